Source: an optimization exercise on an open RTL-to-GDS flow (aim: small area, a short achievable clock period and few clock cycles per item). Production flows keep margins and buffers that such runs may drop. Function was checked by simulation only, so behaviour that the tests miss may differ from the original. Runs are listed by start time; runs that overlapped did not see each other's results, and the first one shown may already differ from the original design. The series may have gaps, and a smaller design here may also do less where the tests do not look.

==> design.v <==
package pdl_pkg;
   localparam logic [14:0] ONE14 = 15'd16384;
   localparam logic [15:0] SAT16 = 16'hFFFF;
   localparam logic [2:0] CSR_OBS_X   = 3'd0;
   localparam logic [2:0] CSR_OBS_Y   = 3'd1;
   localparam logic [2:0] CSR_OBS_Z   = 3'd2;
   localparam logic [2:0] CSR_KD      = 3'd3;
   localparam logic [2:0] CSR_KS      = 3'd4;
   localparam logic [2:0] CSR_SHINE   = 3'd5;
   localparam logic [2:0] CSR_SURFACE = 3'd6;
   typedef struct packed {
      logic signed [31:0] point_x;
      logic signed [31:0] point_y;
      logic signed [31:0] point_z;
      logic signed [15:0] normal_x;
      logic signed [15:0] normal_y;
      logic signed [15:0] normal_z;
      logic signed [31:0] light_x;
      logic signed [31:0] light_y;
      logic signed [31:0] light_z;
      logic [47:0]        light_rgb;
      logic               occluded;
      logic               last_light;
   } req_type;
   typedef struct packed {
      logic [15:0] direct_r;
      logic [15:0] direct_g;
      logic [15:0] direct_b;
   } rsp_type;
   typedef struct packed {
      logic             start;
      logic [2:0][32:0] vec;
   } norm_req_type;
   typedef struct packed {
      logic             done;
      logic [2:0][15:0] unit;
   } norm_rsp_type;
endpackage
module pdl_norm
(
   input  logic                  clock,
   input  logic                  reset,
   input  pdl_pkg::norm_req_type norm_req,
   output pdl_pkg::norm_rsp_type norm_rsp
);
   localparam logic [2:0] N_IDLE  = 3'd0;
   localparam logic [2:0] N_SHIFT = 3'd1;
   localparam logic [2:0] N_SQ    = 3'd2;
   localparam logic [2:0] N_ROOT  = 3'd3;
   localparam logic [2:0] N_DIV   = 3'd4;
   logic [2:0]       st_ff, st_in;
   logic [2:0]       neg_ff, neg_in;
   logic [2:0][32:0] a_ff, a_in;
   logic [43:0]      sq_ff, sq_in;
   logic [43:0]      rv_ff, rv_in;
   logic [43:0]      res_ff, res_in;
   logic [43:0]      bit_ff, bit_in;
   logic [20:0]      len_ff, len_in;
   logic [20:0]      rem_ff, rem_in;
   logic [13:0]      q_ff, q_in;
   logic [3:0]       cnt_ff, cnt_in;
   logic [1:0]       idx_ff, idx_in;
   logic [2:0][15:0] u_ff, u_in;
   logic             done_ff, done_in;
   logic [39:0] sqr;
   logic [43:0] trial;
   logic [21:0] shifted;
   logic        ge;
   logic [14:0] qfin, qc;
   assign sqr     = a_ff[idx_ff][19:0] * a_ff[idx_ff][19:0];
   assign trial   = res_ff + bit_ff;
   assign shifted = {rem_ff, (cnt_ff == 4'd0) ? a_ff[idx_ff][0] : 1'b0};
   assign ge      = shifted >= {1'b0, len_ff};
   assign qfin    = {q_ff, ge};
   assign qc      = (len_ff == 21'd0) ? 15'd0 : ((qfin > pdl_pkg::ONE14) ? pdl_pkg::ONE14 : qfin);
   always_comb begin
      st_in   = st_ff;
      neg_in  = neg_ff;
      a_in    = a_ff;
      sq_in   = sq_ff;
      rv_in   = rv_ff;
      res_in  = res_ff;
      bit_in  = bit_ff;
      len_in  = len_ff;
      rem_in  = rem_ff;
      q_in    = q_ff;
      cnt_in  = cnt_ff;
      idx_in  = idx_ff;
      u_in    = u_ff;
      done_in = 1'b0;
      case (st_ff)
         N_IDLE: begin
            if (norm_req.start) begin
               for (int i = 0; i < 3; i++) begin
                  neg_in[i] = norm_req.vec[i][32];
                  a_in[i]   = norm_req.vec[i][32] ? (~norm_req.vec[i] + 33'd1)
                                                  : norm_req.vec[i];
               end
               st_in = N_SHIFT;
            end
         end
         N_SHIFT: begin
            if ((a_ff[0][32:20] | a_ff[1][32:20] | a_ff[2][32:20]) != 13'd0) begin
               for (int i = 0; i < 3; i++) a_in[i] = a_ff[i] >> 1;
            end else begin
               sq_in  = 44'd0;
               idx_in = 2'd0;
               st_in  = N_SQ;
            end
         end
         N_SQ: begin
            sq_in = sq_ff + 44'(sqr);
            if (idx_ff == 2'd2) begin
               rv_in  = sq_ff + 44'(sqr);
               res_in = 44'd0;
               bit_in = 44'd1 << 42;
               st_in  = N_ROOT;
            end else begin
               idx_in = idx_ff + 2'd1;
            end
         end
         N_ROOT: begin
            if (rv_ff >= trial) begin
               rv_in  = rv_ff - trial;
               res_in = (res_ff >> 1) + bit_ff;
            end else begin
               res_in = res_ff >> 1;
            end
            bit_in = bit_ff >> 2;
            if (bit_ff[0]) begin
               len_in = res_in[20:0];
               idx_in = 2'd0;
               cnt_in = 4'd0;
               q_in   = 14'd0;
               rem_in = a_ff[0][20:0] >> 1;
               st_in  = N_DIV;
            end
         end
         N_DIV: begin
            rem_in = ge ? 21'(shifted - {1'b0, len_ff}) : shifted[20:0];
            q_in   = qfin[13:0];
            cnt_in = cnt_ff + 4'd1;
            if (cnt_ff == 4'd14) begin
               u_in[idx_ff] = neg_ff[idx_ff] ? 16'(-{1'b0, qc}) : {1'b0, qc};
               cnt_in = 4'd0;
               q_in   = 14'd0;
               if (idx_ff == 2'd2) begin
                  done_in = 1'b1;
                  st_in   = N_IDLE;
               end else begin
                  idx_in = idx_ff + 2'd1;
                  rem_in = a_ff[idx_ff + 2'd1][20:0] >> 1;
               end
            end
         end
         default: begin
            st_in = N_IDLE;
         end
      endcase
   end
   always_ff @(posedge clock) begin
      if (reset) begin
         st_ff   <= N_IDLE;
         done_ff <= 1'b0;
      end else begin
         st_ff   <= st_in;
         done_ff <= done_in;
      end
      neg_ff <= neg_in;
      a_ff   <= a_in;
      sq_ff  <= sq_in;
      rv_ff  <= rv_in;
      res_ff <= res_in;
      bit_ff <= bit_in;
      len_ff <= len_in;
      rem_ff <= rem_in;
      q_ff   <= q_in;
      cnt_ff <= cnt_in;
      idx_ff <= idx_in;
      u_ff   <= u_in;
   end
   assign norm_rsp.done = done_ff;
   assign norm_rsp.unit = u_ff;
endmodule
module phong_direct_lighting
(
   input  logic             clock,
   input  logic             reset,
   input  logic             req_valid,
   output logic             req_stall,
   input  logic [289:0]     req_data,
   output logic             rsp_valid,
   input  logic             rsp_stall,
   output logic [47:0]      rsp_data,
   input  logic             csr_valid,
   output logic             csr_ready,
   input  logic [2:0]       csr_index,
   input  logic [47:0]      csr_data
);
   localparam logic [3:0] S_IDLE = 4'd0;
   localparam logic [3:0] S_LS   = 4'd1;
   localparam logic [3:0] S_NL   = 4'd2;
   localparam logic [3:0] S_NDL  = 4'd3;
   localparam logic [3:0] S_DIF  = 4'd4;
   localparam logic [3:0] S_RV   = 4'd5;
   localparam logic [3:0] S_RS   = 4'd6;
   localparam logic [3:0] S_NR   = 4'd7;
   localparam logic [3:0] S_VS   = 4'd8;
   localparam logic [3:0] S_NV   = 4'd9;
   localparam logic [3:0] S_VR   = 4'd10;
   localparam logic [3:0] S_POW  = 4'd11;
   localparam logic [3:0] S_KS   = 4'd12;
   localparam logic [3:0] S_SPC  = 4'd13;
   localparam logic [3:0] S_FIN  = 4'd14;
   logic [3:0]         state_ff, state_in;
   pdl_pkg::req_type            item_ff, item_in;
   logic [2:0][15:0]   l_ff, l_in, r_ff, r_in, v_ff, v_in;
   logic [2:0][32:0]   d_ff, d_in;
   logic signed [34:0] dot_ff, dot_in;
   logic signed [17:0] ndl_ff, ndl_in;
   logic [14:0]        vv_ff, vv_in, pw_ff, pw_in;
   logic [27:0]        t_ff, t_in;
   logic [7:0]         cnt_ff, cnt_in;
   logic [1:0]         idx_ff, idx_in, step_ff, step_in;
   logic [2:0][15:0]   sum_ff, sum_in;
   logic signed [31:0] obs_x_ff, obs_x_in, obs_y_ff, obs_y_in, obs_z_ff, obs_z_in;
   logic [15:0]        kd_ff, kd_in, ks_ff, ks_in;
   logic [7:0]         shine_ff, shine_in;
   logic [47:0]        surf_ff, surf_in;
   logic               rsp_valid_ff, rsp_valid_in;
   pdl_pkg::rsp_type            rsp_data_ff, rsp_data_in;
   pdl_pkg::norm_req_type       norm_req;
   pdl_pkg::norm_rsp_type       norm_rsp;
   logic signed [24:0] mul_a, mul_b;
   logic signed [49:0] prod;
   logic signed [34:0] dot_total;
   logic signed [17:0] dot_q14;
   logic               accept;
   pdl_pkg::req_type            req_in;
   assign req_in = pdl_pkg::req_type'(req_data);
   function automatic logic [15:0] chan(input logic [47:0] packed_rgb,
                                        input logic [1:0] k);
      logic [15:0] c;
      case (k)
         2'd0:    c = packed_rgb[47:32];
         2'd1:    c = packed_rgb[31:16];
         default: c = packed_rgb[15:0];
      endcase
      chan = c;
   endfunction
   function automatic logic [15:0] sat_add(input logic [15:0] acc,
                                           input logic [27:0] val);
      logic [28:0] t;
      t = {13'd0, acc} + {1'b0, val};
      sat_add = (t > 29'(pdl_pkg::SAT16)) ? pdl_pkg::SAT16 : t[15:0];
   endfunction
   function automatic logic [15:0] nsel(input pdl_pkg::req_type it, input logic [1:0] k);
      logic [15:0] c;
      case (k)
         2'd0:    c = it.normal_x;
         2'd1:    c = it.normal_y;
         default: c = it.normal_z;
      endcase
      nsel = c;
   endfunction
   assign accept    = req_valid && !req_stall;
   assign req_stall = (state_ff != S_IDLE) || rsp_valid_ff;
   assign csr_ready = 1'b1;
   assign rsp_valid = rsp_valid_ff;
   assign rsp_data  = rsp_data_ff;
   always_comb begin
      mul_a = 25'sd0;
      mul_b = 25'sd0;
      case (state_ff)
         S_NDL: begin
            mul_a = 25'($signed(nsel(item_ff, idx_ff)));
            mul_b = 25'($signed(l_ff[idx_ff]));
         end
         S_DIF: begin
            case (step_ff)
               2'd0: begin
                  mul_a = $signed({9'd0, kd_ff});
                  mul_b = $signed({9'd0, chan(surf_ff, idx_ff)});
               end
               2'd1: begin
                  mul_a = $signed({1'b0, t_ff[23:0]});
                  mul_b = 25'(ndl_ff);
               end
               default: begin
                  mul_a = $signed({1'b0, t_ff[23:0]});
                  mul_b = $signed({9'd0, chan(item_ff.light_rgb, idx_ff)});
               end
            endcase
         end
         S_RV: begin
            mul_a = 25'($signed(nsel(item_ff, idx_ff)));
            mul_b = 25'(ndl_ff);
         end
         S_VR: begin
            mul_a = 25'($signed(v_ff[idx_ff]));
            mul_b = 25'($signed(r_ff[idx_ff]));
         end
         S_POW: begin
            mul_a = $signed({10'd0, pw_ff});
            mul_b = $signed({10'd0, vv_ff});
         end
         S_KS: begin
            mul_a = $signed({9'd0, ks_ff});
            mul_b = $signed({10'd0, pw_ff});
         end
         S_SPC: begin
            mul_a = $signed({1'b0, t_ff[23:0]});
            mul_b = $signed({9'd0, chan(item_ff.light_rgb, idx_ff)});
         end
         default: begin
            mul_a = 25'sd0;
            mul_b = 25'sd0;
         end
      endcase
   end
   assign prod      = mul_a * mul_b;
   assign dot_total = dot_ff + 35'(prod);
   assign dot_q14   = dot_total[31:14];
   assign norm_req.start = (state_ff == S_LS) || (state_ff == S_RS) ||
                           (state_ff == S_VS);
   assign norm_req.vec   = d_ff;
   pdl_norm u_norm (
      .clock    (clock),
      .reset    (reset),
      .norm_req (norm_req),
      .norm_rsp (norm_rsp)
   );
   always_comb begin
      state_in     = state_ff;
      item_in      = item_ff;
      l_in         = l_ff;
      r_in         = r_ff;
      v_in         = v_ff;
      d_in         = d_ff;
      dot_in       = dot_ff;
      ndl_in       = ndl_ff;
      vv_in        = vv_ff;
      pw_in        = pw_ff;
      t_in         = t_ff;
      cnt_in       = cnt_ff;
      idx_in       = idx_ff;
      step_in      = step_ff;
      sum_in       = sum_ff;
      obs_x_in     = obs_x_ff;
      obs_y_in     = obs_y_ff;
      obs_z_in     = obs_z_ff;
      kd_in        = kd_ff;
      ks_in        = ks_ff;
      shine_in     = shine_ff;
      surf_in      = surf_ff;
      rsp_data_in  = rsp_data_ff;
      rsp_valid_in = rsp_valid_ff && rsp_stall;
      if (csr_valid && csr_ready) begin
         case (csr_index)
            pdl_pkg::CSR_OBS_X:   obs_x_in = csr_data[31:0];
            pdl_pkg::CSR_OBS_Y:   obs_y_in = csr_data[31:0];
            pdl_pkg::CSR_OBS_Z:   obs_z_in = csr_data[31:0];
            pdl_pkg::CSR_KD:      kd_in    = csr_data[15:0];
            pdl_pkg::CSR_KS:      ks_in    = csr_data[15:0];
            pdl_pkg::CSR_SHINE:   shine_in = csr_data[7:0];
            pdl_pkg::CSR_SURFACE: surf_in  = csr_data;
            default:     ;
         endcase
      end
      case (state_ff)
         S_IDLE: begin
            if (accept) begin
               item_in = req_in;
               d_in[0] = 33'(req_in.light_x) - 33'(req_in.point_x);
               d_in[1] = 33'(req_in.light_y) - 33'(req_in.point_y);
               d_in[2] = 33'(req_in.light_z) - 33'(req_in.point_z);
               state_in = req_in.occluded ? S_FIN : S_LS;
            end
         end
         S_LS: state_in = S_NL;
         S_NL: begin
            if (norm_rsp.done) begin
               l_in     = norm_rsp.unit;
               idx_in   = 2'd0;
               dot_in   = 35'sd0;
               state_in = S_NDL;
            end
         end
         S_NDL: begin
            dot_in = dot_total;
            if (idx_ff == 2'd2) begin
               ndl_in   = dot_q14;
               idx_in   = 2'd0;
               step_in  = 2'd0;
               state_in = (dot_q14 > 18'sd0) ? S_DIF : S_RV;
            end else begin
               idx_in = idx_ff + 2'd1;
            end
         end
         S_DIF: begin
            case (step_ff)
               2'd0: begin
                  t_in    = {8'd0, prod[31:12]};
                  step_in = 2'd1;
               end
               2'd1: begin
                  t_in    = {5'd0, prod[36:14]};
                  step_in = 2'd2;
               end
               default: begin
                  sum_in[idx_ff] = sat_add(sum_ff[idx_ff], prod[39:12]);
                  step_in = 2'd0;
                  if (idx_ff == 2'd2) begin
                     idx_in   = 2'd0;
                     state_in = S_RV;
                  end else begin
                     idx_in = idx_ff + 2'd1;
                  end
               end
            endcase
         end
         S_RV: begin
            d_in[idx_ff] = 33'($signed(prod[33:13])) - 33'($signed(l_ff[idx_ff]));
            if (idx_ff == 2'd2) begin
               idx_in   = 2'd0;
               state_in = S_RS;
            end else begin
               idx_in = idx_ff + 2'd1;
            end
         end
         S_RS: state_in = S_NR;
         S_NR: begin
            if (norm_rsp.done) begin
               r_in     = norm_rsp.unit;
               d_in[0]  = 33'(obs_x_ff) - 33'(item_ff.point_x);
               d_in[1]  = 33'(obs_y_ff) - 33'(item_ff.point_y);
               d_in[2]  = 33'(obs_z_ff) - 33'(item_ff.point_z);
               state_in = S_VS;
            end
         end
         S_VS: state_in = S_NV;
         S_NV: begin
            if (norm_rsp.done) begin
               v_in     = norm_rsp.unit;
               idx_in   = 2'd0;
               dot_in   = 35'sd0;
               state_in = S_VR;
            end
         end
         S_VR: begin
            dot_in = dot_total;
            if (idx_ff == 2'd2) begin
               idx_in = 2'd0;
               if (dot_q14 > 18'sd0) begin
                  vv_in    = (dot_q14 > 18'sd16384) ? pdl_pkg::ONE14 : dot_q14[14:0];
                  pw_in    = pdl_pkg::ONE14;
                  cnt_in   = shine_ff;
                  state_in = S_POW;
               end else begin
                  state_in = S_FIN;
               end
            end else begin
               idx_in = idx_ff + 2'd1;
            end
         end
         S_POW: begin
            if (cnt_ff == 8'd0) begin
               state_in = S_KS;
            end else begin
               pw_in  = prod[28:14];
               cnt_in = cnt_ff - 8'd1;
            end
         end
         S_KS: begin
            t_in     = {12'd0, prod[29:14]};
            idx_in   = 2'd0;
            state_in = S_SPC;
         end
         S_SPC: begin
            sum_in[idx_ff] = sat_add(sum_ff[idx_ff], prod[39:12]);
            if (idx_ff == 2'd2) begin
               idx_in   = 2'd0;
               state_in = S_FIN;
            end else begin
               idx_in = idx_ff + 2'd1;
            end
         end
         S_FIN: begin
            if (item_ff.last_light) begin
               rsp_data_in.direct_r = sum_ff[0];
               rsp_data_in.direct_g = sum_ff[1];
               rsp_data_in.direct_b = sum_ff[2];
               rsp_valid_in         = 1'b1;
               sum_in               = '0;
            end
            state_in = S_IDLE;
         end
         default: begin
            state_in = S_IDLE;
         end
      endcase
   end
   always_ff @(posedge clock) begin
      if (reset) begin
         state_ff     <= S_IDLE;
         sum_ff       <= '0;
         obs_x_ff     <= 32'sd0;
         obs_y_ff     <= 32'sd0;
         obs_z_ff     <= 32'sd0;
         kd_ff        <= 16'd0;
         ks_ff        <= 16'd0;
         shine_ff     <= 8'd1;
         surf_ff      <= 48'd0;
         rsp_valid_ff <= 1'b0;
      end else begin
         state_ff     <= state_in;
         sum_ff       <= sum_in;
         obs_x_ff     <= obs_x_in;
         obs_y_ff     <= obs_y_in;
         obs_z_ff     <= obs_z_in;
         kd_ff        <= kd_in;
         ks_ff        <= ks_in;
         shine_ff     <= shine_in;
         surf_ff      <= surf_in;
         rsp_valid_ff <= rsp_valid_in;
      end
      item_ff     <= item_in;
      l_ff        <= l_in;
      r_ff        <= r_in;
      v_ff        <= v_in;
      d_ff        <= d_in;
      dot_ff      <= dot_in;
      ndl_ff      <= ndl_in;
      vv_ff       <= vv_in;
      pw_ff       <= pw_in;
      t_ff        <= t_in;
      cnt_ff      <= cnt_in;
      idx_ff      <= idx_in;
      step_ff     <= step_in;
      rsp_data_ff <= rsp_data_in;
   end
endmodule
==> run.sh <==
#!/bin/bash
# synth_recipe.tcl (not shown) runs the flow's synth.tcl, then flattens the netlist and writes it again
# the make line also repeats each setting of config.mk as NAME=value (left out here)
make -C /OpenROAD-flow-scripts/flow DESIGN_CONFIG=/design/flow/config.mk WORK_HOME=/design/flow/orfs CLKGATE_MAP_FILE= SYNTH_SCRIPT=/design/flow/synth_recipe.tcl finish
==> config.mk <==
export PLATFORM = sky130hd
export DESIGN_NAME = phong_direct_lighting
export DESIGN_NICKNAME = phong_direct_lighting
export VERILOG_FILES = /design/flow/design.v
export SDC_FILE = /design/flow/constraint.sdc
export NUM_CORES = 4
export LEC_CHECK = 0
export CAP_MARGIN = 20
export CORE_MARGIN = 2
export CORE_UTILIZATION = 40
export SLEW_MARGIN = 20
==> constraint.sdc <==
create_clock -name core_clock -period 12.0 [get_ports {clock}]
set_input_delay 2.4000 -clock core_clock [delete_from_list [all_inputs] [get_ports {clock}]]
set_output_delay 2.4000 -clock core_clock [all_outputs]
set_load 0.01 [all_outputs]
==> results of run 1 <==
==> worst max-delay path: cells and delay by family, from the launching register on <==
kind	cells	cell delay (ns)
adders and majority gates	9	4.18
AOI/OAI and AO/OA	15	3.59
and+or+nand+nor	9	1.88
buffers and inverters	9	1.09
DFF	1	0.55
xor gates and xnor gates	1	0.21
==> flip-flops by register name, indices dropped and copies added (netlist names), 44 cells and up <==
signal / flops
u_norm.sq_ff: 44
u_norm.rv_ff: 44
u_norm.res_ff: 44
r_ff: 48
sum_ff: 48
surf_ff: 48
v_ff: 48
item_ff: 193
l_ff: 48
rsp_data_ff: 48
d_ff: 99
u_norm.a_ff: 99
u_norm.u_ff: 48
==> cell type report <==
cell class	instances	area, µm²	area share
Inverter	1519	5710	0.0486
Clock buffer	178	3760	0.0320
Timing Repair Buffer	1005	9060	0.0772
Clock inverter	78	957	0.00816
Sequential cell	1206	33800	0.288
Antenna cell	9	22.5	0.000192
Tap cell	3330	4170	0.0355
Multi-Input combinational cell	7404	59900	0.510
==> cell families after synthesis <==
| logic type | Yosys count | share of synthesized area |
|---|---|---|
| multiplexers | 131 | 0.0133 |
| AND/OR/NAND/NOR | 2962 | 0.132 |
| flip-flops | 1206 | 0.337 |
| AO/OA/AOI/OAI | 2241 | 0.144 |
| buffers and inverters | 1918 | 0.0720 |
| other | 1 | 0.0000374 |
| XOR/XNOR | 546 | 0.0479 |
| adder cells (fa/ha/maj) | 1521 | 0.254 |
==> timing repair <==
item | 4_1_cts | 5_1_grt
resized for setup | 2 | 70
pin swaps | 0 | 15
gates cloned | 0 | 2
endpoints found under the setup margin | 40 | 150
setup buffers | 0 | 4
==> cells in the mapped netlist, types with 31 or more instances <==
| cell type | n | area (µm²) |
|---|---|---|
| nor3_1 | 100 | 500 |
| a221o_1 | 67 | 671 |
| o21ai_0 | 546 | 2730 |
| nor2b_1 | 116 | 726 |
| edfxtp_1 | 965 | 29000 |
| a211oi_1 | 51 | 383 |
| o21bai_1 | 53 | 398 |
| a221oi_1 | 32 | 280 |
| xor2_1 | 268 | 2350 |
| or3_1 | 43 | 269 |
| o211ai_1 | 54 | 405 |
| a21boi_0 | 31 | 233 |
| and2_1 | 84 | 526 |
| ha_1 | 661 | 8270 |
| dfxtp_1 | 241 | 4820 |
| a31oi_1 | 72 | 450 |
| a22oi_1 | 61 | 458 |
| mux2i_1 | 110 | 1100 |
| or4_1 | 32 | 240 |
| nand3_1 | 95 | 475 |
| fa_1 | 859 | 17200 |
| and3_1 | 69 | 432 |
| nor4_1 | 45 | 282 |
| inv_1 | 1512 | 5680 |
| a21o_1 | 173 | 1300 |
| xnor2_1 | 277 | 2430 |
| buf_1 | 35 | 131 |
| nor2_1 | 888 | 3330 |
| nand4_1 | 46 | 288 |
| a21oi_1 | 635 | 3180 |
| clkbuf_1 | 358 | 1340 |
| a222oi_1 | 38 | 380 |
| or2_2 | 39 | 244 |
| nor3b_1 | 45 | 338 |
| nand2_1 | 1228 | 4610 |
| o22ai_1 | 49 | 307 |
| o31ai_1 | 65 | 488 |
| o21a_1 | 73 | 548 |
| o41ai_1 | 32 | 280 |
| nand2b_1 | 89 | 557 |
==> final timing paths <==
kind	cells past startpoint	start	slack, ns	endpoint
setup / recovery	43	state_ff[2]$_SDFFE_PP0P_	0.30	sum_ff[25]$_SDFFE_PP0P_
hold / removal	2	surf_ff[1]$_SDFFE_PP0P_	0.45	surf_ff[1]$_SDFFE_PP0P_
setup reg to reg	43	state_ff[2]$_SDFFE_PP0P_	0.30	sum_ff[25]$_SDFFE_PP0P_
hold reg to reg	2	surf_ff[1]$_SDFFE_PP0P_	0.45	surf_ff[1]$_SDFFE_PP0P_
==> per-stage QoR <==
stage          instance area (µm²)  TNS [ns]  setup WS (ns)  hold slack [ns]  instances
6_report                    117000         0          0.303            0.455      14700
2_1_floorplan               100000         0         0.0808            0.430      10500
3_3_place_gp                112000     -2.73        -0.0899            0.437      14500
3_5_place_dp                112000     -4.69         -0.137            0.444      14500
4_1_cts                     117000         0         0.0923            0.451      14700
5_1_grt                     117000    -0.110        -0.0132            0.468      14700
==> per-layer routing <==
layer	vias up	share of wire	track usage
li1	37200	-	-
met1	40200	0.45	0.376
met2	3237	0.44	0.410
met3	458	0.077	0.0409
met4	0	0.035	0.0768
met5	-	0	0
==> summary.txt, run 1 <==
Wire per inst -> 23.2 µm
Worst Setup End Kind -> register
Slew Limit Fails -> 0
TritonCTS clock tree -> built
H-tree depth -> 4
Relative slew slack -> 0.236
Inserted Clock Buffers -> 141
Core area -> 249,000 µm²
Worst Setup Start Kind -> register
Worst setup path category -> register to register
Drt initial violations -> 7,823
Core Rows -> 183
Final hold violation count -> 0
Slowest cell on crit path -> a222oi_1
Hpwl dp -> 275,000 µm
Fin crit period -> 11.70 ns
Synth Warn # -> 2
Synthesized area per cell -> 9.53 µm²
Top FF cell, synth -> edfxtp_1
Post-Syn Nets -> 12,400
Max-Cap Viols -> 0
Commonest non-fill, non-tap cell in the layout -> inv_1
Die area -> 255,000 µm²
Setup Viol. Count Final -> 0
Worst-path fanout max -> 16
# IOs -> 397
Ys async rst share -> 0
Congestion Overflow GR -> 0
Largest stage delay on the critical path -> 0.61 ns
Count of distinct cell types in the synthesized netlist -> 104
Highest-count cells in the layout ignoring fill and taps -> 1,510 x inv_1, 1,220 x nand2_1, 965 x edfxtp_1
Die X -> 505 µm
First-pass GRT wire length -> 511,000 µm
Hold buffers post-CTS -> 0
Port Buffers -> 395
Gate Count Post-Synth -> 10,500
Root Buffer -> clkbuf_16
CTS Buffer Depth -> 3
Final period util -> 0.975
Detailed Route WL -> 342,000 µm
Antenna viol nets, final -> 0
Initial DRT Pass Iterations -> 7
Initial antenna violation count -> 7
Post-synthesis instance area -> 100,000 µm²
Final Core Density -> 0.471
Skew-Pair Late Insertion Delay -> 0.83 ns
Aggregate global-route resource usage -> 0.263
Vias per inst -> 5.51
Clock Skews -> 0.0749 ns
Post-route DRC -> 0
Post-layout nets -> 13,100
Max frequency -> 0.0855 GHz
Layout cell share with drive strength beyond 1 -> 0.0915
Seq/Total Area, Yosys -> 0.337
Hold WC Path Type -> register to register
Clock Sink Count -> 1,206
Final RePlAce weighted congestion -> 0.989
Fillers -> 23,600
Clock slew at reported path FFs -> 0.06 ns
Worst-Margin Slew -> 1.13 ns
Arrival @ worst endpoint -> 12.38 ns
Number of flops mapped to enable cells by yosys -> 965
Synth-to-layout area growth -> 17.0%
Status -> timing/DRC/antenna clean
Largest net degree at the start of global routing -> 110
CP Data Required Time -> 12.68 ns
Crit-path most repeated cell -> fa_1
Die height -> 505 µm
Vias in the first global route -> 81,100
Vias -> 81,100
Starting density of the core -> 0.403
#FFs+latches synth -> 1,206
Testbench counts, summed over its fixed seeds: cycles 477,318, lights 2,304.
Power of run 1 is left out: the tool's default activity adds up to more than one toggle a clock period on the data nets, which glitch-free logic cannot reach.
==> run 2: changes to the inputs <==
==> design.v (replaced) <==
package pdl_pkg;
   localparam logic [14:0] ONE14 = 15'd16384;
   localparam logic [15:0] SAT16 = 16'hFFFF;
   localparam logic [2:0] CSR_OBS_X   = 3'd0;
   localparam logic [2:0] CSR_OBS_Y   = 3'd1;
   localparam logic [2:0] CSR_OBS_Z   = 3'd2;
   localparam logic [2:0] CSR_KD      = 3'd3;
   localparam logic [2:0] CSR_KS      = 3'd4;
   localparam logic [2:0] CSR_SHINE   = 3'd5;
   localparam logic [2:0] CSR_SURFACE = 3'd6;
endpackage
module pdl_sqrt_steps #(parameter int K = 3)
(
   input  logic [24:0]    rem_i,     
   input  logic [20:0]    root_i,    
   input  logic [2*K-1:0] pairs,     
   output logic [24:0]    rem_o,
   output logic [20:0]    root_o
);
   always_comb begin
      logic [24:0] r, t;
      logic [20:0] q;
      r = rem_i;
      q = root_i;
      for (int k = 0; k < K; k++) begin
         r = {r[22:0], pairs[2*K-1-2*k -: 2]};
         t = {2'b00, q, 2'b01};
         if (r >= t) begin
            r = r - t;
            q = {q[19:0], 1'b1};
         end else begin
            q = {q[19:0], 1'b0};
         end
      end
      rem_o  = r;
      root_o = q;
   end
endmodule
module pdl_div_steps #(parameter int K = 3)
(
   input  logic [20:0] rem_i,     
   input  logic        first,     
   input  logic [20:0] len,
   input  logic [14:0] q_i,
   output logic [20:0] rem_o,
   output logic [14:0] q_o
);
   always_comb begin
      logic [21:0] s;
      logic [20:0] r;
      logic [14:0] q;
      r = rem_i;
      q = q_i;
      for (int k = 0; k < K; k++) begin
         s = (k == 0 && first) ? {1'b0, r} : {r, 1'b0};
         if (s >= {1'b0, len}) begin
            r = 21'(s - {1'b0, len});
            q = {q[13:0], 1'b1};
         end else begin
            r = s[20:0];
            q = {q[13:0], 1'b0};
         end
      end
      rem_o = r;
      q_o   = q;
   end
endmodule
module phong_direct_lighting
(
   input  logic             clock,
   input  logic             reset,
   input  logic             req_valid,
   output logic             req_stall,
   input  logic [289:0]     req_data,
   output logic             rsp_valid,
   input  logic             rsp_stall,
   output logic [47:0]      rsp_data,
   input  logic             csr_valid,
   output logic             csr_ready,
   input  logic [2:0]       csr_index,
   input  logic [47:0]      csr_data
);
   localparam int KS = 3;                  
   localparam int KD = 3;                  
   localparam int RT_CYC = 21 / KS;        
   localparam int DV_CYC = (15 + KD - 1) / KD;
   localparam logic [3:0] S_IDLE = 4'd0;
   localparam logic [3:0] S_LD   = 4'd1;
   localparam logic [3:0] S_SQ   = 4'd2;
   localparam logic [3:0] S_RT   = 4'd3;
   localparam logic [3:0] S_DV   = 4'd4;
   localparam logic [3:0] S_NL   = 4'd5;
   localparam logic [3:0] S_DF   = 4'd6;
   localparam logic [3:0] S_VR   = 4'd7;
   localparam logic [3:0] S_PW   = 4'd8;
   localparam logic [3:0] S_KS   = 4'd9;
   localparam logic [3:0] S_SP   = 4'd10;
   localparam logic [3:0] S_AC   = 4'd11;
   localparam logic [1:0] PH_L = 2'd0;
   localparam logic [1:0] PH_R = 2'd1;
   localparam logic [1:0] PH_V = 2'd2;
   logic signed [31:0] pt [3];
   logic signed [31:0] lt [3];
   logic signed [15:0] nrm [3];
   logic [15:0]        rgb [3];
   logic               occluded, last_light;
   assign pt[0]      = req_data[289:258];
   assign pt[1]      = req_data[257:226];
   assign pt[2]      = req_data[225:194];
   assign nrm[0]     = req_data[193:178];
   assign nrm[1]     = req_data[177:162];
   assign nrm[2]     = req_data[161:146];
   assign lt[0]      = req_data[145:114];
   assign lt[1]      = req_data[113:82];
   assign lt[2]      = req_data[81:50];
   assign rgb[0]     = req_data[49:34];
   assign rgb[1]     = req_data[33:18];
   assign rgb[2]     = req_data[17:2];
   assign occluded   = req_data[1];
   assign last_light = req_data[0];
   logic [3:0]         state_ff;
   logic [1:0]         ph_ff;
   logic [1:0]         idx_ff;
   logic [1:0]         step_ff;
   logic [7:0]         cnt_ff;
   logic [32:0]        a_ff [3];       
   logic [2:0]         neg_ff;         
   logic [14:0]        q_ff [3];       
   logic [14:0]        rs_ff [3];      
   logic [2:0]         rneg_ff;        
   logic [41:0]        acc_ff;         
   logic [24:0]        srem_ff;        
   logic [20:0]        len_ff;         
   logic signed [17:0] ndl_ff;
   logic [14:0]        vv_ff, pw_ff;
   logic [22:0]        t_ff;
   logic [15:0]        sum_ff [3];
   logic               rsp_valid_ff;
   logic signed [31:0] obs_ff [3];
   logic [15:0]        kd_ff, ks_ff;
   logic [7:0]         shine_ff;
   logic [15:0]        surf_ff [3];
   logic signed [24:0] mul_a;
   logic signed [20:0] mul_b;
   logic signed [45:0] prod;
   logic               acc_neg, acc_clr;
   always_comb begin
      mul_a   = 25'sd0;
      mul_b   = 21'sd0;
      acc_neg = 1'b0;
      acc_clr = (idx_ff == 2'd0);
      case (state_ff)
         S_LD: begin
            mul_a = 25'(nrm[idx_ff]);
            mul_b = 21'(ndl_ff);
         end
         S_SQ: begin
            mul_a = $signed({5'd0, a_ff[idx_ff][19:0]});
            mul_b = $signed({1'b0, a_ff[idx_ff][19:0]});
         end
         S_NL: begin
            mul_a   = 25'(nrm[idx_ff]);
            mul_b   = $signed({6'd0, q_ff[idx_ff]});
            acc_neg = neg_ff[idx_ff];
         end
         S_DF: begin
            case (step_ff)
               2'd0: begin
                  mul_a = $signed({9'd0, kd_ff});
                  mul_b = $signed({5'd0, surf_ff[idx_ff]});
               end
               2'd1: begin
                  mul_a = $signed({2'd0, t_ff});
                  mul_b = 21'(ndl_ff);
               end
               default: begin
                  mul_a = $signed({2'd0, t_ff});
                  mul_b = $signed({5'd0, rgb[idx_ff]});
               end
            endcase
         end
         S_VR: begin
            mul_a   = $signed({10'd0, q_ff[idx_ff]});
            mul_b   = $signed({6'd0, rs_ff[idx_ff]});
            acc_neg = neg_ff[idx_ff] ^ rneg_ff[idx_ff];
         end
         S_PW: begin
            mul_a = $signed({10'd0, pw_ff});
            mul_b = $signed({6'd0, vv_ff});
         end
         S_KS: begin
            mul_a = $signed({9'd0, ks_ff});
            mul_b = $signed({6'd0, pw_ff});
         end
         S_SP: begin
            mul_a = $signed({2'd0, t_ff});
            mul_b = $signed({5'd0, rgb[idx_ff]});
         end
         default: ;
      endcase
   end
   assign prod = mul_a * mul_b;
   logic [41:0] acc_sum, prod42;
   logic [17:0] dot_q14;
   assign prod42  = prod[41:0];
   assign acc_sum = (acc_clr ? 42'd0 : acc_ff) + (acc_neg ? (42'd0 - prod42) : prod42);
   assign dot_q14 = acc_sum[31:14];
   logic signed [32:0] ld_x, ld_y, ld_d;
   logic [32:0]        ld_mag;
   always_comb begin
      case (ph_ff)
         PH_L: begin
            ld_x = 33'(lt[idx_ff]);
            ld_y = 33'(pt[idx_ff]);
         end
         PH_V: begin
            ld_x = 33'(obs_ff[idx_ff]);
            ld_y = 33'(pt[idx_ff]);
         end
         default: begin
            ld_x = 33'($signed(prod[33:13]));
            ld_y = neg_ff[idx_ff] ? -$signed({18'd0, q_ff[idx_ff]})
                                  : $signed({18'd0, q_ff[idx_ff]});
         end
      endcase
      ld_d   = ld_x - ld_y;
      ld_mag = ld_d[32] ? (33'd0 - ld_d) : ld_d;
   end
   logic [24:0] srem_nx;
   logic [20:0] len_nx;
   pdl_sqrt_steps #(.K(KS)) u_sqrt (
      .rem_i  (srem_ff),
      .root_i (len_ff),
      .pairs  (acc_ff[41 -: 2*KS]),
      .rem_o  (srem_nx),
      .root_o (len_nx)
   );
   logic [20:0] drem_nx [3];
   logic [14:0] dq_nx [3];
   logic [14:0] qc [3];
   for (genvar i = 0; i < 3; i++) begin : g_div
      pdl_div_steps #(.K(KD)) u_div (
         .rem_i (a_ff[i][20:0]),
         .first (cnt_ff == 8'd0),
         .len   (len_ff),
         .q_i   (q_ff[i]),
         .rem_o (drem_nx[i]),
         .q_o   (dq_nx[i])
      );
      assign qc[i] = (len_ff == 21'd0) ? 15'd0
                   : ((dq_nx[i] > pdl_pkg::ONE14) ? pdl_pkg::ONE14 : dq_nx[i]);
   end
   function automatic logic [15:0] sat_add(input logic [15:0] acc,
                                           input logic [27:0] val);
      logic [28:0] t;
      t = {13'd0, acc} + {1'b0, val};
      sat_add = (t > 29'(pdl_pkg::SAT16)) ? pdl_pkg::SAT16 : t[15:0];
   endfunction
   logic [15:0] sum_add;
   assign sum_add = sat_add(sum_ff[idx_ff], prod[39:12]);
   logic wide;       
   logic accept;
   assign wide      = (a_ff[0][32:20] | a_ff[1][32:20] | a_ff[2][32:20]) != 13'd0;
   assign req_stall = (state_ff != S_AC) || csr_valid;
   assign accept    = req_valid && !req_stall;
   assign csr_ready = 1'b1;
   assign rsp_valid = rsp_valid_ff;
   assign rsp_data  = {sum_ff[0], sum_ff[1], sum_ff[2]};
   always_ff @(posedge clock) begin
      if (reset) begin
         state_ff     <= S_IDLE;
         rsp_valid_ff <= 1'b0;
         for (int i = 0; i < 3; i++) begin
            sum_ff[i]  <= 16'd0;
            obs_ff[i]  <= 32'sd0;
            surf_ff[i] <= 16'd0;
         end
         kd_ff    <= 16'd0;
         ks_ff    <= 16'd0;
         shine_ff <= 8'd1;
      end else begin
         if (csr_valid) begin
            case (csr_index)
               pdl_pkg::CSR_OBS_X:   obs_ff[0] <= csr_data[31:0];
               pdl_pkg::CSR_OBS_Y:   obs_ff[1] <= csr_data[31:0];
               pdl_pkg::CSR_OBS_Z:   obs_ff[2] <= csr_data[31:0];
               pdl_pkg::CSR_KD:      kd_ff     <= csr_data[15:0];
               pdl_pkg::CSR_KS:      ks_ff     <= csr_data[15:0];
               pdl_pkg::CSR_SHINE:   shine_ff  <= csr_data[7:0];
               pdl_pkg::CSR_SURFACE: begin
                  surf_ff[0] <= csr_data[47:32];
                  surf_ff[1] <= csr_data[31:16];
                  surf_ff[2] <= csr_data[15:0];
               end
               default: ;
            endcase
         end
         if (rsp_valid_ff && !rsp_stall) begin
            rsp_valid_ff <= 1'b0;
            for (int i = 0; i < 3; i++) sum_ff[i] <= 16'd0;
         end
         case (state_ff)
            S_IDLE: begin
               if (req_valid && !rsp_valid_ff) begin
                  ph_ff  <= PH_L;
                  idx_ff <= 2'd0;
                  state_ff <= occluded ? S_AC : S_LD;
               end
            end
            S_LD: begin
               a_ff[idx_ff]   <= ld_mag;
               neg_ff[idx_ff] <= ld_d[32];
               idx_ff         <= idx_ff + 2'd1;
               if (idx_ff == 2'd2) begin
                  idx_ff   <= 2'd0;
                  state_ff <= S_SQ;
               end
            end
            S_SQ: begin
               if (idx_ff == 2'd0 && wide) begin
                  for (int i = 0; i < 3; i++) a_ff[i] <= a_ff[i] >> 1;
               end else begin
                  acc_ff <= acc_sum;
                  idx_ff <= idx_ff + 2'd1;
                  if (idx_ff == 2'd2) begin
                     idx_ff   <= 2'd0;
                     srem_ff  <= 25'd0;
                     len_ff   <= 21'd0;
                     cnt_ff   <= 8'd0;
                     state_ff <= S_RT;
                  end
               end
            end
            S_RT: begin
               srem_ff <= srem_nx;
               len_ff  <= len_nx;
               acc_ff  <= acc_ff << (2 * KS);
               cnt_ff  <= cnt_ff + 8'd1;
               if (cnt_ff == 8'(RT_CYC - 1)) begin
                  cnt_ff   <= 8'd0;
                  state_ff <= S_DV;
               end
            end
            S_DV: begin
               for (int i = 0; i < 3; i++) begin
                  a_ff[i][20:0] <= drem_nx[i];
                  q_ff[i]       <= dq_nx[i];
               end
               cnt_ff <= cnt_ff + 8'd1;
               if (cnt_ff == 8'(DV_CYC - 1)) begin
                  for (int i = 0; i < 3; i++) q_ff[i] <= qc[i];
                  cnt_ff <= 8'd0;
                  idx_ff <= 2'd0;
                  case (ph_ff)
                     PH_L: state_ff <= S_NL;
                     PH_R: begin
                        ph_ff    <= PH_V;
                        state_ff <= S_LD;
                     end
                     default: state_ff <= S_VR;
                  endcase
               end
            end
            S_NL: begin
               acc_ff <= acc_sum;
               idx_ff <= idx_ff + 2'd1;
               if (idx_ff == 2'd2) begin
                  idx_ff  <= 2'd0;
                  step_ff <= 2'd0;
                  ndl_ff  <= dot_q14;
                  ph_ff   <= PH_R;
                  state_ff <= ($signed(dot_q14) > 18'sd0) ? S_DF : S_LD;
               end
            end
            S_DF: begin
               case (step_ff)
                  2'd0: begin
                     t_ff    <= {3'd0, prod[31:12]};
                     step_ff <= 2'd1;
                  end
                  2'd1: begin
                     t_ff    <= prod[36:14];
                     step_ff <= 2'd2;
                  end
                  default: begin
                     sum_ff[idx_ff] <= sum_add;
                     step_ff <= 2'd0;
                     idx_ff  <= idx_ff + 2'd1;
                     if (idx_ff == 2'd2) begin
                        idx_ff   <= 2'd0;
                        state_ff <= S_LD;
                     end
                  end
               endcase
            end
            S_VR: begin
               acc_ff <= acc_sum;
               idx_ff <= idx_ff + 2'd1;
               if (idx_ff == 2'd2) begin
                  idx_ff <= 2'd0;
                  vv_ff  <= ($signed(dot_q14) > 18'sd16384) ? pdl_pkg::ONE14 : dot_q14[14:0];
                  if ($signed(dot_q14) > 18'sd0) begin
                     if (shine_ff == 8'd0) begin
                        pw_ff    <= pdl_pkg::ONE14;
                        state_ff <= S_KS;
                     end else begin
                        pw_ff    <= ($signed(dot_q14) > 18'sd16384) ? pdl_pkg::ONE14 : dot_q14[14:0];
                        cnt_ff   <= shine_ff - 8'd1;
                        state_ff <= (shine_ff == 8'd1) ? S_KS : S_PW;
                     end
                  end else begin
                     state_ff <= S_AC;
                  end
               end
            end
            S_PW: begin
               pw_ff  <= prod[28:14];
               cnt_ff <= cnt_ff - 8'd1;
               if (cnt_ff == 8'd1 || prod[28:14] == 15'd0) begin
                  cnt_ff   <= 8'd0;
                  state_ff <= S_KS;
               end
            end
            S_KS: begin
               t_ff     <= {7'd0, prod[29:14]};
               idx_ff   <= 2'd0;
               state_ff <= S_SP;
            end
            S_SP: begin
               sum_ff[idx_ff] <= sum_add;
               idx_ff <= idx_ff + 2'd1;
               if (idx_ff == 2'd2) begin
                  idx_ff   <= 2'd0;
                  state_ff <= S_AC;
               end
            end
            S_AC: begin
               if (accept) begin
                  if (last_light) rsp_valid_ff <= 1'b1;
                  state_ff <= S_IDLE;
               end
            end
            default: state_ff <= S_IDLE;
         endcase
         if (state_ff == S_DV && cnt_ff == 8'(DV_CYC - 1) && ph_ff == PH_R) begin
            for (int i = 0; i < 3; i++) rs_ff[i] <= qc[i];
            rneg_ff <= neg_ff;
         end
         if (csr_valid && state_ff != S_IDLE) begin
            state_ff <= S_IDLE;
            for (int i = 0; i < 3; i++) sum_ff[i] <= 16'd0;
         end
      end
   end
endmodule
==> summary.txt, run 2 <==
RSZ-0062 raised after global routing -> yes
Max frequency -> 0.0788 GHz (was 0.0855 GHz)
Slowest cell on crit path -> fa_1 (was a222oi_1)
Seq/Total Area, Yosys -> 0.235 (was 0.337)
Starting density of the core -> 0.402 (was 0.403)
Core area -> 178,000 µm² (was 249,000 µm²)
Layout cell share with drive strength beyond 1 -> 0.223 (was 0.0915)
Relative slew slack -> 0.148 (was 0.236)
Synth cell count leaders -> 1,345 x nand2_1, 809 x inv_1, 728 x a21oi_1 (was 1,512 x inv_1, 1,228 x nand2_1, 965 x edfxtp_1)
Count leader, synth -> nand2_1 (was inv_1)
Post-Syn Nets -> 9,945 (was 12,400)
Skew-Pair Late Insertion Delay -> 0.78 ns (was 0.83 ns)
Final Worst Setup Slack -> -0.689 ns (was 0.303 ns)
Inserted Clock Buffers -> 78 (was 141)
Leading post-synthesis cells by cell area -> edfxtp_1 17%, fa_1 14%, ha_1 8.3%, nand2_1 7.0%, dfxtp_1 6.7% (was edfxtp_1 29%, fa_1 17%, ha_1 8.2%, inv_1 5.7%, dfxtp_1 4.8%)
Detailed Route WL -> 316,000 µm (was 342,000 µm)
Top FF cell, synth -> edfxtp_1 (unchanged)
Congestion Overflow GR -> 0 (unchanged)
Crit-path most repeated cell -> fa_1 (unchanged)
Drt initial violations -> 8,009 (was 7,823)
Setup TNS Final -> -76.94 ns (was 0 ns)
First-pass GRT wire length -> 461,000 µm (was 511,000 µm)
Vias per inst -> 5.83 (was 5.51)
CTS Buffer Depth -> 3 (unchanged)
Placed cells -> 12,200 (was 14,500)
R2R Path Start -> idx_ff[1]$_DFFE_PP_ (was state_ff[2]$_SDFFE_PP0P_)
Reg-to-reg setup timing slack -> -0.51 ns (was 0.30 ns)
H-tree depth -> 3 (was 4)
Slew Limit Fails -> 0 (unchanged)
TritonCTS clock tree -> built (unchanged)
Die height -> 427 µm (was 505 µm)
Hpwl dp -> 253,000 µm (was 275,000 µm)
Clock Sink Count -> 641 (was 1,206)
Synth top area share -> 0.168 (was 0.289)
Highest-count cells in the layout ignoring fill and taps -> 1,304 x nand2_1, 1,239 x buf_4, 758 x inv_1 (was 1,510 x inv_1, 1,220 x nand2_1, 965 x edfxtp_1)
Critical path startpoint -> req_data[9] (was state_ff[2]$_SDFFE_PP0P_)
Post-layout nets -> 11,400 (was 13,100)
Setup WS pre-CTS -> -2.29 ns (was -0.137 ns)
Root Buffer -> clkbuf_16 (unchanged)
Antenna viol nets, final -> 0 (unchanged)
Post-route DRC -> 0 (unchanged)
Highest metal used -> met5 (was met4)
Commonest non-fill, non-tap cell in the layout -> nand2_1 (was inv_1)
#FFs+latches synth -> 641 (was 1,206)
Synth Warn # -> 23 (was 2)
Largest net degree at the start of global routing -> 97 (was 110)
Worst R2R End -> pw_ff[4]$_DFFE_PP_ (was sum_ff[25]$_SDFFE_PP0P_)
Port Buffers -> 395 (unchanged)
Max-Cap Viols -> 0 (unchanged)
Routed length on met1 -> 127,000 µm (was 153,000 µm)
Core Rows -> 155 (was 183)
Worst Setup End Kind -> register (unchanged)
Largest stage delay on the critical path -> 0.56 ns (was 0.61 ns)
CP Data Required Time -> 12.60 ns (was 12.68 ns)
Count of distinct cell types in the synthesized netlist -> 117 (was 104)
Met2 WL -> 143,000 µm (was 151,000 µm)
Clock Skews -> 0.117 ns (was 0.0749 ns)
Worst Setup Start Kind -> input pin (was register)
Setup Viol. Count Final -> 183 (was 0)
Failed Checks -> negative setup slack
Initial DRT Pass Iterations -> 9 (was 7)
Worst-path fanout max -> 8 (was 16)
Final hold violation count -> 0 (unchanged)
Clock slew at reported path FFs -> 0.06 ns (about the same)
Min-Delay Endpoint -> obs_ff[1][16]$_SDFFE_PP0P_ (was surf_ff[1]$_SDFFE_PP0P_)
Die X -> 427 µm (was 505 µm)
Fin crit period -> 12.69 ns (was 11.70 ns)
Post-Layout Cell Count -> 12,500 (was 14,700)
Ys async rst share -> 0 (unchanged)
Synth-to-layout area growth -> 31.3% (was 17.0%)
# IOs -> 397 (unchanged)
Gate Count Post-Synth -> 8,626 (was 10,500)
Min-delay src -> obs_ff[1][16]$_SDFFE_PP0P_ (was surf_ff[1]$_SDFFE_PP0P_)
Initial antenna violation count -> 11 (was 7)
Max reg flops -> 119 (was 193)
Post-synthesis instance area -> 71,600 µm² (was 100,000 µm²)
Hold WC Path Type -> register to register (unchanged)
Metal3 WL -> 25,400 µm (was 26,400 µm)
Vias in the first global route -> 71,300 (was 81,100)
Register bank with the most flops -> a_ff (was item_ff)
Final RePlAce weighted congestion -> 1.02 (was 0.989)
Die area -> 183,000 µm² (was 255,000 µm²)
Status -> finished with violations (was timing/DRC/antenna clean)
Final period util -> 1.06 (was 0.975)
Arrival @ worst endpoint -> 13.29 ns (was 12.38 ns)
Synthesized area per cell -> 8.31 µm² (was 9.53 µm²)
Worst-Margin Slew -> 1.27 ns (was 1.13 ns)
Wire per inst -> 25.3 µm (was 23.2 µm)
Worst setup path category -> input pin to register (was register to register)
Aggregate global-route resource usage -> 0.338 (was 0.263)
Vias -> 72,700 (was 81,100)
Min-Delay Path Depth -> 2 (unchanged)
Register-to-Register Path Depth -> 52 (was 43)
Most area-hungry cell type in the Yosys netlist -> edfxtp_1 (unchanged)
Regs by FF count -> a_ff: 119 flops, obs_ff: 96 flops, sum_ff: 64 flops (was item_ff: 193 flops, d_ff: 99 flops, u_norm.a_ff: 99 flops)
Number of flops mapped to enable cells by yosys -> 402 (was 965)
-- run 2: cell count changes in the layout (fill, tap and decap cells not counted), sizes merged, moves of 187 or more --
cell,delta
buf,+788
edfxtp,-563
inv,-711
nor2,-217
ha,-187
o21ai,-223
fa,-360
-- run 2: cell type report --
| cell class | instances | area (µm²) |
|---|---|---|
| fillers | 16500 | 84200 |
| multi-input cells | 6730 | 52900 |
| flip-flops and latches | 641 | 16900 |
| repair buffers | 1787 | 15600 |
| inverters | 817 | 3090 |
| well taps | 2355 | 2950 |
| clock buffers | 106 | 2220 |
| clock inverters | 34 | 407 |
| diodes | 8 | 20.0 |
-- run 2: repair_timing --
| action | CTS | global route |
|---|---|---|
| gates resized for setup | 430 | 291 |
| pin swaps | 182 | 174 |
| hold buffers | 0 | 0 |
| endpoints found under the setup margin | 261 | 304 |
| setup buffers | 101 | 62 |
| cloned | 3 | 1 |
-- run 2: kinds of logic after synthesis --
kind of cell / after synthesis / synth area share
other: 1 / 0.0000523
muxes: 239 / 0.0416
buffers and inverters: 1256 / 0.0665
and+or+nand+nor: 3006 / 0.192
AOI/OAI and AO/OA: 2141 / 0.197
adders and majority gates: 973 / 0.222
DFF: 641 / 0.235
xor gates and xnor gates: 369 / 0.0454
-- run 2: worst max-delay path by stage --
stage,to
floorplan,pw_ff[14]$_DFFE_PP_
global placement,a_ff[0][5]$_DFFE_PP_
detailed placement,a_ff[0][5]$_DFFE_PP_
CTS,sum_ff[2][9]$_SDFFE_PP0P_
global route,pw_ff[5]$_DFFE_PP_
finish,pw_ff[4]$_DFFE_PP_
-- run 2: metrics by stage --
stage | utilization | hold WS, ns | instance area [µm²]
2_1_floorplan | - | 0.433 | 71900
3_3_place_gp | 0.490 | 0.440 | 87300
3_5_place_dp | 0.490 | 0.447 | 87300
4_1_cts | 0.518 | 0.455 | 92200
5_1_grt | 0.528 | 0.473 | 94000
6_report | 0.528 | 0.457 | 94000
-- run 2: routing by layer --
metal | track usage | vias up
li1 | - | 33000
met1 | 0.439 | 35700
met2 | 0.536 | 3294
met3 | 0.0531 | 719
met4 | 0.189 | 2
met5 | 0 | -
-- run 2: critical path, delay by kind of cell --
family | cells | cell delay [ns]
adders and majority gates | 9 | 3.84
AOI/OAI and AO/OA | 12 | 2.43
xor gates and xnor gates | 3 | 0.42
buffers and inverters | 9 | 0.94
and+or+nand+nor | 14 | 3.27
Testbench counts for the RTL of run 2, summed over its fixed seeds: cycles 144,195, lights 2,304.
Power of run 2 is left out for the same reason.
==> run 3: changes to the inputs <==
==> design.v (replaced) <==
package pdl_pkg;
   localparam logic [14:0] ONE14 = 15'd16384;
   localparam logic [15:0] SAT16 = 16'hFFFF;
   localparam logic [2:0] CSR_OBS_X   = 3'd0;
   localparam logic [2:0] CSR_OBS_Y   = 3'd1;
   localparam logic [2:0] CSR_OBS_Z   = 3'd2;
   localparam logic [2:0] CSR_KD      = 3'd3;
   localparam logic [2:0] CSR_KS      = 3'd4;
   localparam logic [2:0] CSR_SHINE   = 3'd5;
   localparam logic [2:0] CSR_SURFACE = 3'd6;
endpackage
module pdl_sqrt_steps #(parameter int K = 3)
(
   input  logic [24:0]    rem_i,
   input  logic [20:0]    root_i,
   input  logic [2*K-1:0] pairs,     
   output logic [24:0]    rem_o,
   output logic [20:0]    root_o
);
   always_comb begin
      logic [24:0] r, t;
      logic [20:0] s;
      r = rem_i;
      s = root_i;
      for (int k = 0; k < K; k++) begin
         r = {r[22:0], pairs[2*K-1-2*k -: 2]};
         t = {2'b00, s, 2'b01};
         if (r >= t) begin
            r = r - t;
            s = {s[19:0], 1'b1};
         end else begin
            s = {s[19:0], 1'b0};
         end
      end
      rem_o  = r;
      root_o = s;
   end
endmodule
module pdl_div_steps #(parameter int K = 3)
(
   input  logic [20:0] rem_i,
   input  logic        bit_i,     
   input  logic [20:0] len,
   input  logic [14:0] q_i,
   output logic [20:0] rem_o,
   output logic [14:0] q_o
);
   always_comb begin
      logic [21:0] sh;
      logic [20:0] r;
      logic [14:0] q;
      r = rem_i;
      q = q_i;
      for (int k = 0; k < K; k++) begin
         sh = {r, (k == 0) ? bit_i : 1'b0};
         if (sh >= {1'b0, len}) begin
            r = 21'(sh - {1'b0, len});
            q = {q[13:0], 1'b1};
         end else begin
            r = sh[20:0];
            q = {q[13:0], 1'b0};
         end
      end
      rem_o = r;
      q_o   = q;
   end
endmodule
module pdl_mul #(parameter int NA = 25, parameter int NB = 21)
(input logic signed [NA-1:0] a, input logic signed [NB-1:0] b, output logic signed [NA+NB-1:0] p);
   localparam int NG = (NB + 1) / 2;            
   localparam int W  = NA + NB;
   localparam int NR = NG + 2;                  
   localparam int MW = NA + 2;                  
   logic [NB+1:0] bxe;
   logic [W-1:0]  row [NR];
   logic [W-1:0]  cst;
   assign bxe = {b[NB-1], b, 1'b0};
   always_comb begin
      cst = '0;
      for (int i = 0; i < NG; i++) cst = cst - (W'(1) << (MW - 1 + 2*i));
   end
   always_comb begin
      row[NG]   = '0;
      row[NG+1] = cst;
      for (int i = 0; i < NG; i++) begin
         logic [2:0] g;
         logic [MW-1:0] m;
         logic neg;
         g = bxe[2*i +: 3];
         case (g)
            3'b001, 3'b010, 3'b101, 3'b110: m = MW'($signed(a));
            3'b011, 3'b100:                 m = MW'($signed(a)) << 1;
            default:                        m = '0;
         endcase
         neg = g[2] && (g != 3'b111);
         if (neg) m = ~m;
         m[MW-1] = ~m[MW-1];
         row[i] = W'(m) << (2*i);
         row[NG][2*i] = neg;
      end
   end
   always_comb begin
      logic [W-1:0] c1_0, c1_1, c1_2, c1_3, c2_0, c2_1, c2_2, c3_0, c3_1, c4_0, c5_0;
      logic [W-1:0] s1_0, s1_1, s1_2, s1_3, s2_0, s2_1, s2_2, s3_0, s3_1, s4_0, s5_0;
      s1_0 = row[0] ^ row[1] ^ row[2];
      c1_0 = ((row[0] & row[1]) | (row[0] & row[2]) | (row[1] & row[2])) << 1;
      s1_1 = row[3] ^ row[4] ^ row[5];
      c1_1 = ((row[3] & row[4]) | (row[3] & row[5]) | (row[4] & row[5])) << 1;
      s1_2 = row[6] ^ row[7] ^ row[8];
      c1_2 = ((row[6] & row[7]) | (row[6] & row[8]) | (row[7] & row[8])) << 1;
      s1_3 = row[9] ^ row[10] ^ row[11];
      c1_3 = ((row[9] & row[10]) | (row[9] & row[11]) | (row[10] & row[11])) << 1;
      s2_0 = s1_0 ^ c1_0 ^ s1_1;
      c2_0 = ((s1_0 & c1_0) | (s1_0 & s1_1) | (c1_0 & s1_1)) << 1;
      s2_1 = c1_1 ^ s1_2 ^ c1_2;
      c2_1 = ((c1_1 & s1_2) | (c1_1 & c1_2) | (s1_2 & c1_2)) << 1;
      s2_2 = s1_3 ^ c1_3 ^ row[12];
      c2_2 = ((s1_3 & c1_3) | (s1_3 & row[12]) | (c1_3 & row[12])) << 1;
      s3_0 = s2_0 ^ c2_0 ^ s2_1;
      c3_0 = ((s2_0 & c2_0) | (s2_0 & s2_1) | (c2_0 & s2_1)) << 1;
      s3_1 = c2_1 ^ s2_2 ^ c2_2;
      c3_1 = ((c2_1 & s2_2) | (c2_1 & c2_2) | (s2_2 & c2_2)) << 1;
      s4_0 = s3_0 ^ c3_0 ^ s3_1;
      c4_0 = ((s3_0 & c3_0) | (s3_0 & s3_1) | (c3_0 & s3_1)) << 1;
      s5_0 = s4_0 ^ c4_0 ^ c3_1;
      c5_0 = ((s4_0 & c4_0) | (s4_0 & c3_1) | (c4_0 & c3_1)) << 1;
      p = s5_0 + c5_0;
   end
endmodule
module phong_direct_lighting
(
   input  logic             clock,
   input  logic             reset,
   input  logic             req_valid,
   output logic             req_stall,
   input  logic [289:0]     req_data,
   output logic             rsp_valid,
   input  logic             rsp_stall,
   output logic [47:0]      rsp_data,
   input  logic             csr_valid,
   output logic             csr_ready,
   input  logic [2:0]       csr_index,
   input  logic [47:0]      csr_data
);
   localparam int KS     = 3;                   
   localparam int KD     = 3;                   
   localparam int RT_CYC = 21 / KS;
   localparam int DV_CYC = (15 + KD - 1) / KD;
   localparam logic [4:0] S_IDLE = 5'd0;
   localparam logic [4:0] S_LD   = 5'd1;    
   localparam logic [4:0] S_SQF  = 5'd2;    
   localparam logic [4:0] S_SH   = 5'd3;    
   localparam logic [4:0] S_SQ1  = 5'd4;
   localparam logic [4:0] S_SQ2  = 5'd5;
   localparam logic [4:0] S_RQ   = 5'd6;    
   localparam logic [4:0] S_WL   = 5'd7;    
   localparam logic [4:0] S_NL1  = 5'd8;
   localparam logic [4:0] S_NL2  = 5'd9;
   localparam logic [4:0] S_NLF  = 5'd10;
   localparam logic [4:0] S_RL   = 5'd12;   
   localparam logic [4:0] S_DF   = 5'd13;   
   localparam logic [4:0] S_WR   = 5'd14;   
   localparam logic [4:0] S_VR1  = 5'd15;
   localparam logic [4:0] S_VR2  = 5'd16;
   localparam logic [4:0] S_VRF  = 5'd17;
   localparam logic [4:0] S_PP   = 5'd18;   
   localparam logic [1:0] PH_L = 2'd0;
   localparam logic [1:0] PH_R = 2'd1;
   localparam logic [1:0] PH_V = 2'd2;
   localparam logic [2:0] T_IDLE = 3'd0;
   localparam logic [2:0] T_PW   = 3'd1;    
   localparam logic [2:0] T_KS   = 3'd2;    
   localparam logic [2:0] T_SP   = 3'd3;    
   localparam logic [2:0] T_FIN  = 3'd4;    
   localparam logic [1:0] RT_IDLE = 2'd0;
   localparam logic [1:0] RT_RUN  = 2'd1;
   localparam logic [1:0] RT_PEND = 2'd2;
   logic signed [31:0] pt [3];
   logic signed [31:0] lt [3];
   logic signed [15:0] nrm [3];
   logic [15:0]        rgb [3];
   logic               occluded, last_light;
   assign pt[0]      = req_data[289:258];
   assign pt[1]      = req_data[257:226];
   assign pt[2]      = req_data[225:194];
   assign nrm[0]     = req_data[193:178];
   assign nrm[1]     = req_data[177:162];
   assign nrm[2]     = req_data[161:146];
   assign lt[0]      = req_data[145:114];
   assign lt[1]      = req_data[113:82];
   assign lt[2]      = req_data[81:50];
   assign rgb[0]     = req_data[49:34];
   assign rgb[1]     = req_data[33:18];
   assign rgb[2]     = req_data[17:2];
   assign occluded   = req_data[1];
   assign last_light = req_data[0];
   logic [4:0]         state_ff;
   logic [1:0]         ph_ff;
   logic               bk_ff;          
   logic [1:0]         idx_ff;
   logic [1:0]         step_ff;
   logic [41:0]        acc_ff;         
   logic signed [17:0] ndl_ff;         
   logic [20:0]        t_ff;           
   logic signed [24:0] mul_a_ff;
   logic signed [20:0] mul_b_ff;
   logic               mul_neg_ff;
   logic [15:0]        sum_ff [3];
   logic               rsp_valid_ff;
   logic signed [31:0] obs_ff [3];
   logic [15:0]        kd_ff, ks_ff;
   logic [7:0]         shine_ff;
   logic [15:0]        surf_ff [3];
   logic               n_kill;         
   logic [2:0]         tu_st_ff;
   logic               tu_own_ff;      
   logic [14:0]        tu_p_ff, tu_vv_ff;
   logic [7:0]         tu_cnt_ff;
   logic [15:0]        tu_s_ff;
   logic [1:0]         tu_idx_ff;
   logic [15:0]        tu_rgb_ff [3];
   logic               tu_last_ff;
   logic [32:0]        a_ff [2][3];
   logic [2:0]         neg_ff [2];
   logic [14:0]        q_ff [2][3];
   logic [1:0]         pend_ff;
   logic [1:0]         rt_st_ff;
   logic [2:0]         rt_cnt_ff;
   logic [41:0]        rad_ff;
   logic [24:0]        srem_ff;
   logic [20:0]        len_ff;
   logic               rt_bk_ff;
   logic               dv_busy_ff;
   logic [2:0]         dv_cnt_ff;
   logic [20:0]        dlen_ff;
   logic [20:0]        drem_ff [3];    
   logic [2:0]         dbit_ff;        
   logic               dv_bk_ff;
   logic signed [45:0] prod;
   logic [41:0]        acc_in, acc_add;
   logic signed [17:0] dot_q14;
   logic               acc_first;
   pdl_mul #(.NA(25), .NB(21)) u_mul (
      .a (mul_a_ff),
      .b (mul_b_ff),
      .p (prod)
   );
   assign acc_in  = acc_first ? 42'd0 : acc_ff;
   assign acc_add = acc_in + (prod[41:0] ^ {42{mul_neg_ff}}) + {41'd0, mul_neg_ff};
   assign dot_q14 = acc_add[31:14];
   logic signed [32:0] ld_x, ld_y, ld_d;
   logic [32:0]        ld_mag;
   logic [1:0]         ld_i;
   always_comb begin
      ld_i = (state_ff == S_RL) ? idx_ff - 2'd1 :
             (state_ff == S_IDLE) ? 2'd0 : idx_ff;
      case ((state_ff == S_IDLE) ? PH_L : ph_ff)
         PH_L: begin
            ld_x = 33'(lt[ld_i]);
            ld_y = 33'(pt[ld_i]);
         end
         PH_V: begin
            ld_x = 33'(obs_ff[ld_i]);
            ld_y = 33'(pt[ld_i]);
         end
         default: begin
            ld_x = 33'($signed(t_ff));
            ld_y = neg_ff[0][ld_i] ? (33'sd0 - $signed({18'd0, q_ff[0][ld_i]}))
                                   : $signed({18'd0, q_ff[0][ld_i]});
         end
      endcase
      ld_d   = ld_x - ld_y;
      ld_mag = ld_d[32] ? (33'd0 - ld_d) : ld_d;
   end
   logic [24:0] srem_nx;
   logic [20:0] len_nx;
   logic        rt_zero;    
   logic [1:0]  rt_skip;    
   logic        rt_last;
   logic [2*KS-1:0] rt_pairs;
   assign rt_zero = (len_ff == 21'd0) && (srem_ff == 25'd0);
   always_comb begin
      rt_skip = 2'd0;
      if (rt_zero && rad_ff[41 -: 4*KS] == '0 && rt_cnt_ff < 3'(RT_CYC - 2))
         rt_skip = 2'd2;
      else if (rt_zero && rad_ff[41 -: 2*KS] == '0 && rt_cnt_ff < 3'(RT_CYC - 1))
         rt_skip = 2'd1;
      case (rt_skip)
         2'd2:    rt_pairs = rad_ff[41 - 4*KS -: 2*KS];
         2'd1:    rt_pairs = rad_ff[41 - 2*KS -: 2*KS];
         default: rt_pairs = rad_ff[41 -: 2*KS];
      endcase
   end
   assign rt_last = (rt_st_ff == RT_RUN) &&
                    ((rt_cnt_ff + 3'(rt_skip)) == 3'(RT_CYC - 1));
   pdl_sqrt_steps #(.K(KS)) u_sqrt (
      .rem_i  (srem_ff),
      .root_i (len_ff),
      .pairs  (rt_pairs),
      .rem_o  (srem_nx),
      .root_o (len_nx)
   );
   logic [20:0] drem [3];
   logic [14:0] dq [3];
   logic [14:0] qc [3];
   logic        dv_last;
   assign dv_last = (dv_cnt_ff == 3'(DV_CYC - 1));
   for (genvar i = 0; i < 3; i++) begin : g_div
      pdl_div_steps #(.K(KD)) u_div (
         .rem_i (drem_ff[i]),
         .bit_i (dbit_ff[i]),
         .len   (dlen_ff),
         .q_i   (q_ff[dv_bk_ff][i]),
         .rem_o (drem[i]),
         .q_o   (dq[i])
      );
      assign qc[i] = (dlen_ff == 21'd0) ? 15'd0
                   : ((dq[i] > pdl_pkg::ONE14) ? pdl_pkg::ONE14 : dq[i]);
   end
   function automatic logic [15:0] sat_add(input logic [15:0] acc,
                                           input logic [27:0] val);
      logic [28:0] t;
      t = {13'd0, acc} + {1'b0, val};
      sat_add = (t > 29'(pdl_pkg::SAT16)) ? pdl_pkg::SAT16 : t[15:0];
   endfunction
   logic [15:0] sum_add;
   assign sum_add = sat_add(sum_ff[tu_own_ff ? tu_idx_ff : idx_ff], prod[39:12]);
   logic        wide;       
   logic        start;      
   logic        fin;        
   logic        fin_ok;     
   logic        df_ok;      
   logic        tu_busy;
   logic        tu_go;      
   logic        main_ld;    
   logic        accept;
   logic [14:0] vv;
   logic [14:0] p_nx;
   logic        rt_go;      
   logic [41:0] rt_src;
   logic        dv_go;      
   logic [20:0] dv_len;
   logic [4:0]  after_sq;   
   assign wide      = (a_ff[bk_ff][0][32:20] | a_ff[bk_ff][1][32:20] |
                       a_ff[bk_ff][2][32:20]) != 13'd0;
   assign start     = (state_ff == S_IDLE) && req_valid && !rsp_valid_ff;
   assign tu_busy   = (tu_st_ff != T_IDLE);
   assign fin_ok    = !last_light || (!tu_busy && !rsp_valid_ff);
   assign df_ok     = !(tu_busy && tu_last_ff) && !rsp_valid_ff;
   assign fin       = (start && occluded && fin_ok) ||
                      (state_ff == S_PP && ((ndl_ff > 18'sd0) ? !tu_busy : fin_ok));
   assign tu_go     = (state_ff == S_PP) && (ndl_ff > 18'sd0) && accept;
   assign req_stall = !fin || csr_valid;
   assign accept    = req_valid && !req_stall;
   assign csr_ready = 1'b1;
   assign rsp_valid = rsp_valid_ff;
   assign rsp_data  = {sum_ff[0], sum_ff[1], sum_ff[2]};
   assign n_kill    = csr_valid && (state_ff != S_IDLE);
   assign vv        = (ndl_ff > 18'sd16384) ? pdl_pkg::ONE14 : ndl_ff[14:0];
   assign p_nx      = prod[28:14];
   logic [2:0]  nt_st;
   logic [14:0] nt_p;
   logic [7:0]  nt_cnt;
   logic [15:0] nt_s;
   logic [1:0]  nt_idx;
   logic        tu_sum_we;
   logic        tu_want, tu_issue;
   always_comb begin
      nt_st     = tu_st_ff;
      nt_p      = tu_p_ff;
      nt_cnt    = tu_cnt_ff;
      nt_s      = tu_s_ff;
      nt_idx    = tu_idx_ff;
      tu_sum_we = 1'b0;
      if (tu_own_ff) begin
         case (tu_st_ff)
            T_PW: begin
               nt_p   = p_nx;
               nt_cnt = tu_cnt_ff - 8'd1;
               if (p_nx == 15'd0)          nt_st = T_FIN;
               else if (tu_cnt_ff == 8'd1) nt_st = T_KS;
            end
            T_KS: begin
               nt_s   = prod[29:14];
               nt_idx = 2'd0;
               nt_st  = T_SP;
            end
            T_SP: begin
               tu_sum_we = 1'b1;
               nt_idx    = tu_idx_ff + 2'd1;
               if (tu_idx_ff == 2'd2) nt_st = T_FIN;
            end
            default: ;
         endcase
      end
      tu_want  = (nt_st == T_PW) || (nt_st == T_KS) || (nt_st == T_SP && !rsp_valid_ff);
      tu_issue = tu_want && !main_ld;
   end
   always_comb begin
      main_ld = 1'b0;
      case (state_ff)
         S_IDLE:  main_ld = start && !occluded;
         S_LD:    main_ld = 1'b1;
         S_SH:    main_ld = !wide;
         S_SQ1:   main_ld = 1'b1;
         S_SQ2:   main_ld = 1'b1;
         S_WL:    main_ld = !pend_ff[0];
         S_NL1:   main_ld = 1'b1;
         S_NL2:   main_ld = 1'b1;
         S_NLF:   main_ld = 1'b1;
         S_RL:    main_ld = 1'b1;
         S_DF:    main_ld = (step_ff == 2'd0) ? df_ok :
                            (step_ff == 2'd3) ? (idx_ff != 2'd2) : 1'b1;
         S_WR:    main_ld = (pend_ff == 2'b00);
         S_VR1:   main_ld = 1'b1;
         S_VR2:   main_ld = 1'b1;
         default: main_ld = 1'b0;
      endcase
   end
   assign rt_go  = (rt_st_ff == RT_IDLE) &&
                   (((state_ff == S_SQF) && !wide) || (state_ff == S_RQ));
   assign rt_src = (state_ff == S_SQF) ? acc_add : acc_ff;
   always_comb begin
      dv_go  = 1'b0;
      dv_len = len_ff;
      if (!dv_busy_ff) begin
         if (rt_last) begin
            dv_go  = 1'b1;
            dv_len = len_nx;
         end else if (rt_st_ff == RT_PEND) begin
            dv_go  = 1'b1;
         end
      end
   end
   always_comb begin
      case (ph_ff)
         PH_L:    after_sq = S_LD;
         PH_V:    after_sq = S_WL;
         default: after_sq = (ndl_ff > 18'sd0) ? S_DF : S_WR;
      endcase
   end
   always_comb begin
      acc_first = 1'b0;
      case (state_ff)
         S_LD:   acc_first = (idx_ff == 2'd1);
         S_SQ1:  acc_first = 1'b1;
         S_NL1:  acc_first = 1'b1;
         S_VR1:  acc_first = 1'b1;
         S_RL:   acc_first = (idx_ff == 2'd3);
         default: ;
      endcase
   end
   always_ff @(posedge clock) begin
      if (reset) begin
         state_ff     <= S_IDLE;
         rsp_valid_ff <= 1'b0;
         rt_st_ff     <= RT_IDLE;
         dv_busy_ff   <= 1'b0;
         pend_ff      <= 2'b00;
         tu_st_ff     <= T_IDLE;
         tu_own_ff    <= 1'b0;
         for (int i = 0; i < 3; i++) begin
            sum_ff[i]  <= 16'd0;
            obs_ff[i]  <= 32'sd0;
            surf_ff[i] <= 16'd0;
         end
         kd_ff    <= 16'd0;
         ks_ff    <= 16'd0;
         shine_ff <= 8'd1;
      end else begin
         if (csr_valid) begin
            case (csr_index)
               pdl_pkg::CSR_OBS_X:   obs_ff[0] <= csr_data[31:0];
               pdl_pkg::CSR_OBS_Y:   obs_ff[1] <= csr_data[31:0];
               pdl_pkg::CSR_OBS_Z:   obs_ff[2] <= csr_data[31:0];
               pdl_pkg::CSR_KD:      kd_ff     <= csr_data[15:0];
               pdl_pkg::CSR_KS:      ks_ff     <= csr_data[15:0];
               pdl_pkg::CSR_SHINE:   shine_ff  <= csr_data[7:0];
               pdl_pkg::CSR_SURFACE: begin
                  surf_ff[0] <= csr_data[47:32];
                  surf_ff[1] <= csr_data[31:16];
                  surf_ff[2] <= csr_data[15:0];
               end
               default: ;
            endcase
         end
         if (rsp_valid_ff && !rsp_stall) begin
            rsp_valid_ff <= 1'b0;
            for (int i = 0; i < 3; i++) sum_ff[i] <= 16'd0;
         end
         case (rt_st_ff)
            RT_IDLE: if (rt_go) rt_st_ff <= RT_RUN;
            RT_RUN:  if (rt_last) rt_st_ff <= dv_go ? RT_IDLE : RT_PEND;
            default: if (dv_go) rt_st_ff <= RT_IDLE;
         endcase
         if (rt_go) pend_ff[bk_ff] <= 1'b1;
         if (dv_go) begin
            dv_busy_ff <= 1'b1;
         end else if (dv_busy_ff && dv_last) begin
            dv_busy_ff        <= 1'b0;
            pend_ff[dv_bk_ff] <= 1'b0;
         end
         case (state_ff)
            S_IDLE: begin
               ph_ff  <= PH_L;
               bk_ff  <= 1'b0;
               idx_ff <= 2'd1;
               if (start) begin
                  if (occluded) begin
                     if (accept && last_light) rsp_valid_ff <= 1'b1;
                  end else begin
                     state_ff <= S_LD;
                  end
               end
            end
            S_LD: begin
               idx_ff <= idx_ff + 2'd1;
               if (idx_ff == 2'd2) state_ff <= S_SQF;
            end
            S_SQF: begin
               idx_ff  <= 2'd0;
               step_ff <= 2'd0;
               if (wide) state_ff <= S_SH;
               else if (rt_go) begin
                  state_ff <= after_sq;
                  if (ph_ff == PH_L) begin
                     ph_ff <= PH_V;
                     bk_ff <= 1'b1;
                  end
               end else state_ff <= S_RQ;
            end
            S_RQ: begin
               if (rt_go) begin
                  state_ff <= after_sq;
                  if (ph_ff == PH_L) begin
                     ph_ff <= PH_V;
                     bk_ff <= 1'b1;
                  end
               end
            end
            S_SH:  if (!wide) state_ff <= S_SQ1;
            S_SQ1: state_ff <= S_SQ2;
            S_SQ2: state_ff <= S_SQF;
            S_WL:  if (!pend_ff[0]) state_ff <= S_NL1;
            S_NL1: state_ff <= S_NL2;
            S_NL2: state_ff <= S_NLF;
            S_NLF: begin
               ndl_ff   <= dot_q14;
               ph_ff    <= PH_R;
               bk_ff    <= 1'b0;
               idx_ff   <= 2'd0;
               state_ff <= S_RL;
            end
            S_RL: begin
               idx_ff <= idx_ff + 2'd1;
               if (idx_ff == 2'd3) state_ff <= S_SQ2;
            end
            S_DF: begin
               if (step_ff != 2'd0 || df_ok) step_ff <= step_ff + 2'd1;
               if (step_ff == 2'd3) begin
                  sum_ff[idx_ff] <= sum_add;
                  step_ff <= 2'd1;
                  idx_ff  <= idx_ff + 2'd1;
                  if (idx_ff == 2'd2) state_ff <= S_WR;
               end
            end
            S_WR:  if (pend_ff == 2'b00) state_ff <= S_VR1;
            S_VR1: state_ff <= S_VR2;
            S_VR2: state_ff <= S_VRF;
            S_VRF: begin
               ndl_ff   <= dot_q14;
               state_ff <= S_PP;
            end
            S_PP: begin
               if (accept) begin
                  if (ndl_ff <= 18'sd0 && last_light) rsp_valid_ff <= 1'b1;
                  state_ff <= S_IDLE;
               end
            end
            default: state_ff <= S_IDLE;
         endcase
         tu_own_ff <= tu_issue;
         if (tu_sum_we) sum_ff[tu_idx_ff] <= sum_add;
         if (nt_st == T_FIN) begin
            if (!tu_last_ff) begin
               tu_st_ff <= T_IDLE;
            end else if (!rsp_valid_ff) begin
               rsp_valid_ff <= 1'b1;
               tu_st_ff     <= T_IDLE;
            end else begin
               tu_st_ff <= T_FIN;
            end
         end else begin
            tu_st_ff <= nt_st;
         end
         if (tu_go) begin
            tu_st_ff <= (shine_ff <= 8'd1) ? T_KS : T_PW;
         end
         if (n_kill) begin
            state_ff   <= S_IDLE;
            rt_st_ff   <= RT_IDLE;
            dv_busy_ff <= 1'b0;
            pend_ff    <= 2'b00;
            tu_st_ff   <= T_IDLE;
            tu_own_ff  <= 1'b0;
            for (int i = 0; i < 3; i++) sum_ff[i] <= 16'd0;
         end
      end
   end
   always_ff @(posedge clock) begin
      if (rt_go) begin
         rad_ff    <= rt_src;
         rt_bk_ff  <= bk_ff;
         srem_ff   <= 25'd0;
         len_ff    <= 21'd0;
         rt_cnt_ff <= 3'd0;
      end else if (rt_st_ff == RT_RUN) begin
         rad_ff    <= (rt_skip == 2'd2) ? (rad_ff << (6 * KS)) :
                      (rt_skip == 2'd1) ? (rad_ff << (4 * KS)) : (rad_ff << (2 * KS));
         srem_ff   <= srem_nx;
         len_ff    <= len_nx;
         rt_cnt_ff <= rt_cnt_ff + 3'(rt_skip) + 3'd1;
      end
      if (dv_go) begin
         dlen_ff   <= dv_len;
         dv_bk_ff  <= rt_bk_ff;
         dv_cnt_ff <= 3'd0;
         for (int i = 0; i < 3; i++) begin
            drem_ff[i] <= {1'b0, a_ff[rt_bk_ff][i][20:1]};
            dbit_ff[i] <= a_ff[rt_bk_ff][i][0];
         end
      end else if (dv_busy_ff) begin
         dv_cnt_ff <= dv_cnt_ff + 3'd1;
         for (int i = 0; i < 3; i++) begin
            drem_ff[i]              <= drem[i];
            dbit_ff[i]              <= 1'b0;
            q_ff[dv_bk_ff][i]       <= dv_last ? qc[i] : dq[i];
         end
      end
      case (state_ff)
         S_IDLE: begin
            a_ff[0][0]   <= ld_mag;
            neg_ff[0][0] <= ld_d[32];
         end
         S_LD: begin
            a_ff[bk_ff][idx_ff]   <= ld_mag;
            neg_ff[bk_ff][idx_ff] <= ld_d[32];
            if (idx_ff != 2'd0) acc_ff <= acc_add;
         end
         S_SH: begin
            if (wide) begin
               for (int i = 0; i < 3; i++) a_ff[bk_ff][i] <= a_ff[bk_ff][i] >> 1;
            end
         end
         S_SQF, S_SQ1, S_SQ2, S_NL1, S_NL2, S_NLF, S_VR1, S_VR2: begin
            acc_ff <= acc_add;
         end
         S_RL: begin
            t_ff <= prod[33:13];
            if (idx_ff != 2'd0) begin
               a_ff[0][ld_i]   <= ld_mag;
               neg_ff[0][ld_i] <= ld_d[32];
            end
            if (idx_ff == 2'd3) acc_ff <= acc_add;
         end
         default: ;
      endcase
      if (main_ld) begin
         mul_neg_ff <= 1'b0;
         case (state_ff)
            S_IDLE, S_LD: begin
               mul_a_ff <= $signed({5'd0, ld_mag[19:0]});
               mul_b_ff <= $signed({1'b0, ld_mag[19:0]});
            end
            S_SH: begin
               mul_a_ff <= $signed({5'd0, a_ff[bk_ff][0][19:0]});
               mul_b_ff <= $signed({1'b0, a_ff[bk_ff][0][19:0]});
            end
            S_SQ1: begin
               mul_a_ff <= $signed({5'd0, a_ff[bk_ff][1][19:0]});
               mul_b_ff <= $signed({1'b0, a_ff[bk_ff][1][19:0]});
            end
            S_SQ2: begin
               mul_a_ff <= $signed({5'd0, a_ff[bk_ff][2][19:0]});
               mul_b_ff <= $signed({1'b0, a_ff[bk_ff][2][19:0]});
            end
            S_WL: begin
               mul_a_ff   <= 25'(nrm[0]);
               mul_b_ff   <= $signed({6'd0, q_ff[0][0]});
               mul_neg_ff <= neg_ff[0][0];
            end
            S_NL1: begin
               mul_a_ff   <= 25'(nrm[1]);
               mul_b_ff   <= $signed({6'd0, q_ff[0][1]});
               mul_neg_ff <= neg_ff[0][1];
            end
            S_NL2: begin
               mul_a_ff   <= 25'(nrm[2]);
               mul_b_ff   <= $signed({6'd0, q_ff[0][2]});
               mul_neg_ff <= neg_ff[0][2];
            end
            S_NLF: begin
               mul_a_ff <= 25'(nrm[0]);
               mul_b_ff <= 21'($signed(dot_q14));
            end
            S_RL: begin
               case (idx_ff)
                  2'd0: begin
                     mul_a_ff <= 25'(nrm[1]);
                     mul_b_ff <= 21'(ndl_ff);
                  end
                  2'd1: begin
                     mul_a_ff <= 25'(nrm[2]);
                     mul_b_ff <= 21'(ndl_ff);
                  end
                  2'd2: begin
                     mul_a_ff <= $signed({5'd0, a_ff[0][0][19:0]});
                     mul_b_ff <= $signed({1'b0, a_ff[0][0][19:0]});
                  end
                  default: begin
                     mul_a_ff <= $signed({5'd0, a_ff[0][1][19:0]});
                     mul_b_ff <= $signed({1'b0, a_ff[0][1][19:0]});
                  end
               endcase
            end
            S_DF: begin
               case (step_ff)
                  2'd1: begin
                     mul_a_ff <= $signed({5'd0, prod[31:12]});
                     mul_b_ff <= 21'(ndl_ff);
                  end
                  2'd2: begin
                     mul_a_ff <= $signed({2'd0, prod[36:14]});
                     mul_b_ff <= $signed({5'd0, rgb[idx_ff]});
                  end
                  default: begin
                     mul_a_ff <= $signed({9'd0, kd_ff});
                     mul_b_ff <= $signed({5'd0, surf_ff[(step_ff == 2'd0) ? idx_ff :
                                                      ((idx_ff == 2'd0) ? 2'd1 : 2'd2)]});
                  end
               endcase
            end
            S_WR: begin
               mul_a_ff   <= $signed({10'd0, q_ff[1][0]});
               mul_b_ff   <= $signed({6'd0, q_ff[0][0]});
               mul_neg_ff <= neg_ff[1][0] ^ neg_ff[0][0];
            end
            S_VR1: begin
               mul_a_ff   <= $signed({10'd0, q_ff[1][1]});
               mul_b_ff   <= $signed({6'd0, q_ff[0][1]});
               mul_neg_ff <= neg_ff[1][1] ^ neg_ff[0][1];
            end
            S_VR2: begin
               mul_a_ff   <= $signed({10'd0, q_ff[1][2]});
               mul_b_ff   <= $signed({6'd0, q_ff[0][2]});
               mul_neg_ff <= neg_ff[1][2] ^ neg_ff[0][2];
            end
            default: ;
         endcase
      end else if (tu_issue) begin
         mul_neg_ff <= 1'b0;
         case (nt_st)
            T_PW: begin
               mul_a_ff <= $signed({10'd0, nt_p});
               mul_b_ff <= $signed({6'd0, tu_vv_ff});
            end
            T_KS: begin
               mul_a_ff <= $signed({9'd0, ks_ff});
               mul_b_ff <= $signed({6'd0, nt_p});
            end
            default: begin
               mul_a_ff <= $signed({9'd0, nt_s});
               mul_b_ff <= $signed({5'd0, tu_rgb_ff[nt_idx]});
            end
         endcase
      end
      tu_p_ff   <= nt_p;
      tu_cnt_ff <= nt_cnt;
      tu_s_ff   <= nt_s;
      tu_idx_ff <= nt_idx;
      if (tu_go) begin
         tu_vv_ff   <= vv;
         tu_p_ff    <= (shine_ff == 8'd0) ? pdl_pkg::ONE14 : vv;
         tu_cnt_ff  <= shine_ff - 8'd1;
         tu_last_ff <= last_light;
         for (int i = 0; i < 3; i++) tu_rgb_ff[i] <= rgb[i];
      end
   end
endmodule
--- a/config.mk
+++ b/config.mk
@@ -7,2 +7,3 @@
 export LEC_CHECK = 0
+export ABC_AREA = 1
 export CAP_MARGIN = 20
==> summary.txt, run 3 <==
Core Rows -> 167 (was 155)
Clock Sink Count -> 979 (was 641)
Post-layout nets -> 12,200 (was 11,400)
Most area-hungry cell type in the Yosys netlist -> edfxtp_1 (unchanged)
Final period util -> 0.892 (was 1.06)
Skew-Pair Late Insertion Delay -> 0.82 ns (was 0.78 ns)
Status -> timing/DRC/antenna clean (was finished with violations)
Largest stage delay on the critical path -> 0.61 ns (was 0.56 ns)
Hold WC Path Type -> register to register (unchanged)
Post-Syn Nets -> 12,100 (was 9,945)
Post-route DRC -> 0 (unchanged)
Detailed Route WL -> 364,000 µm (was 316,000 µm)
Largest net degree at the start of global routing -> 134 (was 97)
Wire per inst -> 26.0 µm (was 25.3 µm)
Synth cell count leaders -> 2,139 x nand2_1, 1,267 x inv_1, 1,040 x nor2_1 (was 1,345 x nand2_1, 809 x inv_1, 728 x a21oi_1)
Register bank with the most flops -> a_ff (unchanged)
Port Buffers -> 395 (unchanged)
Critical path startpoint -> dlen_ff[0]$_DFFE_PP_ (was req_data[9])
Slew Limit Fails -> 0 (unchanged)
Setup TNS Final -> 0 ns (was -76.94 ns)
Worst Setup End Kind -> register (unchanged)
Register-to-Register Path Depth -> 55 (was 52)
Reg-to-reg setup timing slack -> 1.30 ns (was -0.51 ns)
Synth top area share -> 0.230 (was 0.168)
Antenna viol nets, final -> 0 (unchanged)
# IOs -> 397 (unchanged)
Number of flops mapped to enable cells by yosys -> 640 (was 402)
Clock Skews -> 0.0744 ns (was 0.117 ns)
Max frequency -> 0.0934 GHz (was 0.0788 GHz)
M3 GR Usage -> 0.0611 (was 0.0531)
Count of distinct cell types in the synthesized netlist -> 92 (was 117)
Slowest cell on crit path -> clkinv_1 (was fa_1)
Layout cell share with drive strength beyond 1 -> 0.0536 (was 0.223)
Top FF cell, synth -> edfxtp_1 (unchanged)
Post-synthesis instance area -> 83,500 µm² (was 71,600 µm²)
Congestion Overflow GR -> 0 (unchanged)
Root Buffer -> clkbuf_16 (unchanged)
#FFs+latches synth -> 979 (was 641)
Clock slew at reported path FFs -> 0.06 ns (about the same)
Inserted Clock Buffers -> 110 (was 78)
Gate Count Post-Synth -> 11,000 (was 8,626)
Starting density of the core -> 0.403 (was 0.402)
Leading post-synthesis cells by cell area -> edfxtp_1 23%, nand2_1 9.6%, dfxtp_1 8.1%, ha_1 8.0%, inv_1 5.7% (was edfxtp_1 17%, fa_1 14%, ha_1 8.3%, nand2_1 7.0%, dfxtp_1 6.7%)
Crit-path most repeated cell -> nand2_1 (was fa_1)
Vias -> 82,500 (was 72,700)
Post-CTS setup buffers -> 0 (was 101)
Aggregate global-route resource usage -> 0.331 (was 0.338)
GRT Max-Usage Layer -> met2 (unchanged)
Met2 Track Usage GR -> 0.516 (was 0.536)
Critical Path End -> drem_ff[2][7]$_DFFE_PP_ (was pw_ff[4]$_DFFE_PP_)
Placed cells -> 13,800 (was 12,200)
RSZ-0062 raised after global routing -> no (was yes)
Core area -> 207,000 µm² (was 178,000 µm²)
Arrival @ worst endpoint -> 11.17 ns (was 13.29 ns)
H-tree depth -> 3 (unchanged)
Initial DRT Pass Iterations -> 6 (was 9)
Met1 Use GR -> 0.426 (was 0.439)
Final hold violation count -> 0 (unchanged)
TritonCTS clock tree -> built (unchanged)
First-pass GRT wire length -> 523,000 µm (was 461,000 µm)
Setup Viol. Count Final -> 0 (was 183)
Relative slew slack -> 0.149 (was 0.148)
Die height -> 461 µm (was 427 µm)
Commonest non-fill, non-tap cell in the layout -> nand2_1 (unchanged)
Worst-Margin Slew -> 1.27 ns (about the same)
Worst R2R End -> drem_ff[2][7]$_DFFE_PP_ (was pw_ff[4]$_DFFE_PP_)
CP Data Required Time -> 12.46 ns (was 12.60 ns)
Count leader, synth -> nand2_1 (unchanged)
Fin crit period -> 10.70 ns (was 12.69 ns)
Synth-to-layout area growth -> 12.7% (was 31.3%)
Vias per inst -> 5.88 (was 5.83)
Worst-path fanout max -> 21 (was 8)
CTS Buffer Depth -> 3 (unchanged)
Ys async rst share -> 0 (unchanged)
Die area -> 212,000 µm² (was 183,000 µm²)
Worst Setup Start Kind -> register (was input pin)
Initial antenna violation count -> 19 (was 11)
CTS resizes -> 0 (was 430)
Seq/Total Area, Yosys -> 0.312 (was 0.235)
Min-Delay Path Depth -> 2 (unchanged)
Worst setup path category -> register to register (was input pin to register)
Vias in the first global route -> 77,900 (was 71,300)
Die X -> 461 µm (was 427 µm)
Synth Warn # -> 25 (was 23)
R2R Path Start -> dlen_ff[0]$_DFFE_PP_ (was idx_ff[1]$_DFFE_PP_)
Post-Layout Cell Count -> 14,000 (was 12,500)
Highest-count cells in the layout ignoring fill and taps -> 2,134 x nand2_1, 1,263 x inv_1, 1,024 x nor2_1 (was 1,304 x nand2_1, 1,239 x buf_4, 758 x inv_1)
Max-Cap Viols -> 0 (unchanged)
Max reg flops -> 198 (was 119)
Hpwl dp -> 282,000 µm (was 253,000 µm)
Final RePlAce weighted congestion -> 1.03 (was 1.02)
Regs by FF count -> a_ff: 198 flops, obs_ff: 96 flops, q_ff: 90 flops (was a_ff: 119 flops, obs_ff: 96 flops, sum_ff: 64 flops)
Hold buffers post-CTS -> 0 (unchanged)
Synthesized area per cell -> 7.60 µm² (was 8.31 µm²)
Drt initial violations -> 10,400 (was 8,009)
## run 3: changes by cell type after synthesis, moves of 279 or more
cell	change
nand2_1	+794
o21ai_0	+567
inv_1	+458
xor2_1	+390
nor2_1	+369
o22ai_1	+334
fa_1	-279
## run 3: through the flow
stage / instance area (µm²) / worst slack, ns / util / hold WS, ns
after floorplan: 83500 / 3.64 / - / 0.424
after global placement: 90200 / 1.49 / 0.435 / 0.439
after detailed placement: 90200 / 1.36 / 0.435 / 0.447
after CTS: 94000 / 1.36 / 0.454 / 0.459
after global routing: 94100 / 0.514 / 0.454 / 0.468
final: 94100 / 1.30 / 0.454 / 0.463
## run 3: worst min path at each step
stage                                           to                startpoint
after floorplan                 dv_bk_ff$_DFFE_PP_        rt_bk_ff$_DFFE_PP_
after global placement    srem_ff[24]$_SDFFE_PP0P_  srem_ff[24]$_SDFFE_PP0P_
after detailed placement  srem_ff[24]$_SDFFE_PP0P_  srem_ff[24]$_SDFFE_PP0P_
after CTS                 srem_ff[24]$_SDFFE_PP0P_  srem_ff[24]$_SDFFE_PP0P_
after global routing      srem_ff[24]$_SDFFE_PP0P_  srem_ff[24]$_SDFFE_PP0P_
final                     srem_ff[24]$_SDFFE_PP0P_  srem_ff[24]$_SDFFE_PP0P_
## run 3: cell type report
cell class                      instances  area, µm²
Fill cell                           20900     113000
Multi-Input combinational cell       8125      50400
Sequential cell                       979      26000
Timing Repair Buffer                  587       5430
Inverter                             1317       4960
Tap cell                             2788       3490
Clock buffer                          153       3130
Clock inverter                         55        661
Antenna cell                            8       20.0
## run 3: metal layers
metal,vias up,wire length [µm],share of wire
met5,-,80,0.00022
met3,855,32800,0.090
li1,37600,-,-
met4,12,25200,0.069
met1,39700,144000,0.40
met2,4214,162000,0.44
## run 3: cell families (layout without fill, tap and decap cells)
| logic type | after synthesis | count (layout) | synth area share |
|---|---|---|---|
| simple gates | 3947 | 3947 | 0.197 |
| other cells | 1 | 9 | 0.0000449 |
| mux | 57 | 57 | 0.00684 |
| compound gates | 2669 | 2669 | 0.191 |
| buf+inv | 1873 | 2112 | 0.0867 |
| xor+xnor | 696 | 696 | 0.0737 |
| flops | 979 | 979 | 0.312 |
| fa+ha+maj | 755 | 755 | 0.133 |
## run 3: critical path: cells and delay by family, from the launching register on
| kind | cells | cell delay, ns |
|---|---|---|
| compound gates | 13 | 2.98 |
| buf+inv | 10 | 2.25 |
| simple gates | 28 | 3.63 |
| flops | 1 | 0.46 |
| fa+ha+maj | 4 | 1.00 |
Testbench counts for the RTL of run 3, summed over its fixed seeds: cycles 84,190, lights 2,304.
Power of run 3 is left out for the same reason.
==> run 4: changes to the inputs <==
--- a/design.v
+++ b/design.v
@@ -164,4 +164,2 @@
    localparam logic [4:0] S_VR2  = 5'd16;
-   localparam logic [4:0] S_VRF  = 5'd17;
-   localparam logic [4:0] S_PP   = 5'd18;   
    localparam logic [1:0] PH_L = 2'd0;
@@ -169,2 +167,3 @@
    localparam logic [1:0] PH_V = 2'd2;
+   localparam logic [1:0] PH_LW = 2'd3;    
    localparam logic [2:0] T_IDLE = 3'd0;
@@ -174,2 +173,4 @@
    localparam logic [2:0] T_FIN  = 3'd4;    
+   localparam logic [2:0] T_VR   = 3'd5;    
+   localparam logic [2:0] T_DEC  = 3'd6;    
    localparam logic [1:0] RT_IDLE = 2'd0;
@@ -204,3 +205,3 @@
    logic [20:0]        t_ff;           
-   logic signed [24:0] mul_a_ff;
+   logic signed [23:0] mul_a_ff;
    logic signed [20:0] mul_b_ff;
@@ -214,2 +215,7 @@
    logic               n_kill;         
+   logic               taken_ff;       
+   logic               lwide_ff;       
+   logic signed [15:0] nrm_s_ff [3];   
+   logic [15:0]        rgb_s_ff [3];
+   logic               last_s_ff;
    logic [2:0]         tu_st_ff;
@@ -238,3 +244,3 @@
    logic               dv_bk_ff;
-   logic signed [45:0] prod;
+   logic signed [44:0] prod;
    logic [41:0]        acc_in, acc_add;
@@ -242,3 +248,3 @@
    logic               acc_first;
-   pdl_mul #(.NA(25), .NB(21)) u_mul (
+   pdl_mul #(.NA(24), .NB(21)) u_mul (
       .a (mul_a_ff),
@@ -334,2 +340,3 @@
    logic        tu_go;      
+   logic        take;       
    logic        main_ld;    
@@ -345,3 +352,3 @@
                        a_ff[bk_ff][2][32:20]) != 13'd0;
-   assign start     = (state_ff == S_IDLE) && req_valid && !rsp_valid_ff;
+   assign start     = (state_ff == S_IDLE) && req_valid;
    assign tu_busy   = (tu_st_ff != T_IDLE);
@@ -349,5 +356,5 @@
    assign df_ok     = !(tu_busy && tu_last_ff) && !rsp_valid_ff;
-   assign fin       = (start && occluded && fin_ok) ||
-                      (state_ff == S_PP && ((ndl_ff > 18'sd0) ? !tu_busy : fin_ok));
-   assign tu_go     = (state_ff == S_PP) && (ndl_ff > 18'sd0) && accept;
+   assign take      = (state_ff == S_LD) && (ph_ff == PH_V) && (idx_ff == 2'd2);
+   assign fin       = (start && occluded && fin_ok) || take;
+   assign tu_go     = (state_ff == S_VR2);
    assign req_stall = !fin || csr_valid;
@@ -357,3 +364,3 @@
    assign rsp_data  = {sum_ff[0], sum_ff[1], sum_ff[2]};
-   assign n_kill    = csr_valid && (state_ff != S_IDLE);
+   assign n_kill    = csr_valid && (state_ff != S_IDLE) && !taken_ff;
    assign vv        = (ndl_ff > 18'sd16384) ? pdl_pkg::ONE14 : ndl_ff[14:0];
@@ -374,3 +381,9 @@
       tu_sum_we = 1'b0;
-      if (tu_own_ff) begin
+      if (tu_st_ff == T_VR) begin
+         nt_st = T_DEC;
+      end else if (tu_st_ff == T_DEC) begin
+         nt_p   = (shine_ff == 8'd0) ? pdl_pkg::ONE14 : vv;
+         nt_cnt = shine_ff - 8'd1;
+         nt_st  = (ndl_ff <= 18'sd0) ? T_FIN : (shine_ff <= 8'd1) ? T_KS : T_PW;
+      end else if (tu_own_ff) begin
          case (tu_st_ff)
@@ -413,3 +426,3 @@
                             (step_ff == 2'd3) ? (idx_ff != 2'd2) : 1'b1;
-         S_WR:    main_ld = (pend_ff == 2'b00);
+         S_WR:    main_ld = (pend_ff == 2'b00) && !tu_busy;
          S_VR1:   main_ld = 1'b1;
@@ -437,3 +450,4 @@
          PH_L:    after_sq = S_LD;
-         PH_V:    after_sq = S_WL;
+         PH_V:    after_sq = lwide_ff ? S_SH : S_WL;
+         PH_LW:   after_sq = S_WL;
          default: after_sq = (ndl_ff > 18'sd0) ? S_DF : S_WR;
@@ -461,2 +475,3 @@
          tu_own_ff    <= 1'b0;
+         taken_ff     <= 1'b0;
          for (int i = 0; i < 3; i++) begin
@@ -504,5 +519,6 @@
             S_IDLE: begin
-               ph_ff  <= PH_L;
-               bk_ff  <= 1'b0;
-               idx_ff <= 2'd1;
+               ph_ff    <= PH_L;
+               bk_ff    <= 1'b0;
+               idx_ff   <= 2'd1;
+               lwide_ff <= 1'b0;
                if (start) begin
@@ -522,3 +538,8 @@
                step_ff <= 2'd0;
-               if (wide) state_ff <= S_SH;
+               if (wide && ph_ff == PH_L) begin
+                  lwide_ff <= 1'b1;
+                  ph_ff    <= PH_V;
+                  bk_ff    <= 1'b1;
+                  state_ff <= S_LD;
+               end else if (wide) state_ff <= S_SH;
                else if (rt_go) begin
@@ -529,2 +550,6 @@
                   end
+                  if (ph_ff == PH_V && lwide_ff) begin
+                     ph_ff <= PH_LW;
+                     bk_ff <= 1'b0;
+                  end
                end else state_ff <= S_RQ;
@@ -538,2 +563,6 @@
                   end
+                  if (ph_ff == PH_V && lwide_ff) begin
+                     ph_ff <= PH_LW;
+                     bk_ff <= 1'b0;
+                  end
                end
@@ -566,15 +595,5 @@
             end
-            S_WR:  if (pend_ff == 2'b00) state_ff <= S_VR1;
+            S_WR:  if (pend_ff == 2'b00 && !tu_busy) state_ff <= S_VR1;
             S_VR1: state_ff <= S_VR2;
-            S_VR2: state_ff <= S_VRF;
-            S_VRF: begin
-               ndl_ff   <= dot_q14;
-               state_ff <= S_PP;
-            end
-            S_PP: begin
-               if (accept) begin
-                  if (ndl_ff <= 18'sd0 && last_light) rsp_valid_ff <= 1'b1;
-                  state_ff <= S_IDLE;
-               end
-            end
+            S_VR2: state_ff <= S_IDLE;
             default: state_ff <= S_IDLE;
@@ -595,5 +614,6 @@
          end
-         if (tu_go) begin
-            tu_st_ff <= (shine_ff <= 8'd1) ? T_KS : T_PW;
-         end
+         if (tu_st_ff == T_VR) ndl_ff <= dot_q14;
+         if (tu_go) tu_st_ff <= T_VR;
+         if (take && accept) taken_ff <= 1'b1;
+         if (state_ff == S_VR2) taken_ff <= 1'b0;
          if (n_kill) begin
@@ -603,5 +623,2 @@
             pend_ff    <= 2'b00;
-            tu_st_ff   <= T_IDLE;
-            tu_own_ff  <= 1'b0;
-            for (int i = 0; i < 3; i++) sum_ff[i] <= 16'd0;
          end
@@ -671,3 +688,3 @@
             S_IDLE, S_LD: begin
-               mul_a_ff <= $signed({5'd0, ld_mag[19:0]});
+               mul_a_ff <= $signed({4'd0, ld_mag[19:0]});
                mul_b_ff <= $signed({1'b0, ld_mag[19:0]});
@@ -675,3 +692,3 @@
             S_SH: begin
-               mul_a_ff <= $signed({5'd0, a_ff[bk_ff][0][19:0]});
+               mul_a_ff <= $signed({4'd0, a_ff[bk_ff][0][19:0]});
                mul_b_ff <= $signed({1'b0, a_ff[bk_ff][0][19:0]});
@@ -679,3 +696,3 @@
             S_SQ1: begin
-               mul_a_ff <= $signed({5'd0, a_ff[bk_ff][1][19:0]});
+               mul_a_ff <= $signed({4'd0, a_ff[bk_ff][1][19:0]});
                mul_b_ff <= $signed({1'b0, a_ff[bk_ff][1][19:0]});
@@ -683,3 +700,3 @@
             S_SQ2: begin
-               mul_a_ff <= $signed({5'd0, a_ff[bk_ff][2][19:0]});
+               mul_a_ff <= $signed({4'd0, a_ff[bk_ff][2][19:0]});
                mul_b_ff <= $signed({1'b0, a_ff[bk_ff][2][19:0]});
@@ -687,3 +704,3 @@
             S_WL: begin
-               mul_a_ff   <= 25'(nrm[0]);
+               mul_a_ff   <= 24'(nrm_s_ff[0]);
                mul_b_ff   <= $signed({6'd0, q_ff[0][0]});
@@ -692,3 +709,3 @@
             S_NL1: begin
-               mul_a_ff   <= 25'(nrm[1]);
+               mul_a_ff   <= 24'(nrm_s_ff[1]);
                mul_b_ff   <= $signed({6'd0, q_ff[0][1]});
@@ -697,3 +714,3 @@
             S_NL2: begin
-               mul_a_ff   <= 25'(nrm[2]);
+               mul_a_ff   <= 24'(nrm_s_ff[2]);
                mul_b_ff   <= $signed({6'd0, q_ff[0][2]});
@@ -702,3 +719,3 @@
             S_NLF: begin
-               mul_a_ff <= 25'(nrm[0]);
+               mul_a_ff <= 24'(nrm_s_ff[0]);
                mul_b_ff <= 21'($signed(dot_q14));
@@ -708,3 +725,3 @@
                   2'd0: begin
-                     mul_a_ff <= 25'(nrm[1]);
+                     mul_a_ff <= 24'(nrm_s_ff[1]);
                      mul_b_ff <= 21'(ndl_ff);
@@ -712,3 +729,3 @@
                   2'd1: begin
-                     mul_a_ff <= 25'(nrm[2]);
+                     mul_a_ff <= 24'(nrm_s_ff[2]);
                      mul_b_ff <= 21'(ndl_ff);
@@ -716,3 +733,3 @@
                   2'd2: begin
-                     mul_a_ff <= $signed({5'd0, a_ff[0][0][19:0]});
+                     mul_a_ff <= $signed({4'd0, a_ff[0][0][19:0]});
                      mul_b_ff <= $signed({1'b0, a_ff[0][0][19:0]});
@@ -720,3 +737,3 @@
                   default: begin
-                     mul_a_ff <= $signed({5'd0, a_ff[0][1][19:0]});
+                     mul_a_ff <= $signed({4'd0, a_ff[0][1][19:0]});
                      mul_b_ff <= $signed({1'b0, a_ff[0][1][19:0]});
@@ -728,3 +745,3 @@
                   2'd1: begin
-                     mul_a_ff <= $signed({5'd0, prod[31:12]});
+                     mul_a_ff <= $signed({4'd0, prod[31:12]});
                      mul_b_ff <= 21'(ndl_ff);
@@ -732,7 +749,7 @@
                   2'd2: begin
-                     mul_a_ff <= $signed({2'd0, prod[36:14]});
-                     mul_b_ff <= $signed({5'd0, rgb[idx_ff]});
+                     mul_a_ff <= $signed({1'd0, prod[36:14]});
+                     mul_b_ff <= $signed({5'd0, rgb_s_ff[idx_ff]});
                   end
                   default: begin
-                     mul_a_ff <= $signed({9'd0, kd_ff});
+                     mul_a_ff <= $signed({8'd0, kd_ff});
                      mul_b_ff <= $signed({5'd0, surf_ff[(step_ff == 2'd0) ? idx_ff :
@@ -743,3 +760,3 @@
             S_WR: begin
-               mul_a_ff   <= $signed({10'd0, q_ff[1][0]});
+               mul_a_ff   <= $signed({9'd0, q_ff[1][0]});
                mul_b_ff   <= $signed({6'd0, q_ff[0][0]});
@@ -748,3 +765,3 @@
             S_VR1: begin
-               mul_a_ff   <= $signed({10'd0, q_ff[1][1]});
+               mul_a_ff   <= $signed({9'd0, q_ff[1][1]});
                mul_b_ff   <= $signed({6'd0, q_ff[0][1]});
@@ -753,3 +770,3 @@
             S_VR2: begin
-               mul_a_ff   <= $signed({10'd0, q_ff[1][2]});
+               mul_a_ff   <= $signed({9'd0, q_ff[1][2]});
                mul_b_ff   <= $signed({6'd0, q_ff[0][2]});
@@ -763,7 +780,7 @@
             T_PW: begin
-               mul_a_ff <= $signed({10'd0, nt_p});
-               mul_b_ff <= $signed({6'd0, tu_vv_ff});
+               mul_a_ff <= $signed({9'd0, nt_p});
+               mul_b_ff <= $signed({6'd0, (tu_st_ff == T_DEC) ? vv : tu_vv_ff});
             end
             T_KS: begin
-               mul_a_ff <= $signed({9'd0, ks_ff});
+               mul_a_ff <= $signed({8'd0, ks_ff});
                mul_b_ff <= $signed({6'd0, nt_p});
@@ -771,3 +788,3 @@
             default: begin
-               mul_a_ff <= $signed({9'd0, nt_s});
+               mul_a_ff <= $signed({8'd0, nt_s});
                mul_b_ff <= $signed({5'd0, tu_rgb_ff[nt_idx]});
@@ -780,8 +797,13 @@
       tu_idx_ff <= nt_idx;
+      if (tu_st_ff == T_DEC) tu_vv_ff <= vv;
+      if (take && accept) begin
+         for (int i = 0; i < 3; i++) begin
+            nrm_s_ff[i] <= nrm[i];
+            rgb_s_ff[i] <= rgb[i];
+         end
+         last_s_ff <= last_light;
+      end
       if (tu_go) begin
-         tu_vv_ff   <= vv;
-         tu_p_ff    <= (shine_ff == 8'd0) ? pdl_pkg::ONE14 : vv;
-         tu_cnt_ff  <= shine_ff - 8'd1;
-         tu_last_ff <= last_light;
-         for (int i = 0; i < 3; i++) tu_rgb_ff[i] <= rgb[i];
+         tu_last_ff <= last_s_ff;
+         for (int i = 0; i < 3; i++) tu_rgb_ff[i] <= rgb_s_ff[i];
       end
--- a/config.mk
+++ b/config.mk
@@ -11,2 +11,3 @@
 export CORE_UTILIZATION = 40
+export SETUP_SLACK_MARGIN = 2.5
 export SLEW_MARGIN = 20
==> summary.txt, run 4 <==
Status -> timing/DRC/antenna clean (unchanged)
Port Buffers -> 395 (unchanged)
Wire per inst -> 27.9 µm (was 26.0 µm)
Arrival @ worst endpoint -> 9.98 ns (was 11.17 ns)
Count leader, synth -> nand2_1 (unchanged)
Max-Cap Viols -> 0 (unchanged)
Aggregate global-route resource usage -> 0.349 (was 0.331)
Clock Skews -> 0.0385 ns (was 0.0744 ns)
Skew-Pair Late Insertion Delay -> 0.84 ns (was 0.82 ns)
TritonCTS clock tree -> built (unchanged)
Root Buffer -> clkbuf_16 (unchanged)
Vias in the first global route -> 81,500 (was 77,900)
CTS Buffer Depth -> 3 (unchanged)
Max frequency -> 0.107 GHz (was 0.0934 GHz)
Final hold violation count -> 0 (unchanged)
Vias -> 85,800 (was 82,500)
R2R Path Start -> mul_b_ff[5]$_DFFE_PP_ (was dlen_ff[0]$_DFFE_PP_)
Critical path startpoint -> mul_b_ff[5]$_DFFE_PP_ (was dlen_ff[0]$_DFFE_PP_)
Synth top area share -> 0.267 (was 0.230)
Final RePlAce weighted congestion -> 1.04 (was 1.03)
Max reg flops -> 198 (unchanged)
Setup WS pre-CTS -> 1.55 ns (was 1.36 ns)
Die area -> 221,000 µm² (was 212,000 µm²)
Slew Limit Fails -> 0 (unchanged)
Synthesized area per cell -> 7.80 µm² (was 7.60 µm²)
Relative slew slack -> 0.124 (was 0.149)
Post-layout nets -> 12,500 (was 12,200)
Starting density of the core -> 0.403 (about the same)
CP Data Required Time -> 12.64 ns (was 12.46 ns)
Register bank with the most flops -> a_ff (unchanged)
Worst Setup Start Kind -> register (unchanged)
Worst Setup End Kind -> register (unchanged)
Post-Syn Nets -> 12,200 (was 12,100)
Layout cell share with drive strength beyond 1 -> 0.0752 (was 0.0536)
Core area -> 215,000 µm² (was 207,000 µm²)
Hold WC Path Type -> register to register (unchanged)
Setup Viol. Count Final -> 0 (unchanged)
Number of flops mapped to enable cells by yosys -> 771 (was 640)
Synth cell count leaders -> 2,162 x nand2_1, 1,278 x inv_1, 1,024 x nor2_1 (was 2,139 x nand2_1, 1,267 x inv_1, 1,040 x nor2_1)
Count of distinct cell types in the synthesized netlist -> 93 (was 92)
Initial antenna violation count -> 35 (was 19)
Highest metal used -> met5 (unchanged)
Setup TNS Final -> 0 ns (unchanged)
Worst setup path category -> register to register (unchanged)
Seq/Total Area, Yosys -> 0.338 (was 0.312)
Detailed Route WL -> 401,000 µm (was 364,000 µm)
H-tree depth -> 4 (was 3)
Fin crit period -> 9.34 ns (was 10.70 ns)
Fillers -> 21,300 (was 20,900)
Vias per inst -> 5.96 (was 5.88)
Highest-count cells in the layout ignoring fill and taps -> 2,147 x nand2_1, 1,259 x inv_1, 986 x nor2_1 (was 2,134 x nand2_1, 1,263 x inv_1, 1,024 x nor2_1)
Congestion Overflow GR -> 0 (unchanged)
Inserted Clock Buffers -> 132 (was 110)
Routed length on met1 -> 161,000 µm (was 144,000 µm)
Met2 WL -> 172,000 µm (was 162,000 µm)
Synth Warn # -> 29 (was 25)
Gate Count Post-Synth -> 11,100 (was 11,000)
Largest net degree at the start of global routing -> 105 (was 134)
Core Rows -> 170 (was 167)
Metal3 WL -> 42,900 µm (was 32,800 µm)
Top FF cell, synth -> edfxtp_1 (unchanged)
Die X -> 470 µm (was 461 µm)
Clock slew at reported path FFs -> 0.06 ns (about the same)
Clock Sink Count -> 1,078 (was 979)
Drt initial violations -> 11,400 (was 10,400)
Initial DRT Pass Iterations -> 6 (unchanged)
Antenna viol nets, final -> 0 (unchanged)
Largest stage delay on the critical path -> 0.60 ns (was 0.61 ns)
Commonest non-fill, non-tap cell in the layout -> nand2_1 (unchanged)
Slowest cell on crit path -> fa_1 (was clkinv_1)
Crit-path most repeated cell -> fa_1 (was nand2_1)
RSZ-0062 raised after global routing -> yes (was no)
#FFs+latches synth -> 1,078 (was 979)
Regs by FF count -> a_ff: 198 flops, obs_ff: 96 flops, q_ff: 90 flops (unchanged)
Post-route DRC -> 0 (unchanged)
# IOs -> 397 (unchanged)
Worst-path fanout max -> 12 (was 21)
Worst-Margin Slew -> 1.30 ns (was 1.27 ns)
Min-delay src -> last_s_ff$_DFFE_PP_ (was srem_ff[24]$_SDFFE_PP0P_)
Most area-hungry cell type in the Yosys netlist -> edfxtp_1 (unchanged)
Ys async rst share -> 0 (unchanged)
Final Worst Setup Slack -> 2.66 ns (was 1.30 ns)
Leading post-synthesis cells by cell area -> edfxtp_1 27%, nand2_1 9.4%, ha_1 7.7%, dfxtp_1 7.1%, o21ai_0 5.7% (was edfxtp_1 23%, nand2_1 9.6%, dfxtp_1 8.1%, ha_1 8.0%, inv_1 5.7%)
First-pass GRT wire length -> 570,000 µm (was 523,000 µm)
Synth-to-layout area growth -> 15.3% (was 12.7%)
Post-synthesis instance area -> 86,700 µm² (was 83,500 µm²)
Die height -> 470 µm (was 461 µm)
Final period util -> 0.778 (was 0.892)
Hpwl dp -> 308,000 µm (was 282,000 µm)
[run 4: changes by cell type in the layout (fill, tap and decap cells not counted), moves of 28 or more]
cell,before,now
a221oi_1,88,53
o21ai_1,52,80
edfxtp_1,640,771
o21ai_0,871,963
nor2_1,1024,986
a21oi_1,711,638
dfxtp_1,339,307
xnor2_1,191,156
nand4_1,132,177
buf_4,189,270
[run 4: worst max-delay path: cells and delay by family (launching register included)]
kind | cells | cell delay, ns
xor+xnor | 3 | 1.12
fa+ha+maj | 8 | 3.76
buf+inv | 6 | 0.96
compound gates | 7 | 1.62
mux | 1 | 0.14
simple gates | 7 | 1.02
flops | 1 | 0.53
[run 4: cell families after synthesis]
group,Yosys count,synth area share
fa+ha+maj,749,0.127
compound gates,2703,0.184
other cells,1,0.0000432
simple gates,3974,0.191
xor+xnor,672,0.0685
flops,1078,0.338
buf+inv,1861,0.0827
mux,75,0.00880
[run 4: path summary, 6_finish.rpt]
kind,endpoint,slack [ns],cells past startpoint
max,mul_b_ff[14]$_DFFE_PP_,2.66,32
min,tu_last_ff$_DFFE_PN_,0.43,0
max reg2reg,mul_b_ff[14]$_DFFE_PP_,2.66,32
min reg2reg,tu_last_ff$_DFFE_PN_,0.43,0
[run 4: layout make-up]
type / instances / area [µm²] / share of cell area
multi-input combinational: 8179 / 51100 / 0.511
sequential: 1078 / 29300 / 0.293
timing repair buffer: 701 / 6570 / 0.0657
inverter: 1320 / 5020 / 0.0502
clock buffer: 172 / 3590 / 0.0359
tap: 2838 / 3550 / 0.0355
clock inverter: 71 / 736 / 0.00736
timing repair inverter: 9 / 65.1 / 0.000650
antenna: 17 / 42.5 / 0.000425
[run 4: routing by layer]
layer,global-route usage,up-vias
met2,0.526,4946
met5,0,-
met1,0.469,41300
met3,0.0737,897
li1,-,38600
met4,0.187,8
[run 4: repair_timing]
item / 4_1_cts / 5_1_grt
resized for setup: 40 / 158
hold buffers: 0 / 0
gates cloned: 5 / 10
setup endpoints to repair: 218 / 328
setup buffers: 32 / 55
pin swaps: 6 / 17
[run 4: stage by stage]
stage                      util  area [µm²]  instances  hold WS (ns)
after floorplan               -       86700      11100         0.400
after global placement    0.437       93900      14000         0.403
after detailed placement  0.437       93900      14000         0.426
after CTS                 0.459       98800      14300         0.428
after global routing      0.465      100000      14400         0.437
final                     0.465      100000      14400         0.433
Testbench counts for the RTL of run 4, summed over its fixed seeds: cycles 80,759, lights 2,304.
Power of run 4 is left out for the same reason.
==> run 5: changes to the inputs <==
--- a/design.v
+++ b/design.v
@@ -241,2 +241,3 @@
    logic [20:0]        dlen_ff;
+   logic               dlen_zero_ff;   
    logic [20:0]        drem_ff [3];    
@@ -322,4 +323,3 @@
       );
-      assign qc[i] = (dlen_ff == 21'd0) ? 15'd0
-                   : ((dq[i] > pdl_pkg::ONE14) ? pdl_pkg::ONE14 : dq[i]);
+      assign qc[i] = dlen_zero_ff ? 15'd0 : dq[i];
    end
@@ -641,3 +641,4 @@
       if (dv_go) begin
-         dlen_ff   <= dv_len;
+         dlen_ff      <= dv_len;
+         dlen_zero_ff <= (dv_len == 21'd0);
          dv_bk_ff  <= rt_bk_ff;
--- a/config.mk
+++ b/config.mk
@@ -11,3 +11,3 @@
 export CORE_UTILIZATION = 40
-export SETUP_SLACK_MARGIN = 2.5
+export SETUP_SLACK_MARGIN = 4.0
 export SLEW_MARGIN = 20
==> summary.txt, run 5 <==
Worst Setup Start Kind -> register (unchanged)
Max frequency -> 0.117 GHz (was 0.107 GHz)
Worst-Margin Slew -> 1.28 ns (was 1.30 ns)
Fin crit period -> 8.56 ns (was 9.34 ns)
Count leader, synth -> nand2_1 (unchanged)
CP delay by family, top -> adder cells (unchanged)
Vias per inst -> 5.92 (was 5.96)
Post-synthesis instance area -> 86,000 µm² (was 86,700 µm²)
Post-layout nets -> 12,800 (was 12,500)
Synth Warn # -> 29 (unchanged)
Antenna viol nets, final -> 0 (unchanged)
Number of flops mapped to enable cells by yosys -> 772 (was 771)
Regs by FF count -> a_ff: 198 flops, obs_ff: 96 flops, q_ff: 90 flops (unchanged)
Die area -> 219,000 µm² (was 221,000 µm²)
Root Buffer -> clkbuf_16 (unchanged)
Most area-hungry cell type in the Yosys netlist -> edfxtp_1 (unchanged)
Worst R2R End -> sum_ff[2][6]$_DFFE_PP_ (was mul_b_ff[14]$_DFFE_PP_)
Final period util -> 0.713 (was 0.778)
Hold WC Path Type -> register to register (unchanged)
Clock Skews -> 0.0729 ns (was 0.0385 ns)
Fin area -> 108,000 µm² (was 100,000 µm²)
Die X -> 468 µm (was 470 µm)
Drt initial violations -> 11,000 (was 11,400)
Core area -> 214,000 µm² (was 215,000 µm²)
DP Area -> 93,200 µm² (was 93,900 µm²)
Count of distinct cell types in the synthesized netlist -> 86 (was 93)
Setup WS pre-CTS -> 1.80 ns (was 1.55 ns)
#FFs+latches synth -> 1,079 (was 1,078)
Congestion Overflow GR -> 0 (unchanged)
Core Rows -> 170 (unchanged)
Setup TNS Final -> 0 ns (unchanged)
Relative slew slack -> 0.145 (was 0.124)
Register bank with the most flops -> a_ff (unchanged)
Hold buffers post-CTS -> 0 (unchanged)
Clock slew at reported path FFs -> 0.06 ns (about the same)
Post-Layout Cell Count -> 14,600 (was 14,400)
Initial DRT Pass Iterations -> 9 (was 6)
Slew Limit Fails -> 0 (unchanged)
Post-route DRC -> 0 (unchanged)
H-tree depth -> 3 (was 4)
Max reg flops -> 198 (unchanged)
Setup Viol. Count Final -> 0 (unchanged)
Final hold violation count -> 0 (unchanged)
Port Buffers -> 395 (unchanged)
Fillers -> 20,100 (was 21,300)
Largest stage delay on the critical path -> 0.68 ns (was 0.60 ns)
Slowest cell on crit path -> inv_1 (was fa_1)
Top FF cell, synth -> edfxtp_1 (unchanged)
CP Data Required Time -> 12.58 ns (was 12.64 ns)
TritonCTS clock tree -> built (unchanged)
Min-Delay Endpoint -> tu_last_ff$_DFFE_PN_ (unchanged)
Ys async rst share -> 0 (unchanged)
Post-Syn Nets -> 12,100 (was 12,200)
Synth top area share -> 0.270 (was 0.267)
Layout cell share with drive strength beyond 1 -> 0.165 (was 0.0752)
Largest net degree at the start of global routing -> 144 (was 105)
Min-delay src -> last_s_ff$_DFFE_PP_ (unchanged)
Worst Setup End Kind -> register (unchanged)
Final RePlAce weighted congestion -> 1.02 (was 1.04)
Leading post-synthesis cells by cell area -> edfxtp_1 27%, nand2_1 9.0%, ha_1 7.8%, dfxtp_1 7.1%, o21ai_0 6.3% (was edfxtp_1 27%, nand2_1 9.4%, ha_1 7.7%, dfxtp_1 7.1%, o21ai_0 5.7%)
Detailed Route WL -> 385,000 µm (was 401,000 µm)
Arrival @ worst endpoint -> 9.14 ns (was 9.98 ns)
Initial antenna violation count -> 18 (was 35)
FF/Latch Area -> 29,300 µm² (about the same)
Commonest non-fill, non-tap cell in the layout -> nand2_1 (unchanged)
WP buf/inv -> 9 (was 6)
Max-Cap Viols -> 0 (unchanged)
RSZ-0062 raised after global routing -> yes (unchanged)
Vias -> 86,700 (was 85,800)
Gate Count Post-Synth -> 11,000 (was 11,100)
Status -> timing/DRC/antenna clean (unchanged)
Starting density of the core -> 0.401 (was 0.403)
Reg-to-reg setup timing slack -> 3.44 ns (was 2.66 ns)
# IOs -> 397 (unchanged)
Multi-input gate area -> 55,300 µm² (was 51,100 µm²)
Worst setup path category -> register to register (unchanged)
Placed cells -> 13,900 (was 14,000)
Synth-to-layout area growth -> 25.8% (was 15.3%)
Skew-Pair Late Insertion Delay -> 0.85 ns (was 0.84 ns)
Vias in the first global route -> 80,500 (was 81,500)
Wire per inst -> 26.3 µm (was 27.9 µm)
R2R Path Start -> mul_a_ff[18]$_SDFFCE_PN0P_ (was mul_b_ff[5]$_DFFE_PP_)
Hpwl dp -> 281,000 µm (was 308,000 µm)
Worst-path fanout max -> 20 (was 12)
Synth cell count leaders -> 2,071 x nand2_1, 1,279 x inv_1, 1,086 x o21ai_0 (was 2,162 x nand2_1, 1,278 x inv_1, 1,024 x nor2_1)
Inserted Clock Buffers -> 120 (was 132)
Crit-path most repeated cell -> fa_1 (unchanged)
Seq/Total Area, Yosys -> 0.341 (was 0.338)
Min-Delay Path Depth -> 0 (unchanged)
Register-to-Register Path Depth -> 38 (was 32)
Synthesized area per cell -> 7.79 µm² (was 7.80 µm²)
First-pass GRT wire length -> 544,000 µm (was 570,000 µm)
Clock Sink Count -> 1,079 (was 1,078)
Final Worst Setup Slack -> 3.44 ns (was 2.66 ns)
Aggregate global-route resource usage -> 0.335 (was 0.349)
Die height -> 468 µm (was 470 µm)
CTS Buffer Depth -> 3 (unchanged)
Highest-count cells in the layout ignoring fill and taps -> 1,880 x nand2_1, 1,191 x inv_1, 965 x nor2_1 (was 2,147 x nand2_1, 1,259 x inv_1, 986 x nor2_1)
-- run 5: changes by cell type after synthesis, moves of 13 or more --
cell | before | now
nand4_1 | 177 | 106
buf_2 | 26 | 41
a32oi_1 | 25 | 2
a41oi_1 | 2 | 16
o21ai_0 | 991 | 1086
nand2_1 | 2162 | 2071
o22ai_1 | 417 | 401
xnor2_1 | 161 | 174
a221oi_1 | 54 | 36
o32ai_1 | 0 | 27
o221ai_1 | 60 | 36
a22o_1 | 102 | 116
nand3_1 | 343 | 390
-- run 5: what timing repair did --
| item | 4_1_cts | 5_1_grt |
|---|---|---|
| setup endpoints to repair | 521 | 489 |
| cloned | 29 | 24 |
| setup buffers | 220 | 203 |
| pin swaps | 151 | 279 |
| gates resized for setup | 636 | 888 |
-- run 5: area by class of cell --
cell class	count	share of cell area
Timing Repair inverter	18	0.00174
Multi-Input combinational cell	8095	0.511
Inverter	1329	0.0486
Antenna cell	7	0.000162
Sequential cell	1079	0.271
Timing Repair Buffer	1045	0.0961
Clock buffer	152	0.0296
Tap cell	2838	0.0328
Clock inverter	73	0.00849
-- run 5: cell families after synthesis --
logic type / synth area share
AND/OR/NAND/NOR: 0.185
adder cells (fa/ha/maj): 0.128
XOR/XNOR: 0.0701
other: 0.0000436
multiplexers: 0.00738
AO/OA/AOI/OAI: 0.186
flip-flops: 0.341
buffers and inverters: 0.0829
-- run 5: metal layers --
layer / global-route usage / up-vias / wire (µm)
met5: 0 / - / 58
met4: 0.160 / 8 / 22200
li1: - / 38800 / -
met3: 0.0668 / 890 / 41600
met2: 0.509 / 5145 / 167000
met1: 0.455 / 41800 / 155000
-- run 5: through the flow --
| step | hold WS [ns] | utilization |
|---|---|---|
| 2_1_floorplan | 0.400 | - |
| 3_3_place_gp | 0.405 | 0.435 |
| 3_5_place_dp | 0.406 | 0.435 |
| 4_1_cts | 0.421 | 0.479 |
| 5_1_grt | 0.437 | 0.505 |
| 6_report | 0.425 | 0.505 |
-- run 5: worst register-to-register path, delay by kind of cell, from the launching register on --
kind                     cells  cell delay [ns]
adder cells (fa/ha/maj)      7             3.20
AND/OR/NAND/NOR             16             1.85
buffers and inverters        9             1.54
XOR/XNOR                     3             0.75
AO/OA/AOI/OAI                3             0.58
flip-flops                   1             0.40
-- run 5: worst max-delay path by stage --
stage,startpoint,to,slack [ns],depth (start not counted)
after floorplan,mul_b_ff[1]$_DFFE_PP_,sum_ff[0][9]$_DFFE_PP_,4.00,51
after global placement,mul_b_ff[0]$_DFFE_PP_,sum_ff[1][0]$_DFFE_PP_,1.86,43
after detailed placement,mul_b_ff[0]$_DFFE_PP_,sum_ff[1][0]$_DFFE_PP_,1.80,43
after CTS,mul_b_ff[2]$_DFFE_PP_,sum_ff[1][7]$_DFFE_PP_,3.53,48
after global routing,mul_b_ff[2]$_DFFE_PP_,sum_ff[0][10]$_DFFE_PP_,3.11,48
final,mul_a_ff[18]$_SDFFCE_PN0P_,sum_ff[2][6]$_DFFE_PP_,3.44,38
Testbench counts for the RTL of run 5, summed over its fixed seeds: cycles 80,759, lights 2,304.
Power of run 5 is left out for the same reason.
==> run 6: changes to the inputs <==
--- a/config.mk
+++ b/config.mk
@@ -8,3 +8,3 @@
 export ABC_AREA = 1
-export CAP_MARGIN = 20
+export CAP_MARGIN = 10
 export CORE_MARGIN = 2
@@ -12,2 +12,2 @@
 export SETUP_SLACK_MARGIN = 4.0
-export SLEW_MARGIN = 20
+export SLEW_MARGIN = 10
==> summary.txt, run 6 <==
Status -> timing/DRC/antenna clean (unchanged)
FF/Latch Area -> 29,300 µm² (unchanged)
CP Data Required Time -> 12.65 ns (was 12.58 ns)
Antenna viol nets, final -> 0 (unchanged)
Number of flops mapped to enable cells by yosys -> 772 (unchanged)
Largest net degree at the start of global routing -> 144 (unchanged)
Die height -> 468 µm (unchanged)
Multi-input gate area -> 55,200 µm² (was 55,300 µm²)
Max frequency -> 0.117 GHz (about the same)
Relative slew slack -> 0.102 (was 0.145)
Worst Hold Margin -> 0.425 ns (about the same)
RSZ-0062 raised after global routing -> yes (unchanged)
Worst Setup End Kind -> register (unchanged)
Min-Delay Path Depth -> 0 (unchanged)
Hold WC Path Type -> register to register (unchanged)
WP buf/inv -> 16 (was 9)
Wire per inst -> 26.4 µm (was 26.3 µm)
Count of distinct cell types in the synthesized netlist -> 86 (unchanged)
Final RePlAce weighted congestion -> 1.02 (unchanged)
Crit-path most repeated cell -> buf_6 (was fa_1)
Drt initial violations -> 11,300 (was 11,000)
Clock Sink Count -> 1,079 (unchanged)
Vias per inst -> 5.92 (about the same)
Max-Cap Viols -> 0 (unchanged)
Clock slew at reported path FFs -> 0.06 ns (about the same)
Ys async rst share -> 0 (unchanged)
Port Buffers -> 395 (unchanged)
Vias in the first global route -> 80,800 (was 80,500)
Die area -> 219,000 µm² (unchanged)
Gate Count Post-Synth -> 11,000 (unchanged)
Setup TNS Final -> 0 ns (unchanged)
Die X -> 468 µm (unchanged)
Commonest non-fill, non-tap cell in the layout -> nand2_1 (unchanged)
Post-Syn Nets -> 12,100 (unchanged)
Fillers -> 20,200 (was 20,100)
Synth cell count leaders -> 2,071 x nand2_1, 1,279 x inv_1, 1,086 x o21ai_0 (unchanged)
Post-synthesis instance area -> 86,000 µm² (unchanged)
Starting density of the core -> 0.401 (unchanged)
Worst Setup Start Kind -> register (unchanged)
Leading post-synthesis cells by cell area -> edfxtp_1 27%, nand2_1 9.0%, ha_1 7.8%, dfxtp_1 7.1%, o21ai_0 6.3% (unchanged)
Register-to-Register Path Depth -> 45 (was 38)
Setup Viol. Count Final -> 0 (unchanged)
Post-layout nets -> 12,800 (about the same)
Regs by FF count -> a_ff: 198 flops, obs_ff: 96 flops, q_ff: 90 flops (unchanged)
Synth top area share -> 0.270 (unchanged)
Fin area -> 108,000 µm² (about the same)
Layout cell share with drive strength beyond 1 -> 0.168 (was 0.165)
Inserted Clock Buffers -> 131 (was 120)
Worst-path fanout max -> 5 (was 20)
Placed cells -> 13,900 (unchanged)
Max reg flops -> 198 (unchanged)
Seq/Total Area, Yosys -> 0.341 (unchanged)
DP Area -> 93,200 µm² (about the same)
#FFs+latches synth -> 1,079 (unchanged)
Skew-Pair Late Insertion Delay -> 0.84 ns (was 0.85 ns)
Largest stage delay on the critical path -> 0.56 ns (was 0.68 ns)
Detailed Route WL -> 387,000 µm (was 385,000 µm)
Fin crit period -> 8.58 ns (was 8.56 ns)
Synthesized area per cell -> 7.79 µm² (unchanged)
Post-Layout Cell Count -> 14,700 (was 14,600)
Root Buffer -> clkbuf_16 (unchanged)
Post-route DRC -> 0 (unchanged)
Count leader, synth -> nand2_1 (unchanged)
Core Rows -> 170 (unchanged)
TritonCTS clock tree -> built (unchanged)
Top FF cell, synth -> edfxtp_1 (unchanged)
Arrival @ worst endpoint -> 9.23 ns (was 9.14 ns)
Register bank with the most flops -> a_ff (unchanged)
Aggregate global-route resource usage -> 0.335 (about the same)
Worst-Margin Slew -> 1.35 ns (was 1.28 ns)
First-pass GRT wire length -> 544,000 µm (about the same)
Most area-hungry cell type in the Yosys netlist -> edfxtp_1 (unchanged)
Final hold violation count -> 0 (unchanged)
Worst path depth -> 45 (was 38)
Highest-count cells in the layout ignoring fill and taps -> 1,886 x nand2_1, 1,181 x inv_1, 962 x nor2_1 (was 1,880 x nand2_1, 1,191 x inv_1, 965 x nor2_1)
Initial antenna violation count -> 21 (was 18)
Final period util -> 0.715 (was 0.713)
Initial DRT Pass Iterations -> 8 (was 9)
Slew Limit Fails -> 0 (unchanged)
# IOs -> 397 (unchanged)
Clock Skews -> 0.0640 ns (was 0.0729 ns)
Synth Warn # -> 29 (unchanged)
Congestion Overflow GR -> 0 (unchanged)
Synth-to-layout area growth -> 26.0% (was 25.8%)
Worst setup path category -> register to register (unchanged)
CP delay by family, top -> adder cells (unchanged)
Core area -> 214,000 µm² (unchanged)
H-tree depth -> 4 (was 3)
CTS Buffer Depth -> 3 (unchanged)
Hpwl dp -> 281,000 µm (about the same)
Slowest cell on crit path -> fa_1 (was inv_1)
Vias -> 86,800 (was 86,700)
Reg-to-reg setup timing slack -> 3.42 ns (was 3.44 ns)
[run 6: cell counts after synthesis]
Identical to the previous run, type by type.
[run 6: stage by stage]
step                      utilization  worst slack, ns
final                           0.506             3.42
after floorplan                     -             4.00
after detailed placement        0.435             1.81
after global routing            0.506             3.07
after global placement          0.435             1.86
after CTS                       0.480             3.56
[run 6: cell families (layout without fill, tap and decap cells)]
family,after synthesis,count (layout),synth area share
buffers and inverters,1872,2663,0.0829
DFF,1079,1079,0.341
muxes,63,64,0.00738
adders and majority gates,750,750,0.128
xor gates and xnor gates,684,684,0.0701
and+or+nand+nor,3843,3854,0.185
AOI/OAI and AO/OA,2739,2739,0.186
other,1,8,0.0000436
[run 6: layer usage]
layer / global-route usage / vias up / share of wire
li1: - / 39000 / -
met1: 0.455 / 41800 / 0.40
met2: 0.510 / 5119 / 0.43
met3: 0.0687 / 915 / 0.11
met4: 0.159 / 12 / 0.057
met5: 0 / - / 0.00021
[run 6: what timing repair did]
item | CTS | global route
pin swaps | 158 | 275
setup endpoints to repair | 521 | 482
hold buffers | 0 | 0
setup buffers | 225 | 225
cloned | 25 | 30
gates resized for setup | 680 | 847
[run 6: layout make-up]
| class | count | share of cell area |
|---|---|---|
| Timing Repair inverter | 23 | 0.00178 |
| Timing Repair Buffer | 1072 | 0.0962 |
| Clock inverter | 66 | 0.00692 |
| Antenna cell | 7 | 0.000162 |
| Multi-Input combinational cell | 8092 | 0.510 |
| Sequential cell | 1079 | 0.271 |
| Clock buffer | 173 | 0.0331 |
| Inverter | 1329 | 0.0488 |
| Tap cell | 2838 | 0.0328 |
[run 6: final timing paths]
kind | start | endpoint
max | mul_b_ff[2]$_DFFE_PP_ | mul_b_ff[9]$_DFFE_PP_
min | last_s_ff$_DFFE_PP_ | tu_last_ff$_DFFE_PN_
max reg2reg | mul_b_ff[2]$_DFFE_PP_ | mul_b_ff[9]$_DFFE_PP_
min reg2reg | last_s_ff$_DFFE_PP_ | tu_last_ff$_DFFE_PN_
[run 6: worst register-to-register path, delay by kind of cell, from the launching register on]
kind | cells | cell delay [ns]
buf+inv | 16 | 1.80
fa+ha+maj | 8 | 3.21
flops | 1 | 0.50
compound gates | 3 | 0.71
xor+xnor | 4 | 0.62
simple gates | 14 | 1.59
Power of run 6 is left out for the same reason.
==> run 7: changes to the inputs <==
--- a/config.mk
+++ b/config.mk
@@ -8,6 +8,7 @@
 export ABC_AREA = 1
-export CAP_MARGIN = 10
+export CAP_MARGIN = 20
 export CORE_MARGIN = 2
 export CORE_UTILIZATION = 40
+export PLACE_DENSITY = 0.75
 export SETUP_SLACK_MARGIN = 4.0
-export SLEW_MARGIN = 10
+export SLEW_MARGIN = 20
==> summary.txt, run 7 <==
Status -> timing/DRC/antenna clean (unchanged)
CP Data Required Time -> 12.53 ns (was 12.65 ns)
Max frequency -> 0.112 GHz (was 0.117 GHz)
Core Rows -> 170 (unchanged)
Hpwl dp -> 269,000 µm (was 281,000 µm)
Synth Warn # -> 29 (unchanged)
Number of flops mapped to enable cells by yosys -> 772 (unchanged)
RSZ-0062 raised after global routing -> yes (unchanged)
Synthesized area per cell -> 7.79 µm² (unchanged)
Final RePlAce weighted congestion -> 1.16 (was 1.02)
Fillers -> 19,200 (was 20,200)
GRT Max-Usage Layer -> met2 (unchanged)
Slew Limit Fails -> 0 (unchanged)
Ys async rst share -> 0 (unchanged)
TritonCTS clock tree -> built (unchanged)
Worst-Margin Slew -> 1.26 ns (was 1.35 ns)
Synth-to-layout area growth -> 25.3% (was 26.0%)
Register bank with the most flops -> a_ff (unchanged)
Worst setup path category -> register to register (unchanged)
#FFs+latches synth -> 1,079 (unchanged)
Worst Setup End Kind -> register (unchanged)
Post-synthesis instance area -> 86,000 µm² (unchanged)
# IOs -> 397 (unchanged)
Drt initial violations -> 14,500 (was 11,300)
Max-Cap Viols -> 0 (unchanged)
Layout cell share with drive strength beyond 1 -> 0.159 (was 0.168)
Top FF cell, synth -> edfxtp_1 (unchanged)
Inserted Clock Buffers -> 116 (was 131)
Vias per inst -> 6.11 (was 5.92)
CP delay by family, top -> adder cells (unchanged)
Leading post-synthesis cells by cell area -> edfxtp_1 27%, nand2_1 9.0%, ha_1 7.8%, dfxtp_1 7.1%, o21ai_0 6.3% (unchanged)
Hold buffers post-CTS -> 0 (unchanged)
Slowest cell on crit path -> fa_1 (unchanged)
Vias in the first global route -> 81,200 (was 80,800)
Post-route DRC -> 0 (unchanged)
CTS Buffer Depth -> 3 (unchanged)
Hold WC Path Type -> register to register (unchanged)
Count of distinct cell types in the synthesized netlist -> 86 (unchanged)
Core area -> 214,000 µm² (unchanged)
Arrival @ worst endpoint -> 9.48 ns (was 9.23 ns)
Post-layout nets -> 12,800 (about the same)
Commonest non-fill, non-tap cell in the layout -> nand2_1 (unchanged)
Max reg flops -> 198 (unchanged)
Worst-path fanout max -> 12 (was 5)
Skew-Pair Late Insertion Delay -> 0.83 ns (was 0.84 ns)
Final hold violation count -> 0 (unchanged)
Die area -> 219,000 µm² (unchanged)
Starting density of the core -> 0.401 (unchanged)
Clock slew at reported path FFs -> 0.07 ns (was 0.06 ns)
Synth cell count leaders -> 2,071 x nand2_1, 1,279 x inv_1, 1,086 x o21ai_0 (unchanged)
Antenna viol nets, final -> 0 (unchanged)
Relative slew slack -> 0.152 (was 0.102)
Initial antenna violation count -> 44 (was 21)
Met2 Track Usage GR -> 0.484 (was 0.510)
Most area-hungry cell type in the Yosys netlist -> edfxtp_1 (unchanged)
Root Buffer -> clkbuf_16 (unchanged)
Count leader, synth -> nand2_1 (unchanged)
H-tree depth -> 3 (was 4)
Regs by FF count -> a_ff: 198 flops, obs_ff: 96 flops, q_ff: 90 flops (unchanged)
Gate Count Post-Synth -> 11,000 (unchanged)
Die X -> 468 µm (unchanged)
Final period util -> 0.746 (was 0.715)
Clock Sink Count -> 1,079 (unchanged)
Wire per inst -> 26.4 µm (about the same)
Worst Setup Start Kind -> register (unchanged)
Setup TNS Final -> 0 ns (unchanged)
Seq/Total Area, Yosys -> 0.341 (unchanged)
Setup Viol. Count Final -> 0 (unchanged)
Highest-count cells in the layout ignoring fill and taps -> 1,919 x nand2_1, 1,188 x inv_1, 977 x nor2_1 (was 1,886 x nand2_1, 1,181 x inv_1, 962 x nor2_1)
Die height -> 468 µm (unchanged)
Largest net degree at the start of global routing -> 100 (was 144)
Synth top area share -> 0.270 (unchanged)
Detailed Route WL -> 388,000 µm (was 387,000 µm)
Met1 Use GR -> 0.397 (was 0.455)
Congestion Overflow GR -> 0 (unchanged)
Crit-path most repeated cell -> nand2_2 (was buf_6)
Largest stage delay on the critical path -> 0.60 ns (was 0.56 ns)
Clock Skews -> 0.0764 ns (was 0.0640 ns)
Port Buffers -> 395 (unchanged)
Initial DRT Pass Iterations -> 17 (was 8)
M3 GR Usage -> 0.104 (was 0.0687)
First-pass GRT wire length -> 531,000 µm (was 544,000 µm)
Post-Syn Nets -> 12,100 (unchanged)
Fin crit period -> 8.95 ns (was 8.58 ns)
Vias -> 89,700 (was 86,800)
Aggregate global-route resource usage -> 0.326 (was 0.335)
WP buf/inv -> 9 (was 16)
==> run 7: stage by stage <==
step                      instance area, µm²  hold WS, ns  instances   util  setup WS (ns)
after global routing                  108000        0.443      14700  0.503           2.87
after CTS                             102000        0.439      14400  0.478           3.71
after global placement                 93000        0.413      13900  0.434           1.72
final                                 108000        0.442      14700  0.503           3.05
after floorplan                        86100        0.400      11000      -           4.00
after detailed placement               93000        0.410      13900  0.434           1.50
==> run 7: final timing paths <==
check                              start              endpoint  slack, ns  cells past startpoint
setup / recovery  mul_b_ff[10]$_DFFE_PP_  rad_ff[40]$_DFFE_PP_       3.05                     40
hold / removal       last_s_ff$_DFFE_PP_  tu_last_ff$_DFFE_PN_       0.44                      0
hold reg to reg      last_s_ff$_DFFE_PP_  tu_last_ff$_DFFE_PN_       0.44                      0
setup reg to reg  mul_b_ff[10]$_DFFE_PP_  rad_ff[40]$_DFFE_PP_       3.05                     40
==> run 7: final cells by class <==
| class | instances | area [µm²] | share of cell area |
|---|---|---|---|
| Timing Repair Buffer | 1062 | 10300 | 0.0958 |
| Clock buffer | 149 | 3260 | 0.0303 |
| Clock inverter | 73 | 911 | 0.00845 |
| Tap cell | 2838 | 3550 | 0.0330 |
| Sequential cell | 1079 | 29300 | 0.272 |
| Inverter | 1329 | 5300 | 0.0491 |
| Timing Repair inverter | 27 | 226 | 0.00210 |
| Antenna cell | 28 | 70.1 | 0.000650 |
| Multi-Input combinational cell | 8097 | 54800 | 0.508 |
==> run 7: timing repair <==
item                       CTS  global route
resized for setup          592           736
pin swaps                  182           224
setup buffers              237           214
setup endpoints to repair  520           490
cloned                      36            27
==> run 7: logic make-up (layout without fill, tap and decap cells) <==
logic type / after synthesis / in the layout / share of synthesized area
xor+xnor: 684 / 684 / 0.0701
mux: 63 / 64 / 0.00738
fa+ha+maj: 750 / 750 / 0.128
compound gates: 2739 / 2739 / 0.186
flops: 1079 / 1079 / 0.341
other cells: 1 / 29 / 0.0000436
simple gates: 3843 / 3859 / 0.185
buf+inv: 1872 / 2640 / 0.0829
==> run 7: layer usage <==
layer | wire, µm | up-vias | share of wire
li1 | - | 39000 | -
met1 | 133000 | 41800 | 0.34
met2 | 162000 | 6990 | 0.42
met5 | 333 | - | 0.00086
met4 | 36100 | 28 | 0.093
met3 | 55900 | 1951 | 0.14
==> run 7: worst register-to-register path, delay by kind of cell (launching register included) <==
family	cells	cell delay, ns
compound gates	9	1.83
flops	1	0.48
fa+ha+maj	8	3.41
simple gates	10	1.14
buf+inv	9	1.09
xor+xnor	4	0.74
Power of run 7 is left out for the same reason.

separate check: timing with driven ports:
In the flow no input, the clock included, has a driving cell. The finished layouts below were timed again as built, in two steps. Step 1 assumes that a clkbuf_16 drives the clock port and a buf_2 every other input. Step 2, shift: input delay + t, output delay - t, t = (earliest + latest rising clock arrival at the registers) / 2. This alone moves slack from input paths to output paths. Slacks: ideal ports / drivers / drivers and shift; pairs: ideal ports / drivers.
run	t, ns	setup slack, ns	slew at the worst register clock pin (ns)
run 1	0.891	0.303 / 0.303 / 0.303	0.07 / 0.07
run 2	0.807	-0.689 / -0.639 / -1.447	0.07 / 0.07
run 3	0.878	1.297 / 1.297 / 1.297	0.08 / 0.08
run 4	0.924	2.660 / 2.660 / 2.660	0.07 / 0.07
run 5	0.909	3.441 / 3.441 / 3.441	0.07 / 0.07
run 6	0.911	3.425 / 3.425 / 3.425	0.07 / 0.07
run 7	0.893	3.048 / 3.048 / 3.048	0.07 / 0.07
The setup slack of run 2, which loses most, moves by +0.050 ns with the drivers and by -0.758 ns with both steps.
